This design comes from an exercise in tuning for a short achievable clock period and few clock cycles on the open sky130 flow, not from production work.
At most, simulation tests tie the RTL to the original design; equivalence was not proved.
The runs stand in the order in which they began. Some may have run side by side, so a run need not build on the results above it, and the first need not be the original design.
The series may have gaps, and a smaller design here may also do less where the tests do not look.
Only the layout flow was run in run 3; the RTL was not checked for function there.

File: flow/run.sh
#!/bin/bash
# synth_recipe.tcl (not shown) runs the flow's synth.tcl, then flattens the netlist and writes it again
# the make line also repeats each setting of config.mk as NAME=value (left out here)
make -C /OpenROAD-flow-scripts/flow DESIGN_CONFIG=/design/flow/config.mk WORK_HOME=/design/flow/orfs CLKGATE_MAP_FILE= SYNTH_SCRIPT=/design/flow/synth_recipe.tcl finish
File: flow/config.mk
export PLATFORM = sky130hd
export DESIGN_NAME = cpu_core
export DESIGN_NICKNAME = cpu_core
export VERILOG_FILES = /design/flow/design.v
export SDC_FILE = /design/flow/constraint.sdc
export NUM_CORES = 4
export LEC_CHECK = 0
export CAP_MARGIN = 20
export CORE_MARGIN = 2
export CORE_UTILIZATION = 30
export SLEW_MARGIN = 20
File: flow/constraint.sdc
create_clock -name core_clock -period 11.0 [get_ports {clk}]
set_input_delay 2.2000 -clock core_clock [delete_from_list [all_inputs] [get_ports {clk}]]
set_output_delay 2.2000 -clock core_clock [all_outputs]
set_load 0.01 [all_outputs]
File: flow/design.v
`timescale 1ns/100ps
package isa_pkg;
   localparam int code_w     = 16;
   localparam int reg_addr_w = 4;
   localparam int imm_w      = 8;
   localparam int tgt_w      = 8;    
   typedef enum logic [2:0] {
      alu_class = 3'd0,
      jz        = 3'd1,    
      jnz       = 3'd2,    
      loadi     = 3'd3,    
      jnc       = 3'd4,    
      jc        = 3'd5,    
      stop      = 3'd6,    
      nop       = 3'd7     
   } class_e;
   typedef enum logic [2:0] {
      op_sll  = 3'b000,
      op_srl  = 3'b001,
      op_add  = 3'b010,
      op_sub  = 3'b011,
      op_and  = 3'b100,
      op_xnor = 3'b101
   } alu_op_e;
   typedef struct packed {
      class_e                cls;
      alu_op_e               op;
      logic [reg_addr_w-1:0] dest;
      logic [reg_addr_w-1:0] src_a;
      logic [reg_addr_w-1:0] src_b;
      logic [imm_w-1:0]      imm;
      logic [tgt_w-1:0]      target;
   } decoded_t;
endpackage
`timescale 1ns/100ps
package core_pkg;
   localparam int word_w = 32;    
   typedef enum logic [1:0] {
      s_req     = 2'd0,
      s_release = 2'd1,
      s_exec    = 2'd2,
      s_halt    = 2'd3
   } seq_state_e;
   typedef struct packed {
      logic [word_w-1:0] data;
      logic              carry;    
   } alu_res_t;
   typedef struct packed {
      logic                     take;
      logic [7:0]                target;    
   } br_res_t;
   typedef struct packed {
      logic                          we;
      logic [3:0]                    addr;    
      logic [word_w-1:0]             data;
   } wb_t;
endpackage
`timescale 1ns/100ps
module instr_decoder (
   input  logic [isa_pkg::code_w-1:0] code,
   output isa_pkg::decoded_t          dec
);
   logic op_legal;
   assign op_legal = (code[14:12] <= 3'b101);    
   always_comb begin
      dec = '0;
      casez (code[15:12])
         4'b0???: dec.cls = op_legal ? isa_pkg::alu_class : isa_pkg::nop;
         4'b1000: dec.cls = isa_pkg::jz;
         4'b1001: dec.cls = isa_pkg::jnz;
         4'b1010: dec.cls = isa_pkg::loadi;
         4'b1011: dec.cls = isa_pkg::jnc;
         4'b1100: dec.cls = isa_pkg::jc;
         4'b1111: dec.cls = isa_pkg::stop;
         default: dec.cls = isa_pkg::nop;    
      endcase
      if (op_legal) begin
         dec.op = isa_pkg::alu_op_e'(code[14:12]);
      end else begin
         dec.op = isa_pkg::op_sll;
      end
      dec.dest   = code[11:8];
      dec.src_a  = code[7:4];    
      dec.src_b  = code[3:0];
      dec.imm    = code[7:0];
      dec.target = {code[11:8], code[3:0]};
   end
endmodule
`timescale 1ns/100ps
module reg_file #(
   parameter int data_w = 32
) (
   input  logic                          clk,
   input  logic                          arst_n,
   input  logic [isa_pkg::reg_addr_w-1:0] addr_a,
   input  logic [isa_pkg::reg_addr_w-1:0] addr_b,
   output logic [data_w-1:0]             rd_a,
   output logic [data_w-1:0]             rd_b,
   input  core_pkg::wb_t                 wb
);
   localparam int n_regs = 1 << isa_pkg::reg_addr_w;
   logic [data_w-1:0] regs [n_regs];
   always_ff @(posedge clk or negedge arst_n) begin
      if (!arst_n) begin
         for (int i = 0; i < n_regs; i++) regs[i] <= '0;
      end else if (wb.we) begin
         regs[wb.addr] <= wb.data[data_w-1:0];
      end
   end
   assign rd_a = regs[addr_a];
   assign rd_b = regs[addr_b];
endmodule
`timescale 1ns/100ps
module alu #(
   parameter int data_w = 32
) (
   input  logic [data_w-1:0] a,
   input  logic [data_w-1:0] b,
   input  isa_pkg::alu_op_e  op,
   output core_pkg::alu_res_t res
);
   logic              sub;
   logic [data_w-1:0] b_eff;
   logic [data_w:0]   sum;     
   logic [data_w-1:0] y;
   assign sub   = (op == isa_pkg::op_sub);
   assign b_eff = sub ? ~b : b;
   assign sum   = {1'b0, a} + {1'b0, b_eff} + sub;
   always_comb begin
      y = '0;
      case (op)
         isa_pkg::op_sll:  y = a << b[4:0];
         isa_pkg::op_srl:  y = a >> b[4:0];
         isa_pkg::op_add,
         isa_pkg::op_sub:  y = sum[data_w-1:0];
         isa_pkg::op_and:  y = a & b;
         isa_pkg::op_xnor: y = ~(a ^ b);
         default: y = '0;
      endcase
   end
   assign res.data  = core_pkg::word_w'(y);
   assign res.carry = sum[data_w];
endmodule
`timescale 1ns/100ps
module branch_unit #(
   parameter int data_w = 32
) (
   input  logic              clk,
   input  logic              arst_n,
   input  logic [data_w-1:0] a,
   input  isa_pkg::decoded_t dec,
   input  logic              alu_carry,
   input  logic              exec,
   output core_pkg::br_res_t br
);
   logic carry_q;
   logic a_zero;
   logic arith;
   assign a_zero = (a == '0);
   assign arith  = (dec.cls == isa_pkg::alu_class) && (dec.op == isa_pkg::op_add || dec.op == isa_pkg::op_sub);
   always_ff @(posedge clk or negedge arst_n) begin
      if (!arst_n) begin
         carry_q <= 1'b0;
      end else if (exec && arith) begin
         carry_q <= alu_carry;
      end
   end
   always_comb begin
      case (dec.cls)
         isa_pkg::jz:      br.take = a_zero;
         isa_pkg::jnz:     br.take = !a_zero;
         isa_pkg::jc:      br.take = carry_q;
         isa_pkg::jnc:     br.take = !carry_q;
         default: br.take = 1'b0;
      endcase
      br.target = dec.target;
   end
endmodule
`timescale 1ns/100ps
module sequencer #(
   parameter int data_w = 32,
   parameter int pc_w   = 8
) (
   input  logic                       clk,
   input  logic                       arst_n,
   output logic                       fetch_req,
   output logic [pc_w-1:0]            fetch_pc,
   input  logic [isa_pkg::code_w-1:0] fetch_code,
   input  logic                       fetch_ack,
   output logic [isa_pkg::code_w-1:0] code,
   input  isa_pkg::decoded_t          dec,
   input  core_pkg::alu_res_t         alu_res,
   input  core_pkg::br_res_t          br,
   output logic                       exec,
   output core_pkg::wb_t              wb,
   output logic                       halted
);
   core_pkg::seq_state_e        state;
   logic [pc_w-1:0]   pc;
   logic [data_w-1:0] wb_word;
   logic              wb_we;
   always_ff @(posedge clk or negedge arst_n) begin
      if (!arst_n) begin
         state     <= core_pkg::s_req;
         fetch_req <= 1'b0;
         pc        <= '0;
         code      <= '0;
      end else begin
         case (state)
            core_pkg::s_req: begin
               if (!fetch_req) begin
                  fetch_req <= 1'b1;
               end else if (fetch_ack) begin
                  code      <= fetch_code;
                  fetch_req <= 1'b0;
                  state     <= core_pkg::s_release;
               end
            end
            core_pkg::s_release: if (!fetch_ack) state <= core_pkg::s_exec;    
            core_pkg::s_exec: begin
               if (dec.cls == isa_pkg::stop) begin
                  state <= core_pkg::s_halt;    
               end else begin
                  state <= core_pkg::s_req;
                  pc    <= br.take ? br.target[pc_w-1:0] : pc + 1'b1;
               end
            end
            default: state <= core_pkg::s_halt;    
         endcase
      end
   end
   assign fetch_pc = pc;
   assign exec     = (state == core_pkg::s_exec);
   assign halted   = (state == core_pkg::s_halt);
   always_comb begin
      wb_we   = 1'b0;
      wb_word = '0;
      if (exec) begin
         case (dec.cls)
            isa_pkg::alu_class: begin
               wb_we   = 1'b1;
               wb_word = alu_res.data[data_w-1:0];
            end
            isa_pkg::loadi: begin
               wb_we   = 1'b1;
               wb_word = data_w'(dec.imm);    
            end
            default: wb_we = 1'b0;
         endcase
      end
      wb.we   = wb_we;
      wb.addr = dec.dest;
      wb.data = core_pkg::word_w'(wb_word);
   end
endmodule
`timescale 1ns/100ps
module cpu_core #(
   parameter int data_w = 32,
   parameter int pc_w   = 8
) (
   input  logic                           clk,
   input  logic                           arst_n,
   output logic                           fetch_req,
   output logic [pc_w-1:0]                fetch_pc,
   input  logic [isa_pkg::code_w-1:0]     fetch_code,
   input  logic                           fetch_ack,
   output logic                           wb_valid,
   output logic [isa_pkg::reg_addr_w-1:0] wb_addr,
   output logic [data_w-1:0]              wb_data,
   output logic                           halted
);
   logic [isa_pkg::code_w-1:0] code;
   isa_pkg::decoded_t          dec;
   logic [data_w-1:0] rd_a;
   logic [data_w-1:0] rd_b;
   core_pkg::alu_res_t          alu_res;
   core_pkg::br_res_t           br;
   core_pkg::wb_t               wb;
   logic              exec;
   instr_decoder u_dec (
      .code (code),
      .dec  (dec)
   );
   reg_file #(.data_w(data_w)) u_rf (
      .clk    (clk),
      .arst_n (arst_n),
      .addr_a (dec.src_a),
      .addr_b (dec.src_b),
      .rd_a   (rd_a),
      .rd_b   (rd_b),
      .wb     (wb)
   );
   alu #(.data_w(data_w)) u_alu (
      .a   (rd_a),
      .b   (rd_b),
      .op  (dec.op),
      .res (alu_res)
   );
   branch_unit #(.data_w(data_w)) u_br (
      .clk       (clk),
      .arst_n    (arst_n),
      .a         (rd_a),
      .dec       (dec),
      .alu_carry (alu_res.carry),
      .exec      (exec),
      .br        (br)
   );
   sequencer #(.data_w(data_w), .pc_w(pc_w)) u_seq (
      .clk        (clk),
      .arst_n     (arst_n),
      .fetch_req  (fetch_req),
      .fetch_pc   (fetch_pc),
      .fetch_code (fetch_code),
      .fetch_ack  (fetch_ack),
      .code       (code),
      .dec        (dec),
      .alu_res    (alu_res),
      .br         (br),
      .exec       (exec),
      .wb         (wb),
      .halted     (halted)
   );
   assign wb_valid = wb.we;
   assign wb_addr  = wb.addr;
   assign wb_data  = wb.data[data_w-1:0];
endmodule
==> results of run 1 <==
[layout by cell type, fill, tap and decap left out, types with 83 or more instances in the layout]
cell / count
dfrtp_1: 532
nand2_1: 603
a22oi_1: 194
buf_4: 148
nor2_1: 246
mux2i_1: 121
o21ai_0: 455
nand3_1: 83
a21oi_1: 178
a22o_1: 96
[critical path: stages (launching register included)]
cell             delay, ns
dfrtp_4               1.08
nor2b_2               1.04
a22o_1                0.27
a21oi_1               0.07
o221ai_1              0.57
nand2_1               0.23
inv_1                 0.19
fa_1                  0.23
a21o_1                0.17
a21oi_1               0.13
o21ai_0               0.44
a21oi_1               0.18
o2111ai_1             0.44
nand4_1               0.25
a31oi_1               0.29
xor2_1                0.11
nand2_1               0.08
and3_1                0.70
nor2_1                0.15
clkdlybuf4s50_1       0.54
[per-stage QoR]
stage	instances	cell area [sq um]	hold slack, ns	worst slack (ns)	util, %
floorplan	4113	35100	0.458	3.60	-
global placement	5481	37400	0.485	1.89	32.2
detailed placement	5481	37400	0.494	1.82	32.2
CTS	5591	39500	0.509	1.08	34.0
global route	5591	39500	0.535	0.776	34.0
finish	5599	39500	0.512	0.884	34.0
[layout make-up]
type / instances / area [sq um] / area share, %
multi-input combinational: 3132 / 19900 / 50.3
sequential: 540 / 13500 / 34.3
tap: 1524 / 1910 / 4.83
timing repair buffer: 215 / 1810 / 4.57
clock buffer: 81 / 1720 / 4.35
clock inverter: 29 / 372 / 0.941
inverter: 70 / 263 / 0.665
antenna: 8 / 20.0 / 0.0507
[synth_stat cells, types with 33 or more instances]
| cell type | n | area share (%) |
|---|---|---|
| a31oi_1 | 63 | 1.1 |
| mux2_2 | 73 | 2.3 |
| buf_2 | 97 | 1.4 |
| a32oi_1 | 33 | 0.82 |
| a22oi_1 | 194 | 4.1 |
| dfrtp_1 | 540 | 38 |
| o21ai_0 | 455 | 6.5 |
| a22o_1 | 96 | 2.4 |
| ha_1 | 65 | 2.3 |
| o21ai_1 | 55 | 0.78 |
| nand2b_1 | 36 | 0.64 |
| clkbuf_1 | 219 | 2.3 |
| o22ai_1 | 38 | 0.68 |
| nand3_1 | 87 | 1.2 |
| xnor2_1 | 50 | 1.2 |
| nor2_1 | 257 | 2.7 |
| mux2i_1 | 121 | 3.4 |
| nand2_1 | 615 | 6.6 |
| a221oi_1 | 57 | 1.4 |
| nor3_1 | 47 | 0.67 |
| a21oi_1 | 178 | 2.5 |
| inv_1 | 62 | 0.66 |
| nand4_1 | 40 | 0.71 |
| a211oi_1 | 41 | 0.88 |
| a21o_1 | 36 | 0.77 |
[state kept, by name, indices dropped and copies added, names as in the netlist]
name and count:
u_seq.code 16, u_br.carry_q 1, u_seq.pc 8, u_seq.fetch_req 1, u_rf.regs 512, u_seq.state 2
[layer usage]
layer	up-vias	routed length, um
met5	-	68
met3	651	23100
met4	10	13100
met1	17500	74200
li1	15100	-
met2	2836	74400
[worst paths after layout]
path                             startpoint               end  depth (start not counted)
max                           u_seq.code[6]       wb_data[30]                         19
min                        u_rf.regs[5][25]  u_rf.regs[5][25]                          2
max reg2reg                   u_seq.code[6]  u_rf.regs[6][31]                         15
min reg2reg                u_rf.regs[5][25]  u_rf.regs[5][25]                          2
max in group asynchronous            arst_n     u_seq.code[3]                          3
min in group asynchronous            arst_n  u_rf.regs[1][13]                          1
[logic make-up (layout without fill, tap and decap cells)]
group / count (synthesis) / in the layout / synth area share, %
muxes: 208 / 208 / 6.38
buffers and inverters: 441 / 395 / 5.57
AOI/OAI and AO/OA: 1510 / 1510 / 28.9
and+or+nand+nor: 1289 / 1289 / 16.8
other: 0 / 8 / 0
xor gates and xnor gates: 59 / 59 / 1.47
DFF: 540 / 540 / 38.5
adders and majority gates: 66 / 66 / 2.37
==> impl_metrics.json, run 1 <==
{
  "clock_latency_ns": 0.68,
  "finalSetupViolCount": 0,
  "timing.final.crit_share_pct": 92.0,
  "dp_hpwl_um": 128000,
  "drv_slew": 0,
  "ys_types": 107,
  "syn_area_sq_mm": 0.0351,
  "fillCellCount": 12100,
  "status": "timing/DRC/antenna clean",
  "maxSlewHeadroom_pct": 22.8,
  "dr.first_iter.drc_count": 6251,
  "synth_edf_count": 0,
  "grt_pass1_vias": 33400,
  "cts_hold_buffers": 0,
  "io_pins": 66,
  "crit_type": "reg2out",
  "drcViolationCount": 0,
  "wl_um": 185000,
  "syn_nets": 4198,
  "globalRouteMet1Util_pct": 40.4,
  "grt_pass1_wl_um": 261000,
  "met2_usage_pct": 41.9,
  "finalHoldViolations": 0,
  "synthArstFlopShare_pct": 100,
  "track_usage_pct": 29.9,
  "grt_max_degree": 157,
  "ys_seq_area_share_pct": 38.5,
  "place_congestion": 1.03,
  "ys.flop_type": "dfrtp_1",
  "syn2layout_area_growth_pct": 12.5,
  "routed_via_density": 6.45,
  "clkSinkCount": 540,
  "cp.required_ns": 8.80,
  "dieWidth_um": 346,
  "core.rowCount": 125,
  "fin_nets": 4103,
  "maxCapViolCount": 0,
  "path_max_fanout": 76,
  "cts_tree": "done",
  "finalSetupTns_ns": 0,
  "min_path_type": "reg2reg",
  "numCtsBuffers": 59,
  "cts_max_level": 2,
  "coreArea_sq_mm": 0.116,
  "end_kind": "output port",
  "die_area_sq_mm": 0.120,
  "drtPass1Iterations": 7,
  "fmax_ghz": 0.0989,
  "antenna_found_initial": 8,
  "overflow": 0,
  "ys_ff_latch": 540,
  "io_buffers": 65,
  "clk_pin_slew_ns": 0.07,
  "post_cts_buffers": 0,
  "fin_crit_ns": 10.12,
  "rrSetupSlack_ns": 3.82,
  "via_count": 36100,
  "postRouteAntennaNets": 0,
  "worst_setup_path_start_kind": "flip-flop",
  "cts_resized": 0,
  "die_h_um": 346,
  "clock_skew_ns": 0.0492,
  "avgSynthCellArea_sq_um": 8.54,
  "initial_core_util_pct": 30.2,
  "rsz0062_at_grt": "no",
  "cp.arrival_ns": 7.92,
  "grt_use_met3_pct": 8.41,
  "clockBufferDepth": 3,
  "syn-instance-count": 4113,
  "post_route_cells_drive_above_1_share_pct": 11.2,
  "wl_per_cell_um": 33.0,
  "top_usage_layer": "met2",
  "worst_pin_slew_ns": 1.13,
  "yosysWarningCount": 6,
  "cts-root-buf": "clkbuf_16"
}
Testbench counts, summed over its fixed seeds: cycles 66,472.
Power of run 1 is not shown: the default activity estimate is doubtful for this run.
==> run 2, diff against run 1 <==
--- a/flow/design.v
+++ b/flow/design.v
@@ -269,58 +269,129 @@
    output logic [data_w-1:0]              wb_data,
    output logic                           halted
 );
-   logic [isa_pkg::code_w-1:0] code;
-   isa_pkg::decoded_t          dec;
-   logic [data_w-1:0] rd_a;
-   logic [data_w-1:0] rd_b;
-   core_pkg::alu_res_t          alu_res;
-   core_pkg::br_res_t           br;
-   core_pkg::wb_t               wb;
-   logic              exec;
-   instr_decoder u_dec (
-      .code (code),
-      .dec  (dec)
-   );
-   reg_file #(.data_w(data_w)) u_rf (
-      .clk    (clk),
-      .arst_n (arst_n),
-      .addr_a (dec.src_a),
-      .addr_b (dec.src_b),
-      .rd_a   (rd_a),
-      .rd_b   (rd_b),
-      .wb     (wb)
-   );
-   alu #(.data_w(data_w)) u_alu (
-      .a   (rd_a),
-      .b   (rd_b),
-      .op  (dec.op),
-      .res (alu_res)
-   );
-   branch_unit #(.data_w(data_w)) u_br (
-      .clk       (clk),
-      .arst_n    (arst_n),
-      .a         (rd_a),
-      .dec       (dec),
-      .alu_carry (alu_res.carry),
-      .exec      (exec),
-      .br        (br)
-   );
-   sequencer #(.data_w(data_w), .pc_w(pc_w)) u_seq (
-      .clk        (clk),
-      .arst_n     (arst_n),
-      .fetch_req  (fetch_req),
-      .fetch_pc   (fetch_pc),
-      .fetch_code (fetch_code),
-      .fetch_ack  (fetch_ack),
-      .code       (code),
-      .dec        (dec),
-      .alu_res    (alu_res),
-      .br         (br),
-      .exec       (exec),
-      .wb         (wb),
-      .halted     (halted)
-   );
-   assign wb_valid = wb.we;
-   assign wb_addr  = wb.addr;
-   assign wb_data  = wb.data[data_w-1:0];
+   logic                       req_q;       
+   logic                       pend_q;      
+   logic [pc_w-1:0]            pc_q;        
+   logic [isa_pkg::code_w-1:0] code_q;
+   logic                       dv_q;        
+   logic                       halt_q;
+   logic [data_w-1:0] regs [16];
+   logic              carry_q;
+   logic [3:0]        op_hi;
+   logic [data_w-1:0] rs_a, rs_b;
+   logic              a_zero, take, is_stop, is_alu, is_ldi;
+   logic [pc_w-1:0]   npc;
+   assign op_hi   = code_q[15:12];
+   assign rs_a    = regs[code_q[7:4]];
+   assign rs_b    = regs[code_q[3:0]];
+   assign a_zero  = (rs_a == '0);
+   assign is_stop = (op_hi == 4'b1111);
+   assign is_alu  = !op_hi[3] && (op_hi[2:0] <= 3'd5);
+   assign is_ldi  = (op_hi == 4'b1010);
+   always_comb begin
+      case (op_hi)
+         4'b1000: take = a_zero;
+         4'b1001: take = !a_zero;
+         4'b1011: take = !carry_q;
+         4'b1100: take = carry_q;
+         default: take = 1'b0;
+      endcase
+      npc = take ? {code_q[11:8], code_q[3:0]} : pc_q + 1'b1;
+   end
+   logic              ex_we_q;
+   logic [3:0]        ex_d_q;
+   logic [2:0]        ex_op_q;     
+   logic              ex_setc_q;
+   logic [data_w-1:0] ex_a_q, ex_b_q;
+   always_ff @(posedge clk or negedge arst_n) begin
+      if (!arst_n) begin
+         req_q   <= 1'b0;
+         pend_q  <= 1'b1;
+         pc_q    <= '0;
+         code_q  <= '0;
+         dv_q    <= 1'b0;
+         halt_q  <= 1'b0;
+      end else begin
+         dv_q <= 1'b0;
+         if (req_q) begin
+            if (fetch_ack) begin
+               code_q <= fetch_code;
+               dv_q   <= 1'b1;
+               req_q  <= 1'b0;
+            end
+         end else if (dv_q) begin
+            if (is_stop) begin
+               halt_q <= 1'b1;               
+            end else begin
+               pc_q   <= npc;
+               req_q  <= !fetch_ack;
+               pend_q <= fetch_ack;
+            end
+         end else if (pend_q && !fetch_ack) begin
+            req_q  <= 1'b1;
+            pend_q <= 1'b0;
+         end
+      end
+   end
+   always_ff @(posedge clk or negedge arst_n) begin
+      if (!arst_n) begin
+         ex_we_q   <= 1'b0;
+         ex_d_q    <= '0;
+         ex_op_q   <= '0;
+         ex_setc_q <= 1'b0;
+         ex_a_q    <= '0;
+         ex_b_q    <= '0;
+      end else begin
+         ex_we_q   <= dv_q && (is_alu || is_ldi);
+         ex_setc_q <= dv_q && is_alu && (op_hi[2:1] == 2'b01);
+         if (dv_q) begin
+            ex_d_q  <= code_q[11:8];
+            ex_op_q <= is_ldi ? 3'd6 : op_hi[2:0];
+            ex_a_q  <= is_ldi ? data_w'(code_q[7:0]) : rs_a;
+            ex_b_q  <= rs_b;
+         end
+      end
+   end
+   logic              sub;
+   logic [data_w:0]   sum;
+   logic [data_w-1:0] y;
+   assign sub = ex_op_q[0];
+   assign sum = {1'b0, ex_a_q} + {1'b0, sub ? ~ex_b_q : ex_b_q} + sub;
+   always_comb begin
+      case (ex_op_q)
+         3'd0:    y = ex_a_q << ex_b_q[4:0];
+         3'd1:    y = ex_a_q >> ex_b_q[4:0];
+         3'd2,
+         3'd3:    y = sum[data_w-1:0];
+         3'd4:    y = ex_a_q & ex_b_q;
+         3'd5:    y = ~(ex_a_q ^ ex_b_q);
+         default: y = ex_a_q;
+      endcase
+   end
+   logic              wb_v_q;
+   logic [3:0]        wb_a_q;
+   logic [data_w-1:0] wb_d_q;
+   always_ff @(posedge clk or negedge arst_n) begin
+      if (!arst_n) begin
+         carry_q <= 1'b0;
+         wb_v_q  <= 1'b0;
+         wb_a_q  <= '0;
+         wb_d_q  <= '0;
+         for (int i = 0; i < 16; i++) regs[i] <= '0;
+      end else begin
+         wb_v_q <= ex_we_q;
+         if (ex_setc_q) carry_q <= sum[data_w];
+         if (ex_we_q) begin
+            wb_a_q       <= ex_d_q;
+            wb_d_q       <= y;
+            regs[ex_d_q] <= y;
+         end
+      end
+   end
+   assign fetch_req = req_q;
+   assign fetch_pc  = pc_q;
+   assign wb_valid  = wb_v_q;
+   assign wb_addr   = wb_a_q;
+   assign wb_data   = wb_d_q;
+   assign halted    = halt_q;
 endmodule
--- a/flow/config.mk
+++ b/flow/config.mk
@@ -5,7 +5,9 @@
 export SDC_FILE = /design/flow/constraint.sdc
 export NUM_CORES = 4
 export LEC_CHECK = 0
+export ABC_CLOCK_PERIOD_IN_PS = 2500
 export CAP_MARGIN = 20
 export CORE_MARGIN = 2
-export CORE_UTILIZATION = 30
+export CORE_UTILIZATION = 40
+export SETUP_SLACK_MARGIN = 5
 export SLEW_MARGIN = 20
==> run 2 against run 1 <==
Maximum frequency up 78%; first-iteration DRC count increased by 2.9%; register-to-register slack better by 1.5 ns; core utilization is 11 points higher; worst setup slack improved by 4.4 ns; synthesized cell count grew 5.5%; highest routed layer unchanged.
==> impl_metrics.json, run 2 <==
{
  "multi_input_area_sq_mm": 0.0205,
  "grt_pass1_wl_um": 256000,
  "clk_pin_slew_ns": 0.06,
  "maxSlewHeadroom_pct": 23.7,
  "worst_pin_slew_ns": 1.14,
  "worst_setup_path_start_kind": "flip-flop",
  "avgSynthCellArea_sq_um": 8.85,
  "via_count": 37400,
  "clockBufferDepth": 3,
  "hold_end": "carry_q",
  "core.rowCount": 113,
  "synthArstFlopShare_pct": 100,
  "post_cts_buffers": 0,
  "ys_seq_area_share_pct": 42.4,
  "crit_type": "reg2reg",
  "reg2regPathDepth": 11,
  "finalSetupTns_ns": 0,
  "largest_register": "regs",
  "status": "timing/DRC/antenna clean",
  "synthTopCellsByCount": "777 x nand2_1, 650 x dfrtp_1, 489 x o21ai_0, 358 x a21oi_1, 289 x clkbuf_1",
  "timing.final.crit_share_pct": 51.6,
  "yosysMostFrequentCell": "nand2_1",
  "finalSetupViolCount": 0,
  "initial_core_util_pct": 40.4,
  "cts_hold_buffers": 0,
  "yosysWarningCount": 2,
  "synth.top_cell.area_share_pct": 42.3,
  "wl_per_cell_um": 31.9,
  "clock_skew_ns": 0.0466,
  "largest_reg_flops": 512,
  "layout_commonest_cell": "nand2_1",
  "final_cell_mix": "765 x nand2_1, 639 x dfrtp_1, 489 x o21ai_0",
  "syn_area_sq_mm": 0.0384,
  "drv_slew": 0,
  "wl_um": 178000,
  "syn-instance-count": 4341,
  "ys.flop_type": "dfrtp_1",
  "cp.required_ns": 11.49,
  "track_usage_pct": 35.4,
  "fillCellCount": 9279,
  "ys_ff_latch": 651,
  "dr.first_iter.drc_count": 6430,
  "postRouteAntennaNets": 0,
  "rrSetupSlack_ns": 5.32,
  "fmax_ghz": 0.176,
  "cp.arrival_ns": 6.17,
  "syn_nets": 4432,
  "regArea_sq_mm": 0.0163,
  "finalHoldViolations": 0,
  "die_h_um": 314,
  "r2r_start": "code_q[7]",
  "antenna_found_initial": 11,
  "drtPass1Iterations": 10,
  "fin_nets": 4320,
  "yosys.area.top_type": "dfrtp_1",
  "coreArea_sq_mm": 0.0950,
  "grt_pass1_vias": 35600,
  "rr_endpoint": "pc_q[4]",
  "synthTopCellsByArea": "dfrtp_1 42%, nand2_1 7.6%, o21ai_0 6.4%",
  "routed_via_density": 6.73,
  "hp-start": "ex_setc_q",
  "hold_slack_ns": 0.469,
  "maxCapViolCount": 0,
  "die_area_sq_mm": 0.0985,
  "grt_max_degree": 153,
  "syn2layout_area_growth_pct": 12.4,
  "path_max_fanout": 38,
  "io_pins": 66,
  "synth_edf_count": 0,
  "ys_types": 91,
  "drcViolationCount": 0,
  "cts_resized": 0,
  "place_congestion": 1.02,
  "min_path_cells": 1,
  "dieWidth_um": 314,
  "numCtsBuffers": 77,
  "dp_hpwl_um": 113000,
  "end_kind": "flip-flop",
  "cts-root-buf": "clkbuf_16",
  "clkSinkCount": 651,
  "post_route_cells_drive_above_1_share_pct": 12.2,
  "rsz0062_at_grt": "no",
  "overflow": 0,
  "cts_tree": "done",
  "min_path_type": "reg2reg",
  "fin_crit_ns": 5.68,
  "cts_max_level": 3,
  "io_buffers": 65,
  "clock_latency_ns": 0.66
}
[run 2: cell count changes after synthesis, sizes merged, moves of 37 or more]
cell / previous run / this run
buf: 152 / 91
dfrtp: 540 / 650
mux2: 83 / 133
nand2: 616 / 777
mux4: 3 / 50
a21oi: 182 / 358
clkbuf: 219 / 289
a22o: 96 / 59
xnor2: 50 / 12
[run 2: layer usage]
layer	global-route usage (%)	wire length, um
met5	0	47
met4	21.4	12500
met3	11.7	22100
met2	51.2	74300
met1	45.8	68800
[run 2: how the worst max path moves through the flow]
stage                    start           end  slack (ns)  depth (start not counted)
CTS                  code_q[6]       pc_q[4]        5.73                         11
finish               code_q[7]       pc_q[4]        5.32                         11
global route         code_q[7]       pc_q[3]        5.44                         11
floorplan           ex_op_q[0]  regs[10][27]        6.20                         18
detailed placement   code_q[6]       pc_q[3]        5.73                         11
global placement     code_q[6]       pc_q[3]        5.75                         11
[run 2: metrics by stage]
| step | util [%] | worst slack, ns | cell area (sq um) | cells |
|---|---|---|---|---|
| after detailed placement | 42.4 | 5.73 | 40300 | 5414 |
| after floorplan | - | 6.20 | 38400 | 4341 |
| after global placement | 42.4 | 5.75 | 40300 | 5413 |
| after global routing | 45.4 | 5.44 | 43200 | 5560 |
| after CTS | 45.4 | 5.73 | 43100 | 5557 |
| final | 45.4 | 5.32 | 43200 | 5565 |
[run 2: worst max-delay path: stages, from the launching register on]
cell	delay [ns]
dfrtp_4	0.72
buf_4	0.52
buf_4	0.48
and3b_1	0.47
a21oi_1	0.24
o211ai_1	0.10
a222oi_1	0.99
and4b_1	0.52
nand3_2	0.16
a211oi_4	0.86
mux2i_1	0.27
a2bb2oi_1	0.08
[run 2: kinds of logic (layout without fill, tap and decap cells)]
| group | count (synthesis) | in the layout | synth area share, % |
|---|---|---|---|
| AOI/OAI and AO/OA | 1490 | 1490 | 24.5 |
| and+or+nand+nor | 1341 | 1341 | 15.3 |
| DFF | 651 | 651 | 42.4 |
| buffers and inverters | 453 | 405 | 4.77 |
| muxes | 281 | 281 | 9.39 |
| adders and majority gates | 72 | 72 | 2.36 |
| xor gates and xnor gates | 53 | 53 | 1.21 |
| other | 0 | 7 | 0 |
[run 2: area by class of cell]
type / count / area share, %
Antenna cell: 7 / 0.0406
Inverter: 73 / 0.635
Clock inverter: 34 / 1.35
Timing Repair Buffer: 189 / 3.75
Clock buffer: 109 / 5.16
Multi-Input combinational cell: 3237 / 47.6
Sequential cell: 651 / 37.8
Tap cell: 1265 / 3.67
Testbench counts for the RTL of run 2, summed over its fixed seeds: cycles 33,308.
Power of run 2 is not shown: the default activity estimate is doubtful for this run.
==> run 3, diff against run 2 <==
--- a/flow/design.v
+++ b/flow/design.v
@@ -269,129 +269,205 @@
    output logic [data_w-1:0]              wb_data,
    output logic                           halted
 );
-   logic                       req_q;       
-   logic                       pend_q;      
-   logic [pc_w-1:0]            pc_q;        
-   logic [isa_pkg::code_w-1:0] code_q;
-   logic                       dv_q;        
-   logic                       halt_q;
+   localparam int n_words = 1 << pc_w;
+   logic [15:0]        icache [n_words];
+   logic [n_words-1:0] ival_q;
+   logic               wr_q;         
+   logic [pc_w-1:0]    wa_q;
+   logic [15:0]        wd_q;
+   always_ff @(posedge clk) begin
+      if (wr_q) icache[wa_q] <= wd_q;
+   end
+   logic            req_q;
+   logic [pc_w-1:0] fa_q;            
+   logic [pc_w-1:0] pf_q;            
+   logic            ack_now, idle;
+   assign ack_now = req_q && fetch_ack;
+   assign idle    = !req_q && !fetch_ack;
+   logic [pc_w-1:0]   fpc_q;
+   logic              dv_q;
+   logic [15:0]       dc_q;
+   logic [pc_w-1:0]   dpc_q;
+   logic              stop_q, halt_q;
+   logic [pc_w-1:0]   stop_pc_q;
    logic [data_w-1:0] regs [16];
    logic              carry_q;
-   logic [3:0]        op_hi;
+   logic              ex_we_q, ex_setc_q, ex_br_q, fwd_a_q, fwd_b_q;
+   logic [1:0]        ex_brk_q;      
+   logic [pc_w-1:0]   ex_tgt_q;
+   logic [3:0]        ex_d_q;
+   logic [2:0]        ex_op_q;       
+   logic [data_w-1:0] ex_a_q, ex_b_q;
+   logic [data_w-1:0] res_q;         
+   logic              wb_v_q;
+   logic [3:0]        wb_a_q;
+   logic [data_w-1:0] xa, xb, y;
+   logic [data_w:0]   sum;
+   logic              sub, ex_take;
+   assign xa  = fwd_a_q ? res_q : ex_a_q;
+   assign xb  = fwd_b_q ? res_q : ex_b_q;
+   assign sub = ex_op_q[0];
+   assign sum = {1'b0, xa} + {1'b0, sub ? ~xb : xb} + sub;
+   always_comb begin
+      case (ex_op_q)
+         3'd0:    y = xa << xb[4:0];
+         3'd1:    y = xa >> xb[4:0];
+         3'd2,
+         3'd3:    y = sum[data_w-1:0];
+         3'd4:    y = xa & xb;
+         3'd5:    y = ~(xa ^ xb);
+         default: y = xa;
+      endcase
+      case (ex_brk_q)
+         2'd0:    ex_take = (xa == '0);
+         2'd1:    ex_take = (xa != '0);
+         2'd2:    ex_take = !carry_q;
+         default: ex_take = carry_q;
+      endcase
+   end
+   logic ex_redir;
+   assign ex_redir = ex_br_q && ex_take;
+   logic [3:0]        op;
    logic [data_w-1:0] rs_a, rs_b;
-   logic              a_zero, take, is_stop, is_alu, is_ldi;
-   logic [pc_w-1:0]   npc;
-   assign op_hi   = code_q[15:12];
-   assign rs_a    = regs[code_q[7:4]];
-   assign rs_b    = regs[code_q[3:0]];
-   assign a_zero  = (rs_a == '0);
-   assign is_stop = (op_hi == 4'b1111);
-   assign is_alu  = !op_hi[3] && (op_hi[2:0] <= 3'd5);
-   assign is_ldi  = (op_hi == 4'b1010);
+   logic              d_live, is_alu, is_ldi, is_stop, is_bz, is_bc;
+   logic              haz_a, haz_b, br_in_ex, d_take, d_redir, stop_d;
+   assign op      = dc_q[15:12];
+   assign rs_a    = regs[dc_q[7:4]];
+   assign rs_b    = regs[dc_q[3:0]];
+   assign d_live  = dv_q && !ex_redir && !stop_q;
+   assign is_alu  = !op[3] && (op[2:0] <= 3'd5);
+   assign is_ldi  = (op == 4'b1010);
+   assign is_stop = (op == 4'b1111);
+   assign is_bz   = (op == 4'b1000) || (op == 4'b1001);
+   assign is_bc   = (op == 4'b1011) || (op == 4'b1100);
+   assign haz_a   = ex_we_q && (ex_d_q == dc_q[7:4]);
+   assign haz_b   = ex_we_q && (ex_d_q == dc_q[3:0]);
+   assign br_in_ex = (is_bz && haz_a) || (is_bc && ex_setc_q);
    always_comb begin
-      case (op_hi)
-         4'b1000: take = a_zero;
-         4'b1001: take = !a_zero;
-         4'b1011: take = !carry_q;
-         4'b1100: take = carry_q;
-         default: take = 1'b0;
+      case (op)
+         4'b1000: d_take = (rs_a == '0);
+         4'b1001: d_take = (rs_a != '0);
+         4'b1011: d_take = !carry_q;
+         4'b1100: d_take = carry_q;
+         default: d_take = 1'b0;
       endcase
-      npc = take ? {code_q[11:8], code_q[3:0]} : pc_q + 1'b1;
    end
-   logic              ex_we_q;
-   logic [3:0]        ex_d_q;
-   logic [2:0]        ex_op_q;     
-   logic              ex_setc_q;
-   logic [data_w-1:0] ex_a_q, ex_b_q;
+   assign d_redir = d_live && !br_in_ex && d_take;
+   assign stop_d  = d_live && is_stop;
+   logic            redirect, hit, deliver, f_ok, need, pf_ok;
+   logic [pc_w-1:0] tgt;
+   assign redirect = ex_redir || d_redir;
+   assign tgt      = ex_redir ? ex_tgt_q : {dc_q[11:8], dc_q[3:0]};
+   assign hit      = ival_q[fpc_q];
+   assign deliver  = ack_now && (fa_q == fpc_q);
+   assign f_ok     = (hit || deliver) && !stop_q;
+   assign need     = !hit && !stop_q && !stop_d && !redirect && !(wr_q && wa_q == fpc_q);
+   assign pf_ok    = !ival_q[pf_q] && !stop_q && !stop_d && !redirect && !(wr_q && wa_q == pf_q);
    always_ff @(posedge clk or negedge arst_n) begin
       if (!arst_n) begin
-         req_q   <= 1'b0;
-         pend_q  <= 1'b1;
-         pc_q    <= '0;
-         code_q  <= '0;
-         dv_q    <= 1'b0;
-         halt_q  <= 1'b0;
+         ival_q <= '0;
+         wr_q   <= 1'b0;
+         wa_q   <= '0;
+         wd_q   <= '0;
+         req_q  <= 1'b0;
+         fa_q   <= '0;
+         pf_q   <= '0;
+         fpc_q  <= '0;
+         dv_q   <= 1'b0;
+         dc_q   <= '0;
+         dpc_q  <= '0;
+         stop_q <= 1'b0;
+         stop_pc_q <= '0;
+         halt_q <= 1'b0;
       end else begin
-         dv_q <= 1'b0;
+         wr_q <= 1'b0;
+         if (wr_q) ival_q[wa_q] <= 1'b1;
          if (req_q) begin
             if (fetch_ack) begin
-               code_q <= fetch_code;
-               dv_q   <= 1'b1;
-               req_q  <= 1'b0;
+               req_q <= 1'b0;
+               wr_q  <= 1'b1;
+               wa_q  <= fa_q;
+               wd_q  <= fetch_code;
+               pf_q  <= fa_q + 1'b1;
             end
-         end else if (dv_q) begin
-            if (is_stop) begin
-               halt_q <= 1'b1;               
-            end else begin
-               pc_q   <= npc;
-               req_q  <= !fetch_ack;
-               pend_q <= fetch_ack;
+         end else if (stop_q) begin
+            halt_q <= 1'b1;                  
+            fa_q   <= stop_pc_q;
+         end else if (idle) begin
+            if (need) begin
+               req_q <= 1'b1;
+               fa_q  <= fpc_q;
+            end else if (pf_ok) begin
+               req_q <= 1'b1;
+               fa_q  <= pf_q;
+            end else if (ival_q[pf_q]) begin
+               pf_q  <= pf_q + 1'b1;
             end
-         end else if (pend_q && !fetch_ack) begin
-            req_q  <= 1'b1;
-            pend_q <= 1'b0;
+         end
+         if (redirect) begin
+            dv_q  <= 1'b0;
+            fpc_q <= tgt;
+         end else begin
+            dv_q  <= f_ok;
+            dc_q  <= hit ? icache[fpc_q] : fetch_code;
+            dpc_q <= fpc_q;
+            if (f_ok) fpc_q <= fpc_q + 1'b1;
+         end
+         if (stop_d) begin
+            stop_q    <= 1'b1;
+            stop_pc_q <= dpc_q;
          end
       end
    end
    always_ff @(posedge clk or negedge arst_n) begin
       if (!arst_n) begin
          ex_we_q   <= 1'b0;
+         ex_setc_q <= 1'b0;
+         ex_br_q   <= 1'b0;
+         ex_brk_q  <= '0;
+         ex_tgt_q  <= '0;
          ex_d_q    <= '0;
          ex_op_q   <= '0;
-         ex_setc_q <= 1'b0;
          ex_a_q    <= '0;
          ex_b_q    <= '0;
+         fwd_a_q   <= 1'b0;
+         fwd_b_q   <= 1'b0;
       end else begin
-         ex_we_q   <= dv_q && (is_alu || is_ldi);
-         ex_setc_q <= dv_q && is_alu && (op_hi[2:1] == 2'b01);
-         if (dv_q) begin
-            ex_d_q  <= code_q[11:8];
-            ex_op_q <= is_ldi ? 3'd6 : op_hi[2:0];
-            ex_a_q  <= is_ldi ? data_w'(code_q[7:0]) : rs_a;
-            ex_b_q  <= rs_b;
-         end
+         ex_we_q   <= d_live && (is_alu || is_ldi);
+         ex_setc_q <= d_live && is_alu && (op[2:1] == 2'b01);
+         ex_br_q   <= d_live && br_in_ex;
+         ex_brk_q  <= op[3] ? ((op == 4'b1000) ? 2'd0 : (op == 4'b1001) ? 2'd1 :
+                               (op == 4'b1011) ? 2'd2 : 2'd3) : 2'd0;
+         ex_tgt_q  <= {dc_q[11:8], dc_q[3:0]};
+         ex_d_q    <= dc_q[11:8];
+         ex_op_q   <= is_ldi ? 3'd6 : op[2:0];
+         ex_a_q    <= is_ldi ? data_w'(dc_q[7:0]) : rs_a;
+         ex_b_q    <= rs_b;
+         fwd_a_q   <= haz_a && !is_ldi;
+         fwd_b_q   <= haz_b;
       end
    end
-   logic              sub;
-   logic [data_w:0]   sum;
-   logic [data_w-1:0] y;
-   assign sub = ex_op_q[0];
-   assign sum = {1'b0, ex_a_q} + {1'b0, sub ? ~ex_b_q : ex_b_q} + sub;
-   always_comb begin
-      case (ex_op_q)
-         3'd0:    y = ex_a_q << ex_b_q[4:0];
-         3'd1:    y = ex_a_q >> ex_b_q[4:0];
-         3'd2,
-         3'd3:    y = sum[data_w-1:0];
-         3'd4:    y = ex_a_q & ex_b_q;
-         3'd5:    y = ~(ex_a_q ^ ex_b_q);
-         default: y = ex_a_q;
-      endcase
-   end
-   logic              wb_v_q;
-   logic [3:0]        wb_a_q;
-   logic [data_w-1:0] wb_d_q;
    always_ff @(posedge clk or negedge arst_n) begin
       if (!arst_n) begin
          carry_q <= 1'b0;
          wb_v_q  <= 1'b0;
          wb_a_q  <= '0;
-         wb_d_q  <= '0;
+         res_q   <= '0;
          for (int i = 0; i < 16; i++) regs[i] <= '0;
       end else begin
          wb_v_q <= ex_we_q;
          if (ex_setc_q) carry_q <= sum[data_w];
          if (ex_we_q) begin
             wb_a_q       <= ex_d_q;
-            wb_d_q       <= y;
+            res_q        <= y;
             regs[ex_d_q] <= y;
          end
       end
    end
    assign fetch_req = req_q;
-   assign fetch_pc  = pc_q;
+   assign fetch_pc  = fa_q;
    assign wb_valid  = wb_v_q;
    assign wb_addr   = wb_a_q;
-   assign wb_data   = wb_d_q;
+   assign wb_data   = res_q;
    assign halted    = halt_q;
 endmodule
==> flow/flow/run.sh (new file) <==
#!/bin/bash
# Standard layout, with repair_timing aiming well below the 11 ns clock
# (setup margin) so that the achieved period is pushed down. Constraints
# are the design's own.
set -uo pipefail
bash standard.sh SETUP_SLACK_MARGIN=${MARGIN:-7.5} finish > standard_flow.log 2>&1
==> flow/standard.sh (new file) <==
#!/bin/bash
# synth_recipe.tcl (not shown) runs the flow's synth.tcl, then flattens the netlist and writes it again
# the make line also repeats each setting of config.mk as NAME=value (left out here)
make -C /OpenROAD-flow-scripts/flow DESIGN_CONFIG=/design/flow/config.mk WORK_HOME=/design/flow/orfs CLKGATE_MAP_FILE= SYNTH_SCRIPT=/design/flow/synth_recipe.tcl "${@:-finish}"
==> flow/config.mk (replaced) <==
export PLATFORM = sky130hd
export DESIGN_NAME = cpu_core
export DESIGN_NICKNAME = cpu_core
export VERILOG_FILES = /design/flow/design.v
export SDC_FILE = /design/flow/constraint.sdc
export NUM_CORES = 4
export LEC_CHECK = 0
export ABC_CLOCK_PERIOD_IN_PS = 3000
export CAP_MARGIN = 20
export CORE_MARGIN = 2
export CORE_UTILIZATION = 40
export SLEW_MARGIN = 20
export SYNTH_MEMORY_MAX_BITS = 8192
removed: flow/run.sh
==> run 3 against run 2 <==
Still clean; clock skew is 0.0055 ns higher; first-iteration DRC count grew to 2.9 times the previous value; area after synthesis rose to 5.5 times the previous value; design area grew to 5.8 times the previous value; sequential share of layout area grew 21 points; critical path depth rose by 7; global-route usage fell by 9.0 points; hold slack lost 0.034 ns; worst setup slack gained 1.2 ns; highest routed layer unchanged.
==> impl_metrics.json, run 3 <==
{
  "syn_nets": 11900,
  "synthArstFlopShare_pct": 19.2,
  "maxCapViolCount": 0,
  "initial_core_util_pct": 40.2,
  "io_buffers": 65,
  "rrSetupSlack_ns": 6.53,
  "numCtsBuffers": 529,
  "syn-instance-count": 11800,
  "cp-startpoint": "dc_q[5]",
  "clockBufferDepth": 4,
  "synth_edf_count": 4096,
  "ys.flop_type": "edfxtp_1",
  "ys_seq_area_share_pct": 69.8,
  "cts_max_level": 6,
  "core.rowCount": 266,
  "cp.required_ns": 11.93,
  "worstSetupEndpoint": "fa_q[0]",
  "ys_ff_latch": 5069,
  "dieWidth_um": 730,
  "worst_pin_slew_ns": 1.22,
  "track_usage_pct": 26.4,
  "finalSetupViolCount": 0,
  "status": "timing/DRC/antenna clean",
  "clock_latency_ns": 1.07,
  "synth_comb_area_leader": "multiplexers",
  "cp.arrival_ns": 5.40,
  "finish.instance_area_sq_mm": 0.251,
  "timing.final.crit_share_pct": 40.6,
  "antenna_found_initial": 56,
  "final_cell_mix": "4096 x edfxtp_1, 1511 x mux4_2, 923 x nand2_1",
  "synth.top_cell.area_share_pct": 58.3,
  "r2r_start": "dc_q[5]",
  "drtPass1Iterations": 8,
  "grt_pass1_vias": 124000,
  "avgSynthCellArea_sq_um": 17.9,
  "synthAdderAreaFrac_pct": 0.442,
  "finalHoldViolations": 0,
  "syn_area_sq_mm": 0.211,
  "path_max_fanout": 8,
  "synthTopCellsByCount": "4096 x edfxtp_1, 1511 x mux4_2, 984 x nand2_1, 973 x dfrtp_1, 556 x nor2_1",
  "die_area_sq_mm": 0.533,
  "max_stage_delay_ns": 0.60,
  "largestRegisters": "icache x4096, regs x512, ival_q x256",
  "dr.first_iter.drc_count": 18400,
  "wl_um": 720000,
  "yosysMostFrequentCell": "edfxtp_1",
  "place_congestion": 0.952,
  "layout_commonest_cell": "edfxtp_1",
  "muxShareOfSynthArea_pct": 17.6,
  "crit_chain": "buf_16 > buf_16 > buf_4 > nor2b_4 > a221oi_1 > or3_1 > a31oi_1 > a2111oi_4 > and4_1 > and4b_1 > nand2_4 > mux2_4 > nor2_4 > buf_12 > o2111ai_4 > a21oi_4 > buf_12 > o221ai_2",
  "hp-start": "dc_q[8]",
  "routed_via_density": 6.31,
  "worst_setup_path_start_kind": "flip-flop",
  "crit_type": "reg2reg",
  "maxSlewHeadroom_pct": 18.7,
  "rr_endpoint": "fa_q[0]",
  "timing.critical_path.buf_inv": 5,
  "rsz0062_at_grt": "yes",
  "fmax_ghz": 0.224,
  "drcViolationCount": 0,
  "fin_crit_ns": 4.47,
  "placed_area_sq_mm": 0.222,
  "end_kind": "flip-flop",
  "synth_xor_area_share_pct": 0.452,
  "largest_reg_flops": 4096,
  "yosys.area.top_type": "edfxtp_1",
  "cp_slowest_cell": "a31oi_1",
  "critPathTopFamily": "simple AND/OR/NAND/NOR gates",
  "largest_register": "icache",
  "synthTopCellsByArea": "edfxtp_1 58%, mux4_2 16%, dfrtp_1 12%",
  "clkSinkCount": 5069,
  "synth_compound_area_share_pct": 5.60,
  "coreArea_sq_mm": 0.525,
  "io_pins": 66,
  "syn2layout_area_growth_pct": 18.8,
  "overflow": 0,
  "worstSetupPathDepth": 18,
  "post_route_cells_drive_above_1_share_pct": 32.7,
  "wl_per_cell_um": 36.0,
  "cts_tree": "done",
  "synth-simple-area-share_pct": 4.23,
  "clock_skew_ns": 0.0521,
  "clk_pin_slew_ns": 0.06,
  "finalSetupTns_ns": 0,
  "fin_nets": 12700,
  "postRouteAntennaNets": 0,
  "cts-root-buf": "clkbuf_16",
  "min_path_type": "reg2reg",
  "die_h_um": 730,
  "yosysWarningCount": 2,
  "grt_max_degree": 217,
  "dp_hpwl_um": 407000,
  "ys_types": 96,
  "reg2regPathDepth": 18,
  "drv_slew": 0,
  "via_count": 126000,
  "grt_pass1_wl_um": 993000
}
-- run 3: logic make-up after synthesis --
logic type / count (synthesis)
flops: 5069
compound gates: 1787
xor+xnor: 109
buf+inv: 914
simple gates: 2046
fa+ha+maj: 74
mux: 1808
-- run 3: worst reg2reg max path: cells and delay by family (launching register included) --
kind                   cells  cell delay (ns)
buffers and inverters      5             0.81
muxes                      1             0.33
AOI/OAI and AO/OA          6             1.30
and+or+nand+nor            6             1.38
DFF                        1             0.53
-- run 3: how the worst min path moves through the flow --
stage | end | slack, ns | depth (start not counted)
6_report | ex_d_q[0] | 0.44 | 0
5_1_grt | ex_d_q[0] | 0.45 | 0
4_1_cts | ex_d_q[0] | 0.43 | 0
3_5_place_dp | ex_tgt_q[7] | 0.39 | 0
3_3_place_gp | ex_tgt_q[7] | 0.39 | 0
2_1_floorplan | ex_d_q[0] | 0.37 | 0
-- run 3: area by class of cell --
cell class,count,area [sq um]
diodes,23,57.6
clock inverters,253,2580
fillers,43300,275000
well taps,6968,8720
clock buffers,691,14200
flip-flops and latches,5069,148000
multi-input cells,5841,63900
inverters,80,328
repair buffers,1077,13400
-- run 3: per-stage QoR --
stage | std cells | util, % | worst slack [ns] | hold slack (ns)
2_1_floorplan | 11800 | - | 6.75 | 0.374
3_3_place_gp | 18500 | 42.2 | 4.83 | 0.386
3_5_place_dp | 18500 | 42.3 | 4.75 | 0.390
4_1_cts | 19900 | 47.2 | 6.62 | 0.427
5_1_grt | 20000 | 47.7 | 6.44 | 0.445
6_report | 20000 | 47.7 | 6.53 | 0.436
-- run 3: metal layers --
metal | routed length (um) | vias up | GRT usage (%)
li1 | - | 49300 | -
met1 | 283000 | 67000 | 37.2
met2 | 323000 | 8083 | 39.9
met3 | 76600 | 1741 | 5.60
met4 | 37300 | 24 | 11.5
met5 | 159 | - | 0
-- run 3: repair_timing --
action	in CTS	in global routing
pin swaps	150	129
cloned	113	19
setup buffers	301	89
hold buffers	0	0
gates resized for setup	1082	467
endpoints found under the setup margin	1787	1250
Power of run 3 is not shown: the default activity estimate is doubtful for this run.
==> run 4, diff against run 3 <==
==> flow/design.v: back to that of run 2 <==
==> flow/flow/run.sh (replaced) <==
#!/bin/bash
# Standard layout, with repair_timing aiming well below the 11 ns clock
# (setup margin) so that the achieved period is pushed down. Constraints
# are the design's own.
set -uo pipefail
bash standard.sh SETUP_SLACK_MARGIN=${MARGIN:-7.8} finish > standard_flow.log 2>&1
==> flow/config.mk (replaced) <==
export PLATFORM = sky130hd
export DESIGN_NAME = cpu_core
export DESIGN_NICKNAME = cpu_core
export VERILOG_FILES = /design/flow/design.v
export SDC_FILE = /design/flow/constraint.sdc
export NUM_CORES = 4
export LEC_CHECK = 0
export ABC_CLOCK_PERIOD_IN_PS = 2500
export CAP_MARGIN = 20
export CORE_MARGIN = 2
export CORE_UTILIZATION = 40
export SLEW_MARGIN = 20
==> run 4 against run 3 <==
Clock-buffer cell count fell by 582; area after synthesis fell by 82%; still clean on timing, DRC and antenna; flip-flop and latch count fell by 4418; first-iteration DRC count fell by 59%; core utilization rose by 3.9 points; via count fell by 68%; non-clock buffer count fell by 640; critical path type unchanged; register-to-register slack improved by 0.38 ns; die area fell by 82%.
==> impl_metrics.json, run 4 <==
{
  "status": "timing/DRC/antenna clean",
  "rsz0062_at_grt": "yes",
  "crit_top_cell": "and4_1",
  "final_cell_mix": "758 x nand2_1, 631 x dfrtp_1, 292 x a21oi_1",
  "via_count": 40900,
  "placed_area_sq_mm": 0.0405,
  "wl_um": 203000,
  "routed_via_density": 7.02,
  "syn_area_sq_mm": 0.0384,
  "end_kind": "flip-flop",
  "dieWidth_um": 314,
  "largest_reg_flops": 512,
  "fin_crit_ns": 4.09,
  "ys_seq_area_share_pct": 42.4,
  "clk_pin_slew_ns": 0.06,
  "min_path_type": "reg2reg",
  "maxSlewHeadroom_pct": 19.6,
  "clock_skew_ns": 0.0541,
  "yosysWarningCount": 2,
  "synth.top_cell.area_share_pct": 42.3,
  "cp_slowest_cell": "nor3_1",
  "clkSinkCount": 651,
  "die_h_um": 314,
  "cts_hold_buffers": 0,
  "yosys.area.top_type": "dfrtp_1",
  "finalHoldViolations": 0,
  "io_buffers": 65,
  "dp_hpwl_um": 118000,
  "initial_core_util_pct": 40.4,
  "synthArstFlopShare_pct": 100,
  "timing.critical_path.buf_inv": 4,
  "timing.final.crit_share_pct": 37.2,
  "finalSetupTns_ns": 0,
  "drtPass1Iterations": 12,
  "syn-instance-count": 4341,
  "ys.flop_type": "dfrtp_1",
  "worst_setup_path_start_kind": "flip-flop",
  "postRouteAntennaNets": 0,
  "clock_latency_ns": 0.68,
  "cts_tree": "done",
  "maxCapViolCount": 0,
  "cp.required_ns": 11.51,
  "finalSetupViolCount": 0,
  "overflow": 0,
  "coreArea_sq_mm": 0.0950,
  "cp-startpoint": "code_q[4]",
  "clockBufferDepth": 3,
  "core.rowCount": 113,
  "io_pins": 66,
  "rrSetupSlack_ns": 6.91,
  "worstSetupEndpoint": "pc_q[2]",
  "avgSynthCellArea_sq_um": 8.85,
  "ys_ff_latch": 651,
  "max_stage_delay_ns": 0.82,
  "regArea_sq_mm": 0.0163,
  "synth_edf_count": 0,
  "grt_pass1_wl_um": 276000,
  "track_usage_pct": 38.7,
  "cts_max_level": 3,
  "worstSetupPathDepth": 14,
  "antenna_found_initial": 12,
  "drcViolationCount": 0,
  "fin_nets": 4583,
  "yosysMostFrequentCell": "nand2_1",
  "critPathTopFamily": "simple AND/OR/NAND/NOR gates",
  "place_congestion": 1.04,
  "post_route_cells_drive_above_1_share_pct": 27.0,
  "layout_commonest_cell": "nand2_1",
  "syn2layout_area_growth_pct": 27.8,
  "rr_endpoint": "pc_q[2]",
  "synthTopCellsByCount": "777 x nand2_1, 650 x dfrtp_1, 489 x o21ai_0, 358 x a21oi_1, 289 x clkbuf_1",
  "grt_max_degree": 164,
  "fmax_ghz": 0.244,
  "numCtsBuffers": 76,
  "cp.arrival_ns": 4.60,
  "largest_register": "regs",
  "drv_slew": 0,
  "crit_chain": "buf_2 > buf_8 > nor3_1 > nand2_1 > a32o_1 > a31oi_1 > a2111oi_1 > and4_1 > and4_1 > a211oi_4 > buf_12 > buf_4 > mux2i_1 > a2bb2oi_1",
  "synthTopCellsByArea": "dfrtp_1 42%, nand2_1 7.6%, o21ai_0 6.4%",
  "grt_pass1_vias": 37600,
  "path_max_fanout": 11,
  "finish.instance_area_sq_mm": 0.0491,
  "multi_input_area_sq_mm": 0.0232,
  "ys_types": 91,
  "crit_type": "reg2reg",
  "worst_pin_slew_ns": 1.20,
  "die_area_sq_mm": 0.0985,
  "wl_per_cell_um": 34.9,
  "reg2regPathDepth": 14,
  "dr.first_iter.drc_count": 7634,
  "cts-root-buf": "clkbuf_16",
  "fillCellCount": 8654,
  "r2r_start": "code_q[4]",
  "syn_nets": 4432
}
## run 4: cell families (layout without fill, tap and decap cells)
group                      count (synthesis)  count (layout)  share of synthesized area [%]
AOI/OAI and AO/OA                       1490            1506                           24.5
and+or+nand+nor                         1341            1341                           15.3
DFF                                      651             651                           42.4
buffers and inverters                    453             650                           4.77
muxes                                    281             281                           9.39
adders and majority gates                 72              72                           2.36
xor gates and xnor gates                  53              53                           1.21
other                                      0               4                              0
## run 4: worst min path at each step
| stage | startpoint | end | cells past startpoint |
|---|---|---|---|
| after floorplan | ex_we_q | wb_v_q | 0 |
| after global placement | ex_setc_q | carry_q | 1 |
| after detailed placement | ex_setc_q | carry_q | 1 |
| after CTS | ex_setc_q | carry_q | 1 |
| after global routing | ex_setc_q | carry_q | 1 |
| final | ex_setc_q | carry_q | 1 |
## run 4: metrics by stage
stage | instances | setup WS [ns] | hold WS (ns) | util, %
2_1_floorplan | 4341 | 7.14 | 0.352 | -
3_3_place_gp | 5410 | 5.68 | 0.456 | 42.6
3_5_place_dp | 5410 | 5.53 | 0.469 | 42.6
4_1_cts | 5692 | 7.17 | 0.471 | 48.4
5_1_grt | 5822 | 6.98 | 0.498 | 51.7
6_report | 5823 | 6.91 | 0.467 | 51.7
## run 4: cell type report
cell class / instances / share of cell area [%]
well taps: 1265 / 3.22
clock buffers: 109 / 4.52
flip-flops and latches: 651 / 33.3
inverters: 73 / 0.591
clock inverters: 31 / 0.950
repair buffers: 437 / 10.2
multi-input cells: 3253 / 47.2
diodes: 4 / 0.0204
## run 4: timing repair
action / 4_1_cts / 5_1_grt
hold endpoints to repair: 0 / 0
pin swaps: 100 / 182
cloned: 21 / 28
setup buffers: 121 / 99
setup endpoints to repair: 837 / 705
resized for setup: 577 / 498
## run 4: metal layers
layer	up-vias	part of all wire [%]	track usage, %
li1	16200	-	-
met1	19800	36	49.0
met2	3630	40	54.8
met3	1192	15	14.3
met4	16	9.0	26.4
met5	-	0.26	0
Testbench counts for the RTL of run 4, summed over its fixed seeds: cycles 33,308.
Power of run 4 is not shown: the default activity estimate is doubtful for this run.
==> run 5, diff against run 4 <==
--- a/flow/design.v
+++ b/flow/design.v
@@ -269,129 +269,238 @@
    output logic [data_w-1:0]              wb_data,
    output logic                           halted
 );
-   logic                       req_q;       
-   logic                       pend_q;      
-   logic [pc_w-1:0]            pc_q;        
-   logic [isa_pkg::code_w-1:0] code_q;
-   logic                       dv_q;        
-   logic                       halt_q;
+   localparam int n_words = 1 << pc_w;
+   logic [15:0]        icache [n_words];
+   logic [n_words-1:0] ival_q;
+   logic               wr_q;         
+   logic [pc_w-1:0]    wa_q;
+   logic [15:0]        wd_q;
+   always_ff @(posedge clk) begin
+      if (wr_q) icache[wa_q] <= wd_q;
+   end
+   logic            req_q;
+   logic [pc_w-1:0] fa_q;            
+   logic [pc_w-1:0] pf_q;            
+   logic            ack_now, idle;
+   assign ack_now = req_q && fetch_ack;
+   assign idle    = !req_q && !fetch_ack;
+   logic [pc_w-1:0]   fpc_q;
+   logic              dv_q;
+   logic [15:0]       dc_q;
+   logic [pc_w-1:0]   dpc_q;
+   logic              stop_q, halt_q;
+   logic [pc_w-1:0]   stop_pc_q;
    logic [data_w-1:0] regs [16];
    logic              carry_q;
-   logic [3:0]        op_hi;
+   logic              ex_we_q, ex_setc_q, ex_br_q;
+   logic              ex_sll_q, ex_srl_q, ex_add_q, ex_sub_q, ex_and_q, ex_xnr_q, ex_pas_q;
+   logic [15:0]       ex_wen_q;      
+   logic [4:0]        ex_sh_q;       
+   logic [1:0]        ex_brk_q;      
+   logic [pc_w-1:0]   ex_tgt_q;
+   logic [3:0]        ex_d_q;
+   logic [data_w-1:0] ex_a_q, ex_b_q;
+   logic [data_w-1:0] res_q;         
+   logic              wb_v_q;
+   logic [3:0]        wb_a_q;
+   function automatic logic [33:0] ks_add(input logic [32:0] x, input logic [32:0] z);
+      logic [32:0] g, p, gg, pp;
+      logic [32:0] s;
+      g  = x & z;
+      p  = x ^ z;
+      gg = g;
+      pp = p;
+      for (int d = 1; d < 33; d = d * 2) begin
+         for (int i = 32; i >= d; i--) begin
+            gg[i] = gg[i] | (pp[i] & gg[i-d]);
+            pp[i] = pp[i] & pp[i-d];
+         end
+      end
+      s[0] = p[0];
+      for (int i = 1; i < 33; i++) s[i] = p[i] ^ gg[i-1];
+      ks_add = {gg[32], s};
+   endfunction
+   logic [data_w-1:0] xa, xb, y, xbe;
+   logic [33:0]       sum;
+   logic              ex_take;
+   assign xa  = ex_a_q;
+   assign xb  = ex_b_q;
+   assign xbe = ex_sub_q ? ~xb : xb;
+   assign sum = ks_add({xa, ex_sub_q}, {xbe, ex_sub_q});
+   assign y = ({data_w{ex_sll_q}} & (xa << ex_sh_q))
+            | ({data_w{ex_srl_q}} & (xa >> ex_sh_q))
+            | ({data_w{ex_add_q}} & sum[data_w:1])
+            | ({data_w{ex_and_q}} & (xa & xb))
+            | ({data_w{ex_xnr_q}} & ~(xa ^ xb))
+            | ({data_w{ex_pas_q}} & xa);
+   always_comb begin
+      case (ex_brk_q)
+         2'd0:    ex_take = (xa == '0);
+         2'd1:    ex_take = (xa != '0);
+         2'd2:    ex_take = !carry_q;
+         default: ex_take = carry_q;
+      endcase
+   end
+   logic ex_redir;
+   assign ex_redir = ex_br_q && ex_take;
+   logic [3:0]        op;
    logic [data_w-1:0] rs_a, rs_b;
-   logic              a_zero, take, is_stop, is_alu, is_ldi;
-   logic [pc_w-1:0]   npc;
-   assign op_hi   = code_q[15:12];
-   assign rs_a    = regs[code_q[7:4]];
-   assign rs_b    = regs[code_q[3:0]];
-   assign a_zero  = (rs_a == '0);
-   assign is_stop = (op_hi == 4'b1111);
-   assign is_alu  = !op_hi[3] && (op_hi[2:0] <= 3'd5);
-   assign is_ldi  = (op_hi == 4'b1010);
+   logic              d_live, is_alu, is_ldi, is_stop, is_bz, is_bc;
+   logic              haz_a, haz_b, br_in_ex, d_take, d_redir, stop_d;
+   assign op      = dc_q[15:12];
+   assign rs_a    = regs[dc_q[7:4]];
+   assign rs_b    = regs[dc_q[3:0]];
+   assign d_live  = dv_q && !ex_redir && !stop_q;
+   assign is_alu  = !op[3] && (op[2:0] <= 3'd5);
+   assign is_ldi  = (op == 4'b1010);
+   assign is_stop = (op == 4'b1111);
+   assign is_bz   = (op == 4'b1000) || (op == 4'b1001);
+   assign is_bc   = (op == 4'b1011) || (op == 4'b1100);
+   assign haz_a   = ex_we_q && (ex_d_q == dc_q[7:4]);
+   assign haz_b   = ex_we_q && (ex_d_q == dc_q[3:0]);
+   assign br_in_ex = (is_bz && haz_a) || (is_bc && ex_setc_q);
+   logic [15:0] zf_q;
+   logic        a_zero;
+   assign a_zero = (wb_v_q && wb_a_q == dc_q[7:4]) ? (res_q == '0) : zf_q[dc_q[7:4]];
    always_comb begin
-      case (op_hi)
-         4'b1000: take = a_zero;
-         4'b1001: take = !a_zero;
-         4'b1011: take = !carry_q;
-         4'b1100: take = carry_q;
-         default: take = 1'b0;
+      case (op)
+         4'b1000: d_take = a_zero;
+         4'b1001: d_take = !a_zero;
+         4'b1011: d_take = !carry_q;
+         4'b1100: d_take = carry_q;
+         default: d_take = 1'b0;
       endcase
-      npc = take ? {code_q[11:8], code_q[3:0]} : pc_q + 1'b1;
    end
-   logic              ex_we_q;
-   logic [3:0]        ex_d_q;
-   logic [2:0]        ex_op_q;     
-   logic              ex_setc_q;
-   logic [data_w-1:0] ex_a_q, ex_b_q;
+   assign d_redir = d_live && !br_in_ex && d_take;
+   assign stop_d  = d_live && is_stop;
+   logic            redirect, hit, deliver, f_ok, need, pf_ok;
+   logic [pc_w-1:0] tgt;
+   assign redirect = ex_redir || d_redir;
+   assign tgt      = ex_redir ? ex_tgt_q : {dc_q[11:8], dc_q[3:0]};
+   assign hit      = ival_q[fpc_q];
+   assign deliver  = ack_now && (fa_q == fpc_q);
+   assign f_ok     = (hit || deliver) && !stop_q;
+   assign need     = !hit && !stop_q && !stop_d && !redirect && !(wr_q && wa_q == fpc_q);
+   assign pf_ok    = !ival_q[pf_q] && !stop_q && !stop_d && !redirect && !(wr_q && wa_q == pf_q);
    always_ff @(posedge clk or negedge arst_n) begin
       if (!arst_n) begin
-         req_q   <= 1'b0;
-         pend_q  <= 1'b1;
-         pc_q    <= '0;
-         code_q  <= '0;
-         dv_q    <= 1'b0;
-         halt_q  <= 1'b0;
+         ival_q <= '0;
+         wr_q   <= 1'b0;
+         wa_q   <= '0;
+         wd_q   <= '0;
+         req_q  <= 1'b0;
+         fa_q   <= '0;
+         pf_q   <= '0;
+         fpc_q  <= '0;
+         dv_q   <= 1'b0;
+         dc_q   <= '0;
+         dpc_q  <= '0;
+         stop_q <= 1'b0;
+         stop_pc_q <= '0;
+         halt_q <= 1'b0;
       end else begin
-         dv_q <= 1'b0;
+         wr_q <= 1'b0;
+         if (wr_q) ival_q[wa_q] <= 1'b1;
          if (req_q) begin
             if (fetch_ack) begin
-               code_q <= fetch_code;
-               dv_q   <= 1'b1;
-               req_q  <= 1'b0;
+               req_q <= 1'b0;
+               wr_q  <= 1'b1;
+               wa_q  <= fa_q;
+               wd_q  <= fetch_code;
+               pf_q  <= fa_q + 1'b1;
             end
-         end else if (dv_q) begin
-            if (is_stop) begin
-               halt_q <= 1'b1;               
-            end else begin
-               pc_q   <= npc;
-               req_q  <= !fetch_ack;
-               pend_q <= fetch_ack;
+         end else if (stop_q) begin
+            halt_q <= 1'b1;                  
+            fa_q   <= stop_pc_q;
+         end else if (idle) begin
+            if (need) begin
+               req_q <= 1'b1;
+               fa_q  <= fpc_q;
+            end else if (pf_ok) begin
+               req_q <= 1'b1;
+               fa_q  <= pf_q;
+            end else if (ival_q[pf_q]) begin
+               pf_q  <= pf_q + 1'b1;
             end
-         end else if (pend_q && !fetch_ack) begin
-            req_q  <= 1'b1;
-            pend_q <= 1'b0;
+         end
+         if (redirect) begin
+            dv_q  <= 1'b0;
+            fpc_q <= tgt;
+         end else begin
+            dv_q  <= f_ok;
+            dc_q  <= hit ? icache[fpc_q] : fetch_code;
+            dpc_q <= fpc_q;
+            if (f_ok) fpc_q <= fpc_q + 1'b1;
+         end
+         if (stop_d) begin
+            stop_q    <= 1'b1;
+            stop_pc_q <= dpc_q;
          end
       end
    end
    always_ff @(posedge clk or negedge arst_n) begin
       if (!arst_n) begin
          ex_we_q   <= 1'b0;
-         ex_d_q    <= '0;
-         ex_op_q   <= '0;
+         ex_wen_q  <= '0;
          ex_setc_q <= 1'b0;
+         ex_br_q   <= 1'b0;
+         ex_brk_q  <= '0;
+         ex_tgt_q  <= '0;
+         ex_d_q    <= '0;
+         ex_sll_q  <= 1'b0;
+         ex_srl_q  <= 1'b0;
+         ex_add_q  <= 1'b0;
+         ex_sub_q  <= 1'b0;
+         ex_and_q  <= 1'b0;
+         ex_xnr_q  <= 1'b0;
+         ex_pas_q  <= 1'b0;
          ex_a_q    <= '0;
          ex_b_q    <= '0;
+         ex_sh_q   <= '0;
       end else begin
-         ex_we_q   <= dv_q && (is_alu || is_ldi);
-         ex_setc_q <= dv_q && is_alu && (op_hi[2:1] == 2'b01);
-         if (dv_q) begin
-            ex_d_q  <= code_q[11:8];
-            ex_op_q <= is_ldi ? 3'd6 : op_hi[2:0];
-            ex_a_q  <= is_ldi ? data_w'(code_q[7:0]) : rs_a;
-            ex_b_q  <= rs_b;
-         end
+         ex_we_q   <= d_live && (is_alu || is_ldi);
+         ex_wen_q  <= (d_live && (is_alu || is_ldi)) ? (16'b1 << dc_q[11:8]) : 16'b0;
+         ex_setc_q <= d_live && is_alu && (op[2:1] == 2'b01);
+         ex_br_q   <= d_live && br_in_ex;
+         ex_brk_q  <= op[3] ? ((op == 4'b1000) ? 2'd0 : (op == 4'b1001) ? 2'd1 :
+                               (op == 4'b1011) ? 2'd2 : 2'd3) : 2'd0;
+         ex_tgt_q  <= {dc_q[11:8], dc_q[3:0]};
+         ex_d_q    <= dc_q[11:8];
+         ex_sll_q  <= (op == 4'b0000);
+         ex_srl_q  <= (op == 4'b0001);
+         ex_add_q  <= (op == 4'b0010) || (op == 4'b0011);
+         ex_sub_q  <= (op == 4'b0011);
+         ex_and_q  <= (op == 4'b0100);
+         ex_xnr_q  <= (op == 4'b0101);
+         ex_pas_q  <= is_ldi;
+         ex_a_q    <= is_ldi ? data_w'(dc_q[7:0]) : (haz_a ? y : rs_a);
+         ex_b_q    <= haz_b ? y : rs_b;
+         ex_sh_q   <= haz_b ? y[4:0] : rs_b[4:0];
       end
    end
-   logic              sub;
-   logic [data_w:0]   sum;
-   logic [data_w-1:0] y;
-   assign sub = ex_op_q[0];
-   assign sum = {1'b0, ex_a_q} + {1'b0, sub ? ~ex_b_q : ex_b_q} + sub;
-   always_comb begin
-      case (ex_op_q)
-         3'd0:    y = ex_a_q << ex_b_q[4:0];
-         3'd1:    y = ex_a_q >> ex_b_q[4:0];
-         3'd2,
-         3'd3:    y = sum[data_w-1:0];
-         3'd4:    y = ex_a_q & ex_b_q;
-         3'd5:    y = ~(ex_a_q ^ ex_b_q);
-         default: y = ex_a_q;
-      endcase
-   end
-   logic              wb_v_q;
-   logic [3:0]        wb_a_q;
-   logic [data_w-1:0] wb_d_q;
    always_ff @(posedge clk or negedge arst_n) begin
       if (!arst_n) begin
          carry_q <= 1'b0;
          wb_v_q  <= 1'b0;
          wb_a_q  <= '0;
-         wb_d_q  <= '0;
+         res_q   <= '0;
          for (int i = 0; i < 16; i++) regs[i] <= '0;
+         zf_q    <= '1;
       end else begin
+         if (wb_v_q) zf_q[wb_a_q] <= (res_q == '0);
          wb_v_q <= ex_we_q;
-         if (ex_setc_q) carry_q <= sum[data_w];
+         if (ex_setc_q) carry_q <= sum[data_w+1];
          if (ex_we_q) begin
             wb_a_q       <= ex_d_q;
-            wb_d_q       <= y;
-            regs[ex_d_q] <= y;
+            res_q        <= y;
          end
+         for (int i = 0; i < 16; i++) if (ex_wen_q[i]) regs[i] <= y;
       end
    end
    assign fetch_req = req_q;
-   assign fetch_pc  = pc_q;
+   assign fetch_pc  = fa_q;
    assign wb_valid  = wb_v_q;
    assign wb_addr   = wb_a_q;
-   assign wb_data   = wb_d_q;
+   assign wb_data   = res_q;
    assign halted    = halt_q;
 endmodule
--- a/flow/config.mk
+++ b/flow/config.mk
@@ -5,8 +5,9 @@
 export SDC_FILE = /design/flow/constraint.sdc
 export NUM_CORES = 4
 export LEC_CHECK = 0
-export ABC_CLOCK_PERIOD_IN_PS = 2500
+export ABC_CLOCK_PERIOD_IN_PS = 3000
 export CAP_MARGIN = 20
 export CORE_MARGIN = 2
-export CORE_UTILIZATION = 40
+export CORE_UTILIZATION = 45
 export SLEW_MARGIN = 20
+export SYNTH_MEMORY_MAX_BITS = 8192
==> run 5 against run 4 <==
Critical path depth fell by 3; critical path type unchanged; via count rose to 3.1 times the previous value; highest routed layer unchanged; still clean on timing, DRC and antenna; cell count rose to 3.3 times the previous value; sequential share of layout area rose by 26 points; hold slack got worse by 0.0024 ns; first-iteration DRC count rose by 150%.
==> impl_metrics.json, run 5 <==
{
  "timing.final.crit_share_pct": 36.2,
  "ys.flop_type": "edfxtp_1",
  "rr_endpoint": "dc_q[13]",
  "die_h_um": 688,
  "synthTopCellsByCount": "4096 x edfxtp_1, 1528 x mux4_2, 1023 x nor2_1, 991 x dfrtp_1, 728 x a21oi_1",
  "yosysWarningCount": 2,
  "wl_per_cell_um": 36.1,
  "antenna_found_initial": 48,
  "io_buffers": 65,
  "clock_latency_ns": 1.08,
  "cp.required_ns": 11.91,
  "fin_nets": 12600,
  "syn-instance-count": 11600,
  "syn_area_sq_mm": 0.211,
  "dp_hpwl_um": 370000,
  "clockBufferDepth": 4,
  "yosys.area.top_type": "edfxtp_1",
  "io_pins": 66,
  "dr.first_iter.drc_count": 18900,
  "rsz0062_at_grt": "yes",
  "cp.arrival_ns": 4.90,
  "pre_cts_slack_ns": 5.36,
  "coreArea_sq_mm": 0.467,
  "maxCapViolCount": 0,
  "synth.top_cell.area_share_pct": 58.4,
  "crit_type": "reg2reg",
  "min_path_type": "reg2reg",
  "worst_setup_path_start_kind": "flip-flop",
  "crit_top_cell": "mux4_2",
  "grt_max_degree": 258,
  "end_kind": "flip-flop",
  "syn_nets": 11700,
  "cts_tree": "done",
  "fin_ws_ns": 7.02,
  "track_usage_pct": 28.5,
  "worstSetupEndpoint": "dc_q[13]",
  "routed_via_density": 6.61,
  "layout_commonest_cell": "edfxtp_1",
  "r2r_start": "fpc_q[0]",
  "drv_slew": 0,
  "overflow": 0,
  "wl_um": 689000,
  "clock_skew_ns": 0.0525,
  "path_max_fanout": 9,
  "clkSinkCount": 5103,
  "rrSetupSlack_ns": 7.02,
  "grt_pass1_wl_um": 958000,
  "status": "timing/DRC/antenna clean",
  "drcViolationCount": 0,
  "syn2layout_area_growth_pct": 19.7,
  "yosysMostFrequentCell": "edfxtp_1",
  "ys_ff_latch": 5103,
  "finalHoldViolations": 0,
  "fin_crit_ns": 3.98,
  "core.rowCount": 251,
  "avgSynthCellArea_sq_um": 18.2,
  "synth_edf_count": 4096,
  "cp-startpoint": "fpc_q[0]",
  "final_cell_mix": "4096 x edfxtp_1, 1528 x mux4_2, 882 x dfrtp_1",
  "numCtsBuffers": 544,
  "crit_chain": "buf_12 > buf_16 > buf_16 > buf_6 > buf_16 > mux4_2 > mux4_2 > mux4_2 > mux4_2 > mux2i_1 > o21ai_1",
  "largest_reg_flops": 4096,
  "cts-root-buf": "clkbuf_16",
  "grt_pass1_vias": 124000,
  "clk_pin_slew_ns": 0.06,
  "finalSetupTns_ns": 0,
  "synthTopCellsByArea": "edfxtp_1 58%, mux4_2 16%, dfrtp_1 12%",
  "ys_seq_area_share_pct": 70.3,
  "postRouteAntennaNets": 0,
  "maxSlewHeadroom_pct": 13.8,
  "ys_types": 82,
  "drtPass1Iterations": 8,
  "synthArstFlopShare_pct": 19.7,
  "fmax_ghz": 0.251,
  "max_stage_delay_ns": 0.62,
  "place_congestion": 0.937,
  "cts_max_level": 6,
  "die_area_sq_mm": 0.474,
  "post_route_cells_drive_above_1_share_pct": 34.9,
  "via_count": 126000,
  "finalSetupViolCount": 0,
  "reg2regPathDepth": 11,
  "worst_pin_slew_ns": 1.29,
  "dieWidth_um": 688,
  "cp_slowest_cell": "mux4_2",
  "largestRegisters": "icache x4096, regs x512, ival_q x256",
  "initial_core_util_pct": 45.2,
  "largest_register": "icache"
}
-- run 5: changes by cell type after synthesis, sizes merged, moves of 260 or more --
cell / delta
a21oi: +370
dfrtp: +341
edfxtp: +4096
mux4: +1478
nand2: -494
nor2: +794
o21ai: -369
o21bai: +260
-- run 5: worst max-delay path: cells and delay by family (launching register included) --
| family | cells | cell delay, ns |
|---|---|---|
| compound gates | 1 | 0.09 |
| buf+inv | 5 | 0.80 |
| mux | 5 | 2.40 |
| flops | 1 | 0.50 |
-- run 5: area by class of cell --
type	instances	area [sq um]
Clock buffer	704	14700
Timing Repair Buffer	1163	14900
Clock inverter	260	2500
Sequential cell	5103	148000
Tap cell	6198	7750
Multi-Input combinational cell	5607	63700
Antenna cell	19	47.5
Inverter	50	215
Fill cell	35700	214000
-- run 5: cells by family after synthesis --
family                     synth area share [%]
xor gates and xnor gates                  0.441
DFF                                        70.3
adders and majority gates                 0.463
buffers and inverters                      1.77
muxes                                      17.5
and+or+nand+nor                            3.58
AOI/OAI and AO/OA                          5.95
-- run 5: layer usage --
metal / global-route usage (%) / share of wire (%)
met4: 10.3 / 4.4
met5: 0 / 0.012
met3: 6.39 / 11
met2: 44.2 / 46
met1: 40.0 / 38
-- run 5: metrics by stage --
| step | utilization [%] | cell area, sq um | std cells | hold WS (ns) |
|---|---|---|---|---|
| 2_1_floorplan | - | 214000 | 11600 | 0.352 |
| 3_3_place_gp | 47.4 | 221000 | 17500 | 0.447 |
| 3_5_place_dp | 47.5 | 222000 | 17500 | 0.449 |
| 4_1_cts | 53.3 | 249000 | 18900 | 0.464 |
| 5_1_grt | 54.0 | 252000 | 19100 | 0.491 |
| 6_report | 54.1 | 252000 | 19100 | 0.465 |
-- run 5: how the worst min path moves through the flow --
stage,start,slack (ns),depth (start not counted),end
after detailed placement,dpc_q[4],0.45,2,stop_pc_q[4]
final,dpc_q[4],0.47,2,stop_pc_q[4]
after global placement,dpc_q[6],0.45,2,stop_pc_q[6]
after floorplan,ex_we_q,0.35,0,wb_v_q
after global routing,dpc_q[4],0.49,2,stop_pc_q[4]
after CTS,dpc_q[4],0.46,2,stop_pc_q[4]
-- run 5: timing repair --
action                     in CTS  in global routing
gates cloned                  117                 27
pin swaps                     150                192
setup endpoints to repair    4446               1722
gates resized for setup      1025                393
hold buffers                    0                  0
setup buffers                 356                108
Testbench counts for the RTL of run 5, summed over its fixed seeds: cycles 23,147.
Power of run 5 is not shown: the default activity estimate is doubtful for this run.
==> run 6, diff against run 5 <==
--- a/flow/design.v
+++ b/flow/design.v
@@ -270,13 +270,14 @@
    output logic                           halted
 );
    localparam int n_words = 1 << pc_w;
-   logic [15:0]        icache [n_words];
+   logic [n_words-1:0][15:0] icache_q;
    logic [n_words-1:0] ival_q;
    logic               wr_q;         
    logic [pc_w-1:0]    wa_q;
    logic [15:0]        wd_q;
+   logic [n_words-1:0] wen_q;        
    always_ff @(posedge clk) begin
-      if (wr_q) icache[wa_q] <= wd_q;
+      for (int i = 0; i < n_words; i++) if (wen_q[i]) icache_q[i] <= wd_q;
    end
    logic            req_q;
    logic [pc_w-1:0] fa_q;            
@@ -295,8 +296,12 @@
    logic              ex_we_q, ex_setc_q, ex_br_q;
    logic              ex_sll_q, ex_srl_q, ex_add_q, ex_sub_q, ex_and_q, ex_xnr_q, ex_pas_q;
    logic [15:0]       ex_wen_q;      
+   logic [15:0]       wb_wen_q;      
    logic [4:0]        ex_sh_q;       
    logic [1:0]        ex_brk_q;      
+   logic              ex_pred_q;     
+   logic [3:0]        ex_pi_q;       
+   logic [pc_w-1:0]   ex_pc1_q;      
    logic [pc_w-1:0]   ex_tgt_q;
    logic [3:0]        ex_d_q;
    logic [data_w-1:0] ex_a_q, ex_b_q;
@@ -325,7 +330,7 @@
    logic              ex_take;
    assign xa  = ex_a_q;
    assign xb  = ex_b_q;
-   assign xbe = ex_sub_q ? ~xb : xb;
+   assign xbe = xb;                  
    assign sum = ks_add({xa, ex_sub_q}, {xbe, ex_sub_q});
    assign y = ({data_w{ex_sll_q}} & (xa << ex_sh_q))
             | ({data_w{ex_srl_q}} & (xa >> ex_sh_q))
@@ -341,15 +346,17 @@
          default: ex_take = carry_q;
       endcase
    end
-   logic ex_redir;
-   assign ex_redir = ex_br_q && ex_take;
+   logic            ex_redir;
+   logic [pc_w-1:0] ex_rtgt;
+   assign ex_redir = ex_br_q && (ex_take != ex_pred_q);
+   assign ex_rtgt  = ex_take ? ex_tgt_q : ex_pc1_q;
    logic [3:0]        op;
    logic [data_w-1:0] rs_a, rs_b;
    logic              d_live, is_alu, is_ldi, is_stop, is_bz, is_bc;
    logic              haz_a, haz_b, br_in_ex, d_take, d_redir, stop_d;
    assign op      = dc_q[15:12];
-   assign rs_a    = regs[dc_q[7:4]];
-   assign rs_b    = regs[dc_q[3:0]];
+   assign rs_a    = (wb_v_q && wb_a_q == dc_q[7:4]) ? res_q : regs[dc_q[7:4]];
+   assign rs_b    = (wb_v_q && wb_a_q == dc_q[3:0]) ? res_q : regs[dc_q[3:0]];
    assign d_live  = dv_q && !ex_redir && !stop_q;
    assign is_alu  = !op[3] && (op[2:0] <= 3'd5);
    assign is_ldi  = (op == 4'b1010);
@@ -371,13 +378,77 @@
          default: d_take = 1'b0;
       endcase
    end
-   assign d_redir = d_live && !br_in_ex && d_take;
+   logic            is_br, d_mis;
+   logic [pc_w-1:0] d_rtgt;
+   assign is_br   = is_bz || is_bc;
+   assign d_mis   = is_br ? (!br_in_ex && (d_take != dpred_q)) : dpred_q;
+   assign d_redir = d_live && d_mis;
+   assign d_rtgt  = (is_br && d_take) ? {dc_q[11:8], dc_q[3:0]} : dpc_q + 1'b1;
    assign stop_d  = d_live && is_stop;
    logic            redirect, hit, deliver, f_ok, need, pf_ok;
    logic [pc_w-1:0] tgt;
    assign redirect = ex_redir || d_redir;
-   assign tgt      = ex_redir ? ex_tgt_q : {dc_q[11:8], dc_q[3:0]};
-   assign hit      = ival_q[fpc_q];
+   assign tgt      = ex_redir ? ex_rtgt : d_rtgt;
+   logic [3:0]           bv_q;
+   logic [3:0][pc_w-1:0] bs_q, bt_q;
+   logic [1:0]           brr_q;
+   logic [3:0]           bhit;
+   logic                 pred;
+   logic [pc_w-1:0]      ptgt;
+   logic                 dpred_q;
+   logic [3:0]           dpi_q;
+   always_comb begin
+      ptgt = '0;
+      for (int k = 0; k < 4; k++) begin
+         bhit[k] = bv_q[k] && (bs_q[k] == fpc_q);
+         ptgt    = ptgt | (bt_q[k] & {pc_w{bhit[k]}});
+      end
+      pred = |bhit;
+   end
+   logic            ins, del;
+   logic [3:0]      del_oh;
+   logic [pc_w-1:0] ins_pc, ins_tgt;
+   always_comb begin
+      ins     = 1'b0;
+      del     = 1'b0;
+      del_oh  = '0;
+      ins_pc  = dpc_q;
+      ins_tgt = {dc_q[11:8], dc_q[3:0]};
+      if (ex_redir) begin
+         ins     = ex_take;
+         del     = !ex_take;
+         del_oh  = ex_pi_q;
+         ins_pc  = ex_pc1_q - 1'b1;
+         ins_tgt = ex_tgt_q;
+      end else if (d_redir) begin
+         ins     = is_br && d_take;
+         del     = !(is_br && d_take);
+         del_oh  = dpi_q;
+      end
+   end
+   always_ff @(posedge clk or negedge arst_n) begin
+      if (!arst_n) begin
+         bv_q  <= '0;
+         bs_q  <= '0;
+         bt_q  <= '0;
+         brr_q <= '0;
+      end else begin
+         if (del) bv_q <= bv_q & ~del_oh;
+         if (ins) begin
+            bv_q[brr_q] <= 1'b1;
+            bs_q[brr_q] <= ins_pc;
+            bt_q[brr_q] <= ins_tgt;
+            brr_q       <= brr_q + 1'b1;
+         end
+      end
+   end
+   logic [n_words-1:0] foh_q;
+   logic [15:0]        crd;
+   always_comb begin
+      crd = '0;
+      for (int i = 0; i < n_words; i++) crd = crd | (icache_q[i] & {16{foh_q[i]}});
+   end
+   assign hit      = |(ival_q & foh_q);
    assign deliver  = ack_now && (fa_q == fpc_q);
    assign f_ok     = (hit || deliver) && !stop_q;
    assign need     = !hit && !stop_q && !stop_d && !redirect && !(wr_q && wa_q == fpc_q);
@@ -385,6 +456,7 @@
    always_ff @(posedge clk or negedge arst_n) begin
       if (!arst_n) begin
          ival_q <= '0;
+         wen_q  <= '0;
          wr_q   <= 1'b0;
          wa_q   <= '0;
          wd_q   <= '0;
@@ -392,26 +464,31 @@
          fa_q   <= '0;
          pf_q   <= '0;
          fpc_q  <= '0;
+         foh_q  <= n_words'(1);
          dv_q   <= 1'b0;
+         dpred_q <= 1'b0;
+         dpi_q  <= '0;
          dc_q   <= '0;
          dpc_q  <= '0;
          stop_q <= 1'b0;
          stop_pc_q <= '0;
          halt_q <= 1'b0;
       end else begin
-         wr_q <= 1'b0;
-         if (wr_q) ival_q[wa_q] <= 1'b1;
+         wr_q   <= 1'b0;
+         wen_q  <= '0;
+         ival_q <= ival_q | wen_q;
          if (req_q) begin
             if (fetch_ack) begin
                req_q <= 1'b0;
                wr_q  <= 1'b1;
+               wen_q <= n_words'(1) << fa_q;
                wa_q  <= fa_q;
                wd_q  <= fetch_code;
                pf_q  <= fa_q + 1'b1;
             end
-         end else if (stop_q) begin
+         end else if (stop_q || (stop_d && !ex_we_q)) begin
             halt_q <= 1'b1;                  
-            fa_q   <= stop_pc_q;
+            fa_q   <= stop_q ? stop_pc_q : dpc_q;
          end else if (idle) begin
             if (need) begin
                req_q <= 1'b1;
@@ -426,11 +503,22 @@
          if (redirect) begin
             dv_q  <= 1'b0;
             fpc_q <= tgt;
+            foh_q <= n_words'(1) << tgt;
          end else begin
-            dv_q  <= f_ok;
-            dc_q  <= hit ? icache[fpc_q] : fetch_code;
-            dpc_q <= fpc_q;
-            if (f_ok) fpc_q <= fpc_q + 1'b1;
+            dv_q    <= f_ok;
+            dpred_q <= pred;
+            dpi_q   <= bhit;
+            dc_q    <= hit ? crd : fetch_code;
+            dpc_q   <= fpc_q;
+            if (f_ok) begin
+               if (pred) begin
+                  fpc_q <= ptgt;
+                  foh_q <= n_words'(1) << ptgt;
+               end else begin
+                  fpc_q <= fpc_q + 1'b1;
+                  foh_q <= {foh_q[n_words-2:0], foh_q[n_words-1]};
+               end
+            end
          end
          if (stop_d) begin
             stop_q    <= 1'b1;
@@ -445,6 +533,9 @@
          ex_setc_q <= 1'b0;
          ex_br_q   <= 1'b0;
          ex_brk_q  <= '0;
+         ex_pred_q <= 1'b0;
+         ex_pi_q   <= '0;
+         ex_pc1_q  <= '0;
          ex_tgt_q  <= '0;
          ex_d_q    <= '0;
          ex_sll_q  <= 1'b0;
@@ -465,6 +556,9 @@
          ex_brk_q  <= op[3] ? ((op == 4'b1000) ? 2'd0 : (op == 4'b1001) ? 2'd1 :
                                (op == 4'b1011) ? 2'd2 : 2'd3) : 2'd0;
          ex_tgt_q  <= {dc_q[11:8], dc_q[3:0]};
+         ex_pred_q <= dpred_q;
+         ex_pi_q   <= dpi_q;
+         ex_pc1_q  <= dpc_q + 1'b1;
          ex_d_q    <= dc_q[11:8];
          ex_sll_q  <= (op == 4'b0000);
          ex_srl_q  <= (op == 4'b0001);
@@ -474,7 +568,7 @@
          ex_xnr_q  <= (op == 4'b0101);
          ex_pas_q  <= is_ldi;
          ex_a_q    <= is_ldi ? data_w'(dc_q[7:0]) : (haz_a ? y : rs_a);
-         ex_b_q    <= haz_b ? y : rs_b;
+         ex_b_q    <= (op == 4'b0011) ? ~(haz_b ? y : rs_b) : (haz_b ? y : rs_b);
          ex_sh_q   <= haz_b ? y[4:0] : rs_b[4:0];
       end
    end
@@ -486,6 +580,7 @@
          res_q   <= '0;
          for (int i = 0; i < 16; i++) regs[i] <= '0;
          zf_q    <= '1;
+         wb_wen_q <= '0;
       end else begin
          if (wb_v_q) zf_q[wb_a_q] <= (res_q == '0);
          wb_v_q <= ex_we_q;
@@ -494,7 +589,8 @@
             wb_a_q       <= ex_d_q;
             res_q        <= y;
          end
-         for (int i = 0; i < 16; i++) if (ex_wen_q[i]) regs[i] <= y;
+         wb_wen_q <= ex_wen_q;
+         for (int i = 0; i < 16; i++) if (wb_wen_q[i]) regs[i] <= res_q;
       end
    end
    assign fetch_req = req_q;
--- a/flow/config.mk
+++ b/flow/config.mk
@@ -8,6 +8,8 @@
 export ABC_CLOCK_PERIOD_IN_PS = 3000
 export CAP_MARGIN = 20
 export CORE_MARGIN = 2
-export CORE_UTILIZATION = 45
+export CORE_UTILIZATION = 65
+export CTS_CLUSTER_DIAMETER = 80
+export CTS_CLUSTER_SIZE = 40
 export SLEW_MARGIN = 20
 export SYNTH_MEMORY_MAX_BITS = 8192
==> run 6 against run 5 <==
The flow now stops in global routing (5_1_grt); synthesized cell count is 25% higher; area after synthesis is 6.8% higher.
==> impl_metrics.json, run 6 <==
{
  "avgSynthCellArea_sq_um": 15.5,
  "failing_step": "global routing (5_1_grt)",
  "grt_pass1_vias": 206000,
  "initial_core_util_pct": 65.1,
  "placed_area_sq_mm": 0.235,
  "io_pins": 66,
  "synthArstFlopShare_pct": 28.4,
  "clkSinkCount": 5724,
  "toolErrorMsg": "[ERROR GRT-0116] Global routing finished with congestion. Check the congestion regions in the DRC Viewer.",
  "track_usage_pct": 95.0,
  "yosys.area.top_type": "edfxtp_1",
  "cts_hold_buffers": 0,
  "status": "did not finish",
  "grt_max_degree": 187,
  "dp_hpwl_um": 874000,
  "ys_types": 99,
  "die_h_um": 592,
  "numCtsBuffers": 203,
  "ys.flop_type": "edfxtp_1",
  "yosysWarningCount": 2,
  "synthTopCellsByCount": "4096 x edfxtp_1, 1611 x dfrtp_1, 1270 x a22oi_1, 934 x a22o_1, 853 x a221oi_1",
  "core.rowCount": 216,
  "io_buffers": 65,
  "ys_seq_area_share_pct": 72.8,
  "overflow": 6679,
  "syn_nets": 14600,
  "syn-instance-count": 14500,
  "synth.top_cell.area_share_pct": 54.7,
  "ys_ff_latch": 5724,
  "cts-root-buf": "clkbuf_16",
  "pre_cts_slack_ns": 4.85,
  "yosysMostFrequentCell": "edfxtp_1",
  "cts_max_level": 4,
  "synth_edf_count": 4096,
  "dieWidth_um": 592,
  "place_congestion": 1.25,
  "clockBufferDepth": 4,
  "syn_area_sq_mm": 0.225,
  "grt_pass1_wl_um": 2210000,
  "synthTopCellsByArea": "edfxtp_1 55%, dfrtp_1 18%, a22oi_1 4.2%"
}
## run 6: cell types whose count changed after synthesis, moves of 256 or more
cell | previous run | this run
or2_2 | 7 | 266
a221oi_1 | 76 | 853
a21oi_1 | 728 | 251
nand4_1 | 86 | 417
a22oi_1 | 357 | 1270
a22o_1 | 72 | 934
dfrtp_1 | 991 | 1611
mux2_2 | 75 | 574
mux4_2 | 1528 | 116
clkbuf_1 | 523 | 825
o21bai_1 | 264 | 8
nor2_1 | 1023 | 589
nand2_1 | 283 | 614
## run 6: cell families after synthesis
family,synth area share [%]
flops,72.8
mux,4.44
fa+ha+maj,0.265
simple gates,5.50
xor+xnor,0.573
buf+inv,2.14
compound gates,14.3
## run 6: through the flow
stage / instances / hold slack [ns]
after floorplan: 14500 / 0.331
after global placement: 18900 / 0.335
after detailed placement: 18900 / 0.335
after CTS: 19600 / 0.329
## run 6: how the worst min path moves through the flow
stage,slack (ns),endpoint,depth (start not counted),start
2_1_floorplan,0.33,wb_wen_q[0],0,ex_wen_q[0]
3_3_place_gp,0.34,wb_wen_q[15],0,ex_wen_q[15]
3_5_place_dp,0.33,wb_wen_q[7],0,ex_wen_q[7]
4_1_cts,0.33,wb_wen_q[5],0,ex_wen_q[5]
## run 6: timing repair
action	CTS
resized for setup	1704
endpoints found under the setup margin	1905
pin swaps	217
setup buffers	403
gates cloned	23
## run 6: routing by layer
metal | GRT overflow | GRT usage, %
met1 | 1243 | 94.5
met2 | 2544 | 100
met3 | 1086 | 91.3
met4 | 1608 | 93.9
met5 | 198 | 81.6
Testbench counts for the RTL of run 6, summed over its fixed seeds: cycles 22,806.
==> run 7, diff against run 6 <==
--- a/flow/design.v
+++ b/flow/design.v
@@ -379,6 +379,8 @@
       endcase
    end
    logic            is_br, d_mis;
+   logic [pc_w-1:0] jt;
+   assign jt      = {dc_q[11:8], dc_q[3:0]};
    logic [pc_w-1:0] d_rtgt;
    assign is_br   = is_bz || is_bc;
    assign d_mis   = is_br ? (!br_in_ex && (d_take != dpred_q)) : dpred_q;
@@ -442,13 +444,9 @@
          end
       end
    end
-   logic [n_words-1:0] foh_q;
    logic [15:0]        crd;
-   always_comb begin
-      crd = '0;
-      for (int i = 0; i < n_words; i++) crd = crd | (icache_q[i] & {16{foh_q[i]}});
-   end
-   assign hit      = |(ival_q & foh_q);
+   assign crd      = icache_q[fpc_q];
+   assign hit      = ival_q[fpc_q];
    assign deliver  = ack_now && (fa_q == fpc_q);
    assign f_ok     = (hit || deliver) && !stop_q;
    assign need     = !hit && !stop_q && !stop_d && !redirect && !(wr_q && wa_q == fpc_q);
@@ -464,7 +462,6 @@
          fa_q   <= '0;
          pf_q   <= '0;
          fpc_q  <= '0;
-         foh_q  <= n_words'(1);
          dv_q   <= 1'b0;
          dpred_q <= 1'b0;
          dpi_q  <= '0;
@@ -490,7 +487,10 @@
             halt_q <= 1'b1;                  
             fa_q   <= stop_q ? stop_pc_q : dpc_q;
          end else if (idle) begin
-            if (need) begin
+            if (d_redir && is_br && d_take && !ival_q[jt] && !(wr_q && wa_q == jt)) begin
+               req_q <= 1'b1;                
+               fa_q  <= jt;
+            end else if (need) begin
                req_q <= 1'b1;
                fa_q  <= fpc_q;
             end else if (pf_ok) begin
@@ -503,7 +503,6 @@
          if (redirect) begin
             dv_q  <= 1'b0;
             fpc_q <= tgt;
-            foh_q <= n_words'(1) << tgt;
          end else begin
             dv_q    <= f_ok;
             dpred_q <= pred;
@@ -511,13 +510,7 @@
             dc_q    <= hit ? crd : fetch_code;
             dpc_q   <= fpc_q;
             if (f_ok) begin
-               if (pred) begin
-                  fpc_q <= ptgt;
-                  foh_q <= n_words'(1) << ptgt;
-               end else begin
-                  fpc_q <= fpc_q + 1'b1;
-                  foh_q <= {foh_q[n_words-2:0], foh_q[n_words-1]};
-               end
+               fpc_q <= pred ? ptgt : fpc_q + 1'b1;
             end
          end
          if (stop_d) begin
--- a/flow/config.mk
+++ b/flow/config.mk
@@ -8,8 +8,6 @@
 export ABC_CLOCK_PERIOD_IN_PS = 3000
 export CAP_MARGIN = 20
 export CORE_MARGIN = 2
-export CORE_UTILIZATION = 65
-export CTS_CLUSTER_DIAMETER = 80
-export CTS_CLUSTER_SIZE = 40
+export CORE_UTILIZATION = 60
 export SLEW_MARGIN = 20
 export SYNTH_MEMORY_MAX_BITS = 8192
==> run 7 against run 6 <==
Now clean on timing, DRC and antenna; synthesized cell count fell by 18%; area after synthesis fell by 0.32%.
==> impl_metrics.json, run 7 <==
{
  "crit_chain": "buf_12 > buf_12 > buf_16 > buf_12 > buf_16 > buf_12 > buf_16 > mux4_2 > mux4_2 > mux4_2 > mux4_2 > mux2i_1 > o21ai_1",
  "clkSinkCount": 5468,
  "maxCapViolCount": 0,
  "status": "timing/DRC/antenna clean",
  "clockBufferDepth": 4,
  "grt_max_degree": 210,
  "antenna_found_initial": 56,
  "rsz0062_at_grt": "yes",
  "ys_types": 91,
  "core.rowCount": 224,
  "regArea_sq_mm": 0.158,
  "worst_setup_path_start_kind": "flip-flop",
  "multi_input_area_sq_mm": 0.0668,
  "timing.final.crit_share_pct": 37.5,
  "avgSynthCellArea_sq_um": 18.9,
  "yosys.area.top_type": "edfxtp_1",
  "fin_crit_ns": 4.12,
  "cts_max_level": 6,
  "io_pins": 66,
  "end_kind": "flip-flop",
  "timing.critical_path.buf_inv": 7,
  "syn2layout_area_growth_pct": 16.8,
  "hp-start": "ex_wen_q[11]",
  "crit_type": "reg2reg",
  "syn_nets": 11900,
  "initial_core_util_pct": 60.3,
  "post_route_cells_drive_above_1_share_pct": 37.1,
  "drtPass1Iterations": 8,
  "synth.top_cell.area_share_pct": 54.8,
  "grt_pass1_vias": 128000,
  "synthTopCellsByArea": "edfxtp_1 55%, mux4_2 16%, dfrtp_1 15%",
  "ys_seq_area_share_pct": 70.2,
  "max_stage_delay_ns": 0.68,
  "die_area_sq_mm": 0.379,
  "cts-root-buf": "clkbuf_16",
  "syn_area_sq_mm": 0.224,
  "ys_ff_latch": 5468,
  "cts_tree": "done",
  "wl_um": 723000,
  "cts_hold_buffers": 0,
  "place_congestion": 0.948,
  "yosysWarningCount": 2,
  "via_count": 131000,
  "final_cell_mix": "4096 x edfxtp_1, 1604 x mux4_2, 1193 x dfrtp_1",
  "dr.first_iter.drc_count": 20500,
  "coreArea_sq_mm": 0.372,
  "finalSetupViolCount": 0,
  "cp-startpoint": "fpc_q[0]",
  "min_path_type": "reg2reg",
  "synthTopCellsByCount": "4096 x edfxtp_1, 1604 x mux4_2, 1356 x dfrtp_1, 586 x mux2_2, 575 x nor2_1",
  "synth_edf_count": 4096,
  "finalSetupTns_ns": 0,
  "worst_pin_slew_ns": 1.31,
  "numCtsBuffers": 559,
  "fmax_ghz": 0.243,
  "cp_slowest_cell": "mux4_2",
  "clock_skew_ns": 0.0720,
  "dp_hpwl_um": 387000,
  "syn-instance-count": 11900,
  "largestRegisters": "icache_q x4096, regs x512",
  "drcViolationCount": 0,
  "track_usage_pct": 38.1,
  "clk_pin_slew_ns": 0.06,
  "die_h_um": 615,
  "cp.required_ns": 11.94,
  "synthArstFlopShare_pct": 25.1,
  "largest_register": "icache_q",
  "cp.arrival_ns": 5.06,
  "postRouteAntennaNets": 0,
  "wl_per_cell_um": 40.1,
  "fillCellCount": 23100,
  "ys.flop_type": "edfxtp_1",
  "r2r_start": "fpc_q[0]",
  "critPathTopFamily": "multiplexers",
  "path_max_fanout": 7,
  "dieWidth_um": 615,
  "layout_commonest_cell": "edfxtp_1",
  "maxSlewHeadroom_pct": 12.4,
  "overflow": 0,
  "fin_nets": 12600,
  "yosysMostFrequentCell": "edfxtp_1",
  "io_buffers": 65,
  "finalHoldViolations": 0,
  "drv_slew": 0,
  "largest_reg_flops": 4096,
  "routed_via_density": 7.24,
  "grt_pass1_wl_um": 1000000,
  "rrSetupSlack_ns": 6.88,
  "clock_latency_ns": 1.10
}
run 7: final timing paths:
| kind | depth (start not counted) | to |
|---|---|---|
| min | 0 | wb_wen_q[11] |
| max reg2reg | 13 | dc_q[5] |
| min reg2reg | 0 | wb_wen_q[11] |
| max in group asynchronous | 3 | ival_q[98] |
| max | 13 | dc_q[5] |
| min in group asynchronous | 1 | ival_q[55] |
run 7: layout make-up:
class	instances	share of cell area (%)
Antenna cell	40	0.0382
Clock buffer	734	5.81
Clock inverter	272	1.06
Inverter	69	0.109
Multi-Input combinational cell	5505	25.5
Sequential cell	5468	60.2
Tap cell	4972	2.38
Timing Repair Buffer	971	4.90
run 7: kinds of logic (layout without fill, tap and decap cells):
| kind of cell | after synthesis | after routing | share of synthesized area (%) |
|---|---|---|---|
| AO/OA/AOI/OAI | 1364 | 1365 | 4.24 |
| XOR/XNOR | 146 | 146 | 0.576 |
| adder cells (fa/ha/maj) | 45 | 45 | 0.254 |
| buffers and inverters | 901 | 2046 | 1.61 |
| flip-flops | 5468 | 5468 | 70.2 |
| multiplexers | 2339 | 2339 | 19.7 |
| other | 0 | 40 | 0 |
| AND/OR/NAND/NOR | 1602 | 1610 | 3.44 |
run 7: what timing repair did:
action                      CTS  global route
hold endpoints to repair      0             0
pin swaps                   100           107
gates cloned                120            11
setup endpoints to repair   887           946
resized for setup          1064           300
setup buffers               298            81
run 7: metrics by stage:
step	setup WS [ns]	util (%)	std cells	hold slack (ns)	instance area, sq um
finish	6.88	70.4	18000	0.345	262000
global route	6.86	70.3	18000	0.354	262000
CTS	6.96	69.7	17900	0.348	259000
detailed placement	5.16	62.3	16500	0.335	232000
global placement	5.20	62.3	16500	0.334	232000
floorplan	7.58	-	11900	0.331	226000
run 7: routing by layer:
| metal | track usage [%] | share of wire (%) | routed length (um) |
|---|---|---|---|
| met1 | 53.7 | 37 | 264000 |
| met2 | 56.4 | 45 | 326000 |
| met3 | 9.15 | 12 | 87200 |
| met4 | 19.7 | 6.4 | 45900 |
| met5 | 0 | 0.024 | 172 |
Testbench counts for the RTL of run 7, summed over its fixed seeds: cycles 22,598.
Power of run 7 is not shown: the default activity estimate is doubtful for this run.
==> run 8, diff against run 7 <==
--- a/flow/design.v
+++ b/flow/design.v
@@ -269,15 +269,22 @@
    output logic [data_w-1:0]              wb_data,
    output logic                           halted
 );
-   localparam int n_words = 1 << pc_w;
+   localparam int n_words = 1 << (pc_w - 1);    
    logic [n_words-1:0][15:0] icache_q;
    logic [n_words-1:0] ival_q;
+   logic [n_words-1:0] itag_q;       
+   function automatic logic present(input logic [pc_w-1:0] a);
+      present = ival_q[a[pc_w-2:0]] && (itag_q[a[pc_w-2:0]] == a[pc_w-1]);
+   endfunction
    logic               wr_q;         
    logic [pc_w-1:0]    wa_q;
    logic [15:0]        wd_q;
    logic [n_words-1:0] wen_q;        
    always_ff @(posedge clk) begin
-      for (int i = 0; i < n_words; i++) if (wen_q[i]) icache_q[i] <= wd_q;
+      for (int i = 0; i < n_words; i++) if (wen_q[i]) begin
+         icache_q[i] <= wd_q;
+         itag_q[i]   <= wa_q[pc_w-1];
+      end
    end
    logic            req_q;
    logic [pc_w-1:0] fa_q;            
@@ -445,12 +452,14 @@
       end
    end
    logic [15:0]        crd;
-   assign crd      = icache_q[fpc_q];
-   assign hit      = ival_q[fpc_q];
+   logic            pf_near;
+   assign crd      = icache_q[fpc_q[pc_w-2:0]];
+   assign hit      = present(fpc_q);
+   assign pf_near  = (pc_w'(pf_q - fpc_q) < pc_w'(16));    
    assign deliver  = ack_now && (fa_q == fpc_q);
    assign f_ok     = (hit || deliver) && !stop_q;
    assign need     = !hit && !stop_q && !stop_d && !redirect && !(wr_q && wa_q == fpc_q);
-   assign pf_ok    = !ival_q[pf_q] && !stop_q && !stop_d && !redirect && !(wr_q && wa_q == pf_q);
+   assign pf_ok    = pf_near && !present(pf_q) && !stop_q && !stop_d && !redirect && !(wr_q && wa_q == pf_q);
    always_ff @(posedge clk or negedge arst_n) begin
       if (!arst_n) begin
          ival_q <= '0;
@@ -478,7 +487,7 @@
             if (fetch_ack) begin
                req_q <= 1'b0;
                wr_q  <= 1'b1;
-               wen_q <= n_words'(1) << fa_q;
+               wen_q <= n_words'(1) << fa_q[pc_w-2:0];
                wa_q  <= fa_q;
                wd_q  <= fetch_code;
                pf_q  <= fa_q + 1'b1;
@@ -487,7 +496,7 @@
             halt_q <= 1'b1;                  
             fa_q   <= stop_q ? stop_pc_q : dpc_q;
          end else if (idle) begin
-            if (d_redir && is_br && d_take && !ival_q[jt] && !(wr_q && wa_q == jt)) begin
+            if (d_redir && is_br && d_take && !present(jt) && !(wr_q && wa_q == jt)) begin
                req_q <= 1'b1;                
                fa_q  <= jt;
             end else if (need) begin
@@ -496,7 +505,7 @@
             end else if (pf_ok) begin
                req_q <= 1'b1;
                fa_q  <= pf_q;
-            end else if (ival_q[pf_q]) begin
+            end else if (pf_near && present(pf_q)) begin
                pf_q  <= pf_q + 1'b1;
             end
          end
--- a/flow/config.mk
+++ b/flow/config.mk
@@ -8,6 +8,6 @@
 export ABC_CLOCK_PERIOD_IN_PS = 3000
 export CAP_MARGIN = 20
 export CORE_MARGIN = 2
-export CORE_UTILIZATION = 60
+export CORE_UTILIZATION = 50
 export SLEW_MARGIN = 20
 export SYNTH_MEMORY_MAX_BITS = 8192
==> run 8 against run 7 <==
Die area down 24%; clock skew up 0.039 ns; highest routed layer unchanged; area after synthesis is 36% lower; non-clock buffer count down 76; hold slack gained 0.0029 ns.
==> impl_metrics.json, run 8 <==
{
  "status": "timing/DRC/antenna clean",
  "wl_per_cell_um": 38.5,
  "avgSynthCellArea_sq_um": 16.3,
  "worst_pin_slew_ns": 1.16,
  "cts_hold_buffers": 0,
  "synth_edf_count": 2176,
  "timing.final.crit_share_pct": 36.8,
  "synthTopCellsByCount": "2176 x edfxtp_1, 1100 x dfrtp_1, 849 x mux4_2, 554 x mux2_2, 458 x clkbuf_1",
  "finalSetupTns_ns": 0,
  "synth.top_cell.area_share_pct": 45.8,
  "timing.critical_path.buf_inv": 4,
  "critPathTopFamily": "multiplexers",
  "place_congestion": 0.975,
  "die_area_sq_mm": 0.290,
  "clock_skew_ns": 0.111,
  "via_count": 92800,
  "cts_tree": "done",
  "cp_slowest_cell": "mux4_2",
  "end_kind": "flip-flop",
  "crit_chain": "buf_12 > buf_12 > buf_12 > mux4_2 > mux4_2 > mux2i_4 > a21oi_4 > mux2_4 > a2111o_2 > a21boi_4 > a31oi_4 > buf_12 > o221ai_2 > a21oi_1",
  "ys.flop_type": "edfxtp_1",
  "numCtsBuffers": 346,
  "final_cell_mix": "2176 x edfxtp_1, 954 x dfrtp_1, 849 x mux4_2",
  "drv_slew": 0,
  "dp_hpwl_um": 279000,
  "drcViolationCount": 0,
  "routed_via_density": 6.93,
  "path_max_fanout": 8,
  "track_usage_pct": 35.2,
  "grt_pass1_wl_um": 712000,
  "worst_setup_path_start_kind": "flip-flop",
  "grt_max_degree": 139,
  "clkSinkCount": 3292,
  "post_route_cells_drive_above_1_share_pct": 38.7,
  "syn2layout_area_growth_pct": 21.1,
  "fin_ws_ns": 6.95,
  "fin_crit_ns": 4.05,
  "syn-instance-count": 8761,
  "rsz0062_at_grt": "yes",
  "overflow": 0,
  "clockBufferDepth": 4,
  "syn_nets": 8831,
  "cp.required_ns": 11.80,
  "maxCapViolCount": 0,
  "ys_ff_latch": 3292,
  "largest_register": "icache_q",
  "cts_max_level": 5,
  "syn_area_sq_mm": 0.143,
  "largest_reg_flops": 2048,
  "clk_pin_slew_ns": 0.07,
  "io_buffers": 65,
  "postRouteAntennaNets": 0,
  "die_h_um": 538,
  "yosys.area.top_type": "edfxtp_1",
  "drtPass1Iterations": 8,
  "r2r_start": "dc_q[0]",
  "finalSetupViolCount": 0,
  "cp.arrival_ns": 4.85,
  "antenna_found_initial": 33,
  "pre_cts_slack_ns": 5.76,
  "yosysMostFrequentCell": "edfxtp_1",
  "clock_latency_ns": 0.99,
  "io_pins": 66,
  "ys_seq_area_share_pct": 65.4,
  "dieWidth_um": 538,
  "cp-startpoint": "dc_q[0]",
  "hold_slack_ns": 0.348,
  "synthArstFlopShare_pct": 33.9,
  "ys_types": 94,
  "max_stage_delay_ns": 0.53,
  "postLayoutCoreUtil_pct": 60.7,
  "coreArea_sq_mm": 0.284,
  "synthTopCellsByArea": "edfxtp_1 46%, dfrtp_1 19%, mux4_2 13%",
  "finalHoldViolations": 0,
  "wl_um": 515000,
  "fin_nets": 9411,
  "cts-root-buf": "clkbuf_16",
  "layout_commonest_cell": "edfxtp_1",
  "fmax_ghz": 0.247,
  "grt_pass1_vias": 91000,
  "dr.first_iter.drc_count": 13500,
  "hp-start": "ex_wen_q[11]",
  "initial_core_util_pct": 50.1,
  "core.rowCount": 196,
  "crit_type": "reg2reg",
  "crit_top_cell": "buf_12",
  "yosysWarningCount": 2,
  "largestRegisters": "icache_q x2048, regs x512",
  "min_path_type": "reg2reg",
  "maxSlewHeadroom_pct": 22.6
}
run 8: layout make-up:
type | instances | area [sq um]
fillers | 20600 | 112000
flip-flops and latches | 3292 | 93600
multi-input cells | 4750 | 50800
repair buffers | 895 | 11900
clock buffers | 462 | 9540
well taps | 3762 | 4710
clock inverters | 167 | 1860
inverters | 54 | 248
diodes | 13 | 32.5
repair inverters | 2 | 17.5
run 8: through the flow:
stage | instance area, sq um | instances
3_5_place_dp | 148000 | 12200
5_1_grt | 173000 | 13400
3_3_place_gp | 148000 | 12200
4_1_cts | 169000 | 13200
2_1_floorplan | 143000 | 8761
6_report | 173000 | 13400
run 8: kinds of logic after synthesis:
family                     after synthesis  share of synthesized area [%]
AOI/OAI and AO/OA                     1453                           6.95
xor gates and xnor gates               157                          0.969
buffers and inverters                  727                           2.06
adders and majority gates               51                          0.453
muxes                                 1623                           19.3
DFF                                   3292                           65.4
and+or+nand+nor                       1458                           4.83
run 8: timing repair:
action / in CTS / in global routing
setup buffers: 297 / 123
resized for setup: 1186 / 496
setup endpoints to repair: 1016 / 761
cloned: 96 / 23
pin swaps: 158 / 268
run 8: path summary, 6_finish.rpt:
kind	end	slack [ns]	depth (start not counted)
min in group asynchronous	wb_a_q[0]	1.22	1
worst min register to register	wb_wen_q[11]	0.35	0
max in group asynchronous	regs[15][20]	8.10	3
worst max-delay path	fa_q[3]	6.95	14
worst max register to register	fa_q[3]	6.95	14
worst min-delay path	wb_wen_q[11]	0.35	0
run 8: layer usage:
metal,vias to the layer above,track usage (%),part of all wire (%)
li1,36100,-,-
met1,48900,47.3,37
met2,6282,54.0,45
met3,1509,8.38,11
met4,22,17.4,6.3
met5,-,0,0.024
Testbench counts for the RTL of run 8, summed over its fixed seeds: cycles 23,600.
Power of run 8 is not shown: the default activity estimate is doubtful for this run.
==> run 9, diff against run 8 <==
--- a/flow/design.v
+++ b/flow/design.v
@@ -455,11 +455,13 @@
    logic            pf_near;
    assign crd      = icache_q[fpc_q[pc_w-2:0]];
    assign hit      = present(fpc_q);
+   logic            pf_known_q, pf_pres_q, pf_near_q, pf_step;
    assign pf_near  = (pc_w'(pf_q - fpc_q) < pc_w'(16));    
+   assign pf_step  = pf_known_q && pf_pres_q && pf_near_q && !ack_now;
    assign deliver  = ack_now && (fa_q == fpc_q);
    assign f_ok     = (hit || deliver) && !stop_q;
    assign need     = !hit && !stop_q && !stop_d && !redirect && !(wr_q && wa_q == fpc_q);
-   assign pf_ok    = pf_near && !present(pf_q) && !stop_q && !stop_d && !redirect && !(wr_q && wa_q == pf_q);
+   assign pf_ok    = pf_known_q && pf_near_q && !pf_pres_q && !stop_q && !stop_d && !redirect && !(wr_q && wa_q == pf_q);
    always_ff @(posedge clk or negedge arst_n) begin
       if (!arst_n) begin
          ival_q <= '0;
@@ -470,6 +472,9 @@
          req_q  <= 1'b0;
          fa_q   <= '0;
          pf_q   <= '0;
+         pf_known_q <= 1'b0;
+         pf_pres_q  <= 1'b0;
+         pf_near_q  <= 1'b0;
          fpc_q  <= '0;
          dv_q   <= 1'b0;
          dpred_q <= 1'b0;
@@ -483,6 +488,10 @@
          wr_q   <= 1'b0;
          wen_q  <= '0;
          ival_q <= ival_q | wen_q;
+         pf_pres_q  <= present(pf_q);
+         pf_near_q  <= pf_near;
+         pf_known_q <= !ack_now && !pf_step;
+         if (pf_step) pf_q <= pf_q + 1'b1;
          if (req_q) begin
             if (fetch_ack) begin
                req_q <= 1'b0;
@@ -505,8 +514,6 @@
             end else if (pf_ok) begin
                req_q <= 1'b1;
                fa_q  <= pf_q;
-            end else if (pf_near && present(pf_q)) begin
-               pf_q  <= pf_q + 1'b1;
             end
          end
          if (redirect) begin
==> run 9 against run 8 <==
Flip-flop and latch count up 3; sequential share of layout area increased by 0.30 points; clock skew down 0.037 ns; largest cell class unchanged.
==> impl_metrics.json, run 9 <==
{
  "muxShareOfSynthArea_pct": 20.0,
  "synthArstFlopShare_pct": 34.0,
  "ys_types": 94,
  "layout_commonest_cell": "edfxtp_1",
  "path_max_fanout": 2,
  "post_route_cells_drive_above_1_share_pct": 39.7,
  "finalSetupTns_ns": 0,
  "timing.final.crit_share_pct": 34.8,
  "fin_ws_ns": 7.17,
  "cp.required_ns": 8.80,
  "largest_register": "icache_q",
  "synth_compound_area_share_pct": 6.71,
  "yosys.area.top_type": "edfxtp_1",
  "io_buffers": 65,
  "hold_end": "wb_wen_q[9]",
  "drcViolationCount": 0,
  "ys_seq_area_share_pct": 65.3,
  "hp-start": "ex_wen_q[9]",
  "wl_per_cell_um": 38.5,
  "drv_slew": 0,
  "dieWidth_um": 539,
  "largestRegisters": "icache_q x2048, regs x512",
  "synth_comb_area_leader": "multiplexers",
  "clk_pin_slew_ns": 0.06,
  "synth_edf_count": 2176,
  "io_pins": 66,
  "synth.top_cell.area_share_pct": 45.7,
  "dp_hpwl_um": 267000,
  "core.rowCount": 196,
  "min_path_cells": 0,
  "final_cell_mix": "2176 x edfxtp_1, 953 x dfrtp_1, 944 x mux4_2",
  "cts-root-buf": "clkbuf_16",
  "status": "timing/DRC/antenna clean",
  "postRouteAntennaNets": 0,
  "wl_um": 507000,
  "rr_endpoint": "fa_q[5]",
  "cts_tree": "done",
  "synth-simple-area-share_pct": 4.40,
  "crit_type": "reg2out",
  "yosysMostFrequentCell": "edfxtp_1",
  "maxSlewHeadroom_pct": 19.9,
  "dr.first_iter.drc_count": 13200,
  "largest_reg_flops": 2048,
  "synthAdderAreaFrac_pct": 0.504,
  "die_h_um": 539,
  "postLayoutCoreUtil_pct": 60.4,
  "via_count": 91100,
  "synthTopCellsByCount": "2176 x edfxtp_1, 1103 x dfrtp_1, 944 x mux4_2, 580 x mux2_2, 437 x clkbuf_1",
  "worst_setup_path_start_kind": "flip-flop",
  "fmax_ghz": 0.261,
  "routed_via_density": 6.92,
  "r2r_start": "fpc_q[0]",
  "clock_skew_ns": 0.0747,
  "grt_pass1_vias": 89400,
  "numCtsBuffers": 347,
  "fin_crit_ns": 3.83,
  "syn-instance-count": 8550,
  "final-instance-count-excl-fill": 13200,
  "ys_ff_latch": 3295,
  "min_path_type": "reg2reg",
  "worst_pin_slew_ns": 1.20,
  "cts_max_level": 5,
  "fillCellCount": 20600,
  "grt_pass1_wl_um": 702000,
  "die_area_sq_mm": 0.290,
  "rsz0062_at_grt": "yes",
  "end_kind": "output port",
  "critPathTopFamily": "flip-flops",
  "coreArea_sq_mm": 0.285,
  "syn_area_sq_mm": 0.143,
  "ys.flop_type": "edfxtp_1",
  "clockBufferDepth": 4,
  "clkSinkCount": 3295,
  "maxCapViolCount": 0,
  "rrSetupSlack_ns": 7.20,
  "crit_chain": "buf_12 > buf_8",
  "antenna_found_initial": 20,
  "place_congestion": 0.950,
  "syn2layout_area_growth_pct": 20.2,
  "cp.arrival_ns": 1.63,
  "fin_nets": 9186,
  "syn_nets": 8626,
  "finalHoldViolations": 0,
  "overflow": 0,
  "drtPass1Iterations": 9,
  "reg2regPathDepth": 14,
  "grt_max_degree": 171,
  "clock_latency_ns": 0.96,
  "synth_xor_area_share_pct": 0.993,
  "max_stage_delay_ns": 0.44,
  "avgSynthCellArea_sq_um": 16.7,
  "dp.cells": 12000,
  "synthTopCellsByArea": "edfxtp_1 46%, dfrtp_1 19%, mux4_2 15%",
  "pre_cts_slack_ns": 5.37,
  "finalSetupViolCount": 0,
  "cp-startpoint": "res_q[29]",
  "initial_core_util_pct": 50.2,
  "timing.critical_path.buf_inv": 2,
  "cp_slowest_cell": "dfrtp_2",
  "track_usage_pct": 34.3,
  "yosysWarningCount": 2
}
==> run 9: changes by cell type in the layout (fill, tap and decap cells not counted), sizes merged, moves of 21 or more <==
cell / delta
mux2i: -135
nand2: -104
mux4: +95
o2bb2ai: +48
o21ai: -44
xnor2: +41
xor2: -36
buf: -23
nand3: -23
a22oi: -22
nand2b: -22
mux2: +21
==> run 9: routing by layer <==
layer	share of wire [%]	vias up	GRT usage [%]
met4	7.2	6	19.1
li1	-	35500	-
met2	46	5851	53.3
met1	37	48200	45.2
met3	10	1547	7.28
met5	0.013	-	0
==> run 9: area by class of cell <==
cell class,instances,area (sq um),share of cell area [%]
Timing Repair inverter,2,13.8,0.00801
Sequential cell,3295,93700,54.5
Antenna cell,14,35.0,0.0204
Tap cell,3762,4710,2.74
Clock inverter,178,2030,1.18
Timing Repair Buffer,872,11400,6.65
Clock buffer,453,9430,5.49
Inverter,59,274,0.159
Multi-Input combinational cell,4533,50300,29.3
==> run 9: how the worst max path moves through the flow <==
stage	cells past startpoint	endpoint
2_1_floorplan	6	fa_q[6]
3_5_place_dp	10	dc_q[11]
3_3_place_gp	10	dc_q[11]
5_1_grt	2	fetch_pc[4]
6_report	2	wb_data[29]
4_1_cts	2	fetch_pc[4]
==> run 9: cell families (layout without fill, tap and decap cells) <==
| group | count (synthesis) | in the layout |
|---|---|---|
| mux | 1605 | 1605 |
| buf+inv | 732 | 1564 |
| simple gates | 1319 | 1327 |
| compound gates | 1380 | 1382 |
| fa+ha+maj | 57 | 57 |
| xor+xnor | 162 | 162 |
| other cells | 0 | 14 |
| flops | 3295 | 3295 |
==> run 9: through the flow <==
stage / hold slack [ns] / cell area [sq um]
6_report: 0.347 / 172000
5_1_grt: 0.355 / 172000
4_1_cts: 0.337 / 169000
3_5_place_dp: 0.335 / 148000
3_3_place_gp: 0.332 / 148000
2_1_floorplan: 0.331 / 143000
==> run 9: timing repair <==
item | 4_1_cts | 5_1_grt
setup buffers | 283 | 125
pin swaps | 161 | 181
endpoints found under the setup margin | 766 | 413
hold buffers | 0 | 0
cloned | 105 | 21
resized for setup | 1079 | 338
Testbench counts for the RTL of run 9, summed over its fixed seeds: cycles 23,639.
Power of run 9 is not shown: the default activity estimate is doubtful for this run.
==> run 10, diff against run 9 <==
--- a/flow/config.mk
+++ b/flow/config.mk
@@ -8,6 +8,6 @@
 export ABC_CLOCK_PERIOD_IN_PS = 3000
 export CAP_MARGIN = 20
 export CORE_MARGIN = 2
-export CORE_UTILIZATION = 50
+export CORE_UTILIZATION = 40
 export SLEW_MARGIN = 20
 export SYNTH_MEMORY_MAX_BITS = 8192
==> run 10 against run 9 <==
Maximum frequency down 0.12%; still clean; synthesized cell count unchanged; critical path depth unchanged; die area up 25%; design area about the same; clock skew up 0.015 ns; core utilization down 12 points; hold slack better by 0.00059 ns; critical path type unchanged; via count down 0.68%; sequential share of layout area about the same; clock-buffer cell count up 41; critical endpoint is now wb_data[6].
==> impl_metrics.json, run 10 <==
{
  "status": "timing/DRC/antenna clean",
  "synthTopCellsByCount": "2176 x edfxtp_1, 1103 x dfrtp_1, 944 x mux4_2, 580 x mux2_2, 437 x clkbuf_1",
  "r2r_start": "fpc_q[3]",
  "syn-instance-count": 8550,
  "reg2regPathDepth": 11,
  "cts_max_level": 5,
  "worst_pin_slew_ns": 1.22,
  "yosysWarningCount": 2,
  "worst_setup_path_start_kind": "flip-flop",
  "syn_nets": 8626,
  "routed_via_density": 6.42,
  "dieWidth_um": 602,
  "clkSinkCount": 3295,
  "synth.top_cell.area_share_pct": 45.7,
  "cp_slowest_cell": "dfrtp_2",
  "finalHoldViolations": 0,
  "initial_core_util_pct": 40.2,
  "fmax_ghz": 0.261,
  "cp.required_ns": 8.80,
  "wl_per_cell_um": 35.3,
  "path_max_fanout": 2,
  "overflow": 0,
  "clock_skew_ns": 0.0900,
  "postRouteAntennaNets": 0,
  "cts-root-buf": "clkbuf_16",
  "largestRegisters": "icache_q x2048, regs x512",
  "finalSetupViolCount": 0,
  "final_cell_mix": "2176 x edfxtp_1, 944 x mux4_2, 938 x dfrtp_1",
  "drv_slew": 0,
  "dr.first_iter.drc_count": 13100,
  "yosys.area.top_type": "edfxtp_1",
  "synthArstFlopShare_pct": 34.0,
  "core.rowCount": 219,
  "ys_seq_area_share_pct": 65.3,
  "grt_max_degree": 168,
  "cp-startpoint": "res_q[6]",
  "via_count": 90500,
  "synthTopCellsByArea": "edfxtp_1 46%, dfrtp_1 19%, mux4_2 15%",
  "syn2layout_area_growth_pct": 20.2,
  "layout_commonest_cell": "edfxtp_1",
  "ys.flop_type": "edfxtp_1",
  "crit_chain": "buf_12 > buf_6",
  "max_stage_delay_ns": 0.45,
  "maxSlewHeadroom_pct": 18.9,
  "ys_ff_latch": 3295,
  "cts_tree": "done",
  "crit_type": "reg2out",
  "drtPass1Iterations": 6,
  "clk_pin_slew_ns": 0.06,
  "die_h_um": 602,
  "hp-start": "ex_wen_q[13]",
  "track_usage_pct": 26.7,
  "grt_pass1_wl_um": 692000,
  "dp_hpwl_um": 260000,
  "drcViolationCount": 0,
  "wl_um": 498000,
  "timing.final.crit_share_pct": 34.9,
  "synth_edf_count": 2176,
  "hold_end": "wb_wen_q[13]",
  "min_path_type": "reg2reg",
  "coreArea_sq_mm": 0.356,
  "cts_hold_buffers": 0,
  "post_route_cells_drive_above_1_share_pct": 38.5,
  "avgSynthCellArea_sq_um": 16.7,
  "fin_crit_ns": 3.83,
  "min_path_cells": 0,
  "largest_reg_flops": 2048,
  "ys_types": 94,
  "clockBufferDepth": 4,
  "finalSetupTns_ns": 0,
  "maxCapViolCount": 0,
  "rrSetupSlack_ns": 7.18,
  "largest_register": "icache_q",
  "yosysMostFrequentCell": "edfxtp_1",
  "syn_area_sq_mm": 0.143,
  "die_area_sq_mm": 0.362,
  "antenna_found_initial": 13,
  "rsz0062_at_grt": "yes",
  "end_kind": "output port",
  "cp.arrival_ns": 1.63,
  "io_buffers": 65,
  "fin_nets": 9120,
  "grt_pass1_vias": 89700,
  "place_congestion": 0.921,
  "io_pins": 66,
  "rr_endpoint": "fpc_q[6]",
  "numCtsBuffers": 349,
  "clock_latency_ns": 0.98
}
run 10: logic make-up (layout without fill, tap and decap cells):
| logic type | Yosys count | after routing | share of synthesized area [%] |
|---|---|---|---|
| xor+xnor | 162 | 162 | 0.993 |
| fa+ha+maj | 57 | 57 | 0.504 |
| mux | 1605 | 1605 | 20.0 |
| compound gates | 1380 | 1382 | 6.71 |
| buf+inv | 732 | 1510 | 2.07 |
| flops | 3295 | 3295 | 65.3 |
| other cells | 0 | 9 | 0 |
| simple gates | 1319 | 1324 | 4.40 |
run 10: stage by stage:
step | instances | area (sq um) | hold slack, ns | worst slack (ns) | utilization [%]
floorplan | 8550 | 143000 | 0.331 | 7.75 | -
global placement | 13000 | 149000 | 0.331 | 4.94 | 42.0
detailed placement | 13000 | 149000 | 0.335 | 5.05 | 42.0
CTS | 14000 | 169000 | 0.346 | 7.14 | 47.5
global route | 14100 | 172000 | 0.355 | 7.16 | 48.3
finish | 14100 | 172000 | 0.347 | 7.17 | 48.3
run 10: how the worst max path moves through the flow:
| stage | cells after the start | endpoint |
|---|---|---|
| after floorplan | 6 | fa_q[6] |
| final | 2 | wb_data[6] |
| after detailed placement | 12 | fa_q[5] |
| after CTS | 2 | wb_data[6] |
| after global routing | 2 | wb_data[17] |
| after global placement | 12 | fa_q[1] |
run 10: per-layer routing:
layer  wire length [um]  GRT usage, %  share of wire [%]  vias up
li1                   -             -                  -    35300
met1             185000          34.8                 37    48100
met2             234000          42.5                 47     5721
met3              49300          5.44                9.9     1329
met4              30400          13.6                6.1        2
met5                 12             0             0.0024        -
run 10: timing repair:
action	CTS	global route
pin swaps	114	141
cloned	106	23
endpoints found under the setup margin	918	562
setup buffers	272	82
gates resized for setup	1004	337
run 10: cell type report:
type                       instances  area (sq um)
antenna                            9          22.5
clock buffer                     494          9810
clock inverter                   148          1410
fill                           29500        184000
inverter                          59           265
multi-input combinational       4530         49600
sequential                      3295         93700
tap                             4751          5940
timing repair buffer             807         11100
timing repair inverter             2          17.5
run 10: critical path, delay by kind of cell (launching register included):
| kind | cells | cell delay [ns] |
|---|---|---|
| flip-flops | 1 | 0.45 |
| buffers and inverters | 2 | 0.28 |
Power of run 10 is not shown: the default activity estimate is doubtful for this run.

[separate check: timing with driven ports]
No port has a modelled driver above. Below, the same layouts with a new extraction and two added sets of constraints. Step 1, drivers: a clkbuf_16 drives clk and a buf_2 each remaining input, both assumed. Step 2 also shifts input and output timing later by t, the mid clock arrival at the registers, as if the neighbouring blocks saw the same clock. Three values: no drivers, after step 1, after step 2; two values: the first two.
run | t, ns | setup WS [ns] | worst setup path after step 2 | latest minus earliest clock arrival (ns) | pins driven straight from the clock port
run 1 | 0.732 | 0.884 / 0.807 / 1.539 | register to output | 0.049 / 0.049 | 1
run 2 | 0.711 | 5.319 / 5.319 / 5.319 | register to register | 0.048 / 0.048 | 1
run 3 | 1.171 | 6.529 / 6.529 / 6.293 | input to register | 0.068 / 0.069 | 1
run 4 | 0.725 | 6.905 / 6.905 / 6.905 | register to register | 0.054 / 0.054 | 1
run 5 | 1.181 | 7.015 / 6.939 / 6.494 | input to register | 0.068 / 0.069 | 1
run 7 | 1.175 | 6.879 / 6.879 / 6.647 | input to register | 0.072 / 0.072 | 1
run 8 | 1.030 | 6.949 / 6.949 / 6.322 | input to register | 0.112 / 0.112 | 1
run 9 | 1.022 | 7.170 / 7.072 / 6.963 | input to register | 0.075 / 0.075 | 1
run 10 | 1.036 | 7.165 / 7.064 / 6.594 | input to register | 0.094 / 0.094 | 1
After both steps setup and hold are still met in every run listed. The setup slack of run 8, which loses most, moves by 0.000 ns with the drivers and by -0.627 ns with both steps.
